Background: an optimization exercise with open tools, aiming at small area. Do not read the settings as production practice.
At most, simulation tests tie the RTL to the original design; equivalence was not proved.
Order is by start time. A run may have started before the one above it ended, and the first run may already hold edits.
The series may have gaps, and a smaller design here may also do less where the tests do not look.
Only the layout flow was run in run 4; the RTL was not checked for function there.
No activity file was given, so power comes from the tool's default toggle rates.

## flow/config.mk

```make
export PLATFORM = sky130hd
export DESIGN_NAME = m_branch_target_buffer
export DESIGN_NICKNAME = m_branch_target_buffer
export VERILOG_FILES = /design/flow/design.v
export SDC_FILE = /design/flow/constraint.sdc
export NUM_CORES = 4
export LEC_CHECK = 0
export CAP_MARGIN = 20
export CORE_MARGIN = 2
export CORE_UTILIZATION = 40
export SLEW_MARGIN = 20
```

## flow/constraint.sdc

```tcl
create_clock -name core_clock -period 5.0 [get_ports {clk}]
set_input_delay 1.0000 -clock core_clock [delete_from_list [all_inputs] [get_ports {clk}]]
set_output_delay 1.0000 -clock core_clock [all_outputs]
set_load 0.01 [all_outputs]
```

## flow/design.v

```verilog
package proc_pkg;
    localparam logic [1:0]  BTB_CNT_SNT = 2'd0;
    localparam logic [1:0]  BTB_CNT_WNT = 2'd1;
    localparam logic [1:0]  BTB_CNT_WT  = 2'd2;
    localparam logic [1:0]  BTB_CNT_ST  = 2'd3;
    localparam logic [4:0]  OPC_BRANCH  = 5'b11000;
    localparam logic [31:0] NOP_INSTR   = 32'h0000_0013;
    localparam logic [31:0] HALT_INSTR  = 32'h000f_0033;
endpackage
module m_sat_counter2 (
    input  logic [1:0] ctr,
    input  logic       taken,
    output logic [1:0] next
);
    always_comb begin
        next = ctr;
        if (taken) begin
            if (ctr != proc_pkg::BTB_CNT_ST) next = ctr + 2'd1;
        end else begin
            if (ctr != proc_pkg::BTB_CNT_SNT) next = ctr - 2'd1;
        end
    end
endmodule
module m_branch_target_buffer #(
    parameter int unsigned IDX_W    = 6,
    parameter int unsigned TAG_W    = 8,
    parameter logic [1:0]  CNT_INIT = 2'b10
) (
    input  logic        clk,
    input  logic        rst,
    input  logic        ce,
    input  logic        lookup_en,
    input  logic [31:0] lookup_pc,
    output logic        pred_hit,
    output logic        pred_taken,
    output logic [31:0] pred_target,
    input  logic        upd_en,
    input  logic [31:0] upd_pc,
    input  logic        upd_taken,
    input  logic [31:0] upd_target,
    input  logic        upd_mispredict,
    output logic [31:0] hit_cnt,
    output logic [31:0] mispredict_cnt
);
    localparam int unsigned ENTRIES = 2 ** IDX_W;
    localparam int unsigned TAG_LO  = IDX_W + 2;
    localparam int unsigned TAG_HI  = IDX_W + TAG_W + 1;
    logic [ENTRIES-1:0] valid_q;
    logic [TAG_W-1:0]   tag_q [ENTRIES];
    logic [31:0]        tgt_q [ENTRIES];
    logic [1:0]         ctr_q [ENTRIES];
    logic [IDX_W-1:0]   lk_idx, upd_idx;
    logic [TAG_W-1:0]   lk_tag, upd_tag;
    logic               upd_hit, wr_en;
    logic [1:0]         ctr_nxt, wr_ctr;
    logic [31:0]        wr_tgt;
    logic               bypass, rd_valid, lk_hit;
    logic [TAG_W-1:0]   rd_tag;
    logic [31:0]        rd_tgt;
    logic [1:0]         rd_ctr;
    logic               pred_hit_q, pred_hit_d;
    logic               pred_taken_q, pred_taken_d;
    logic [31:0]        pred_target_q, pred_target_d;
    logic [31:0]        hit_cnt_q, hit_cnt_d;
    logic [31:0]        mis_cnt_q, mis_cnt_d;
    logic               unused_pc_bits;
    assign lk_idx  = lookup_pc[IDX_W+1:2];
    assign lk_tag  = lookup_pc[TAG_HI:TAG_LO];
    assign upd_idx = upd_pc[IDX_W+1:2];
    assign upd_tag = upd_pc[TAG_HI:TAG_LO];
    assign unused_pc_bits = ^{lookup_pc[31:TAG_HI+1], lookup_pc[1:0],
                              upd_pc[31:TAG_HI+1], upd_pc[1:0]};
    m_sat_counter2 u_upd_ctr (
        .ctr   (ctr_q[upd_idx]),
        .taken (upd_taken),
        .next  (ctr_nxt)
    );
    always_comb begin
        upd_hit = valid_q[upd_idx] && (tag_q[upd_idx] == upd_tag);
        wr_en   = ce && upd_en && (upd_hit || upd_taken);
        wr_ctr  = upd_hit ? ctr_nxt : CNT_INIT;
        wr_tgt  = upd_taken ? upd_target : tgt_q[upd_idx];
    end
    always_ff @(posedge clk or posedge rst) begin
        if (rst) begin
            valid_q <= '0;
        end else if (wr_en) begin
            valid_q[upd_idx] <= 1'b1;
        end
    end
    always_ff @(posedge clk) begin
        if (wr_en) begin
            tag_q[upd_idx] <= upd_tag;
            tgt_q[upd_idx] <= wr_tgt;
            ctr_q[upd_idx] <= wr_ctr;
        end
    end
    always_comb begin
        bypass   = wr_en && (upd_idx == lk_idx);
        rd_valid = bypass ? 1'b1    : valid_q[lk_idx];
        rd_tag   = bypass ? upd_tag : tag_q[lk_idx];
        rd_tgt   = bypass ? wr_tgt  : tgt_q[lk_idx];
        rd_ctr   = bypass ? wr_ctr  : ctr_q[lk_idx];
        lk_hit   = rd_valid && (rd_tag == lk_tag);
    end
    always_comb begin
        pred_hit_d    = pred_hit_q;
        pred_taken_d  = pred_taken_q;
        pred_target_d = pred_target_q;
        hit_cnt_d     = hit_cnt_q;
        mis_cnt_d     = mis_cnt_q;
        if (ce && lookup_en) begin
            pred_hit_d    = lk_hit;
            pred_taken_d  = lk_hit && rd_ctr[1];
            pred_target_d = lk_hit ? rd_tgt : 32'h0;
            if (lk_hit && (hit_cnt_q != 32'hFFFF_FFFF)) hit_cnt_d = hit_cnt_q + 32'd1;
        end
        if (ce && upd_en && upd_mispredict && (mis_cnt_q != 32'hFFFF_FFFF)) begin
            mis_cnt_d = mis_cnt_q + 32'd1;
        end
    end
    always_ff @(posedge clk or posedge rst) begin
        if (rst) begin
            pred_hit_q    <= 1'b0;
            pred_taken_q  <= 1'b0;
            pred_target_q <= 32'h0;
            hit_cnt_q     <= 32'h0;
            mis_cnt_q     <= 32'h0;
        end else begin
            pred_hit_q    <= pred_hit_d;
            pred_taken_q  <= pred_taken_d;
            pred_target_q <= pred_target_d;
            hit_cnt_q     <= hit_cnt_d;
            mis_cnt_q     <= mis_cnt_d;
        end
    end
    assign pred_hit       = pred_hit_q;
    assign pred_taken     = pred_taken_q;
    assign pred_target    = pred_target_q;
    assign hit_cnt        = hit_cnt_q;
    assign mispredict_cnt = mis_cnt_q;
endmodule
```

## flow/run.sh

```bash
#!/bin/bash
# synth_recipe.tcl (not shown) runs the flow's synth.tcl, then flattens the netlist and writes it again
# the make line also repeats each setting of config.mk as NAME=value (left out here)
make -C /OpenROAD-flow-scripts/flow DESIGN_CONFIG=/design/flow/config.mk WORK_HOME=/design/flow/orfs CLKGATE_MAP_FILE= SYNTH_SCRIPT=/design/flow/synth_recipe.tcl finish
```

==> flow_summary.toml, run 1 <==
[critical_path]
cp_data_required_time_ns = 5.81
cp_data_arrival_time_ns = 5.72
reg2reg_from = "tag_q[62][0]"
cp_slowest_cell = "nand3_1"
cpPeakStageDelay_ns = 0.90
critPathKind = "in2reg"
crit_path_start_kind = "input pin"
crit_fanout = 19
r2r-end = "pred_target_q[6]"
reg2reg_slack_ns = 0.57
path_common_cell = "buf_4"
end_kind = "register"
r2r_cells = 15
crit_buf_inv = 6
cp_top_family = "buffers and inverters"
worstPathCellList = "buf_6 > nand3_1 > buf_4 > o211ai_1 > nor4_2 > xnor2_1 > nor4_4 > a41o_2 > buf_4 > nand2_4 > buf_4 > buf_12 > mux2i_1 > buf_4 > o21ai_1"

[route]
top_layer_used = "met5"
first_iter_violations = 17470
wl_met3_mm = 80.24
routed-wl-met2_mm = 235.4
first_pass_iters = 8
totalWireLength_mm = 544.5
ant_nets = 0
vias = 91950
wl_per_cell_um = 42.12
m1WireLength_mm = 192.1
viasPerCell = 7.113
drc = 0

[clock_tree]
path_clk_slew_ns = 0.06
post_cts_buffers = 0
clock-sinks = 2850
cts_buffer_depth = 4
cts_tree = "done"
clock_latency_ns = 0.97
cts_made_buffers = 310
cts_resized = 0
root_buffer = "clkbuf_16"
ctsHoldBuffers = 0
h-tree-depth = 5

[layout]
final_cell_mix = "edfxtp_1, mux4_2, o22ai_1, buf_4, buf_12"
finalNonFillerCells = 12930
nFillCells = 26250
nets = 8459
seq_area_sq_um = 84770
final_layout_size_suffix_gt1_share_pct = 31.34
multiInputGateArea_sq_um = 42880
final_common_cell = "edfxtp_1"
area_growth_pct = 21.91

[grt]
grt_use_total_pct = 32.55
antenna_found_initial = 32
grt_pass1_wl_mm = 736.1
grt-ovfl-total = 0
grt_max_degree = 89
grt_pass1_vias = 88490

[yosys]
yosys-top-cells-area = "edfxtp_1, mux4_2, dfrtp_1, o22ai_1, mux2i_1"
synth_edf_count = 2688
synth-seq-area-share_pct = 65.55
yosys.area.top_type = "edfxtp_1"
syn_area_per_cell_sq_um = 17.24
ys_seq_elements = 2850
synth.distinct_cells = 89
ys.flop_type = "edfxtp_1"
synthArstFlopShare_pct = 5.684
yosysTopAreaCellShare_pct = 62.41
netlist_instances = 7500
netlist_area_sq_um = 129300
yosys_warnings = 2

[sta]
hold_violations = 0
slew_headroom_pct = 22.89
setup_viol = 0
finalHoldWorstSlack_ns = 0.4790
period_needed_ns = 4.910
skew_ns = 0.08792
slew_viol_final = 0
max_freq_ghz = 0.2037
rsz0062_at_grt = "false"
tightest_slew_ns = 1.157
fin_crit_sh_pct = 98.20

[hold_path]
min_from = "pred_hit_q"
hold_end = "pred_hit_q"
holdPathStages = 2
hp-class = "reg2reg"

[placement]
numPortBuffers = 164
hpwlAfterDp_mm = 345.5
finalWeightedCongestion = 0.9487
placed_cells = 12340

[floorplanning]
die-area_sq_um = 327900
fp.dieH_um = 572.6
core_area_sq_um = 321400
ios = 201
initial_core_util_pct = 40.24
placementRows = 208
die_w_um = 572.6

[pwr]
p_leak_uw = 0.05146
ir_drop_mv = 0.3268
power-per-cell-area_nw_per_um2 = 347.0

[flow_run]
maxCapViolCount = 0

[outcome]
status = "complete, no violations"
==> logic make-up (layout without fill, tap and decap cells) <==
group / after synthesis / after routing / share of synthesized area [%]
muxes: 1324 / 1324 / 19.19
AOI/OAI and AO/OA: 1705 / 1705 / 9.143
xor gates and xnor gates: 91 / 91 / 0.6163
buffers and inverters: 631 / 1729 / 2.156
DFF: 2850 / 2850 / 65.55
and+or+nand+nor: 893 / 893 / 3.288
adders and majority gates: 6 / 6 / 0.05805
other: 0 / 23 / 0
==> final cells by class <==
type	instances	area share (%)
clock inverters	147	0.8976
clock buffers	413	5.361
inverters	13	0.04048
diodes	23	0.03651
well taps	4305	3.417
flip-flops and latches	2850	53.77
multi-input cells	4019	27.20
repair buffers	1156	9.280
==> cells in the mapped netlist, drive strengths merged (42+ instances only) <==
master,number
nor3,57
clkbuf,329
o22ai,628
xnor2,66
mux2i,229
mux2,190
a221oi,79
a22oi,136
nor4,51
nand2,233
o21ai,153
a31oi,42
nand4,52
nand3,84
edfxtp,2688
o221ai,163
nor2,283
dfrtp,162
o22a,76
buf,289
o21bai,63
a21oi,168
mux4,905
==> flip-flops by register name, summed over array words and instances, names as in the netlist <==
name           cells
ctr_q            128
hit_cnt_q         32
mis_cnt_q         32
pred_hit_q         1
pred_taken_q       1
pred_target_q     32
tag_q            512
tgt_q           2048
valid_q           64
==> worst register-to-register path: cells and delay by family, from the launching register on <==
kind | cells | cell delay [ns]
AO/OA/AOI/OAI | 3 | 0.51
XOR/XNOR | 1 | 0.42
buffers and inverters | 4 | 0.84
flip-flops | 1 | 0.40
multiplexers | 3 | 1.53
AND/OR/NAND/NOR | 4 | 0.64
==> routing by layer <==
| layer | vias up | GRT usage, % |
|---|---|---|
| li1 | 33820 | - |
| met1 | 47610 | 43.04 |
| met2 | 8749 | 47.33 |
| met3 | 1739 | 9.960 |
| met4 | 32 | 19.31 |
| met5 | - | 0 |
==> worst max-delay path by stage <==
| stage | end | slack [ns] | cells past startpoint | start |
|---|---|---|---|---|
| 5_1_grt | pred_target_q[6] | 0.24 | 16 | upd_pc[6] |
| 6_report | pred_target_q[6] | 0.09 | 15 | upd_pc[5] |
| 3_3_place_gp | pred_target_q[6] | -0.67 | 16 | upd_pc[6] |
| 2_1_floorplan | ctr_q[0][0] | -0.72 | 17 | upd_pc[2] |
| 4_1_cts | pred_target_q[6] | 0.29 | 15 | upd_pc[5] |
| 3_5_place_dp | pred_target_q[6] | -0.69 | 15 | upd_pc[5] |
==> report_power, final <==
part           internal, uW  switching, uW  leakage (uW)  total [uW]
sequential            26500           92.1        0.0267       26600
clock                 13000           9810       0.00479       22800
combinational          2030           3290        0.0200        5330
==> metrics by stage <==
step                      setup TNS (ns)  instance area (sq um)  setup slack (ns)  utilization, %  power (uW)
after CTS                              0                 157600            0.2873           49.03       54660
final                                  0                 157700           0.09006           49.05       54710
after detailed placement         -604.39                 147700           -0.6921           45.96       32270
after floorplan                 -1388.37                 129900           -0.7157               -       29890
after global routing                   0                 157600            0.2397           49.04       55850
after global placement           -551.06                 147700           -0.6711           45.96       32200
==> run 2: changes to the inputs <==
==> flow/design.v (replaced) <==
package proc_pkg;
    localparam logic [1:0]  BTB_CNT_SNT = 2'd0;
    localparam logic [1:0]  BTB_CNT_WNT = 2'd1;
    localparam logic [1:0]  BTB_CNT_WT  = 2'd2;
    localparam logic [1:0]  BTB_CNT_ST  = 2'd3;
    localparam logic [4:0]  OPC_BRANCH  = 5'b11000;
    localparam logic [31:0] NOP_INSTR   = 32'h0000_0013;
    localparam logic [31:0] HALT_INSTR  = 32'h000f_0033;
endpackage
module m_sat_counter2 (
    input  logic [1:0] ctr,
    input  logic       taken,
    output logic [1:0] next
);
    always_comb begin
        next = ctr;
        if (taken) begin
            if (ctr != proc_pkg::BTB_CNT_ST) next = ctr + 2'd1;
        end else begin
            if (ctr != proc_pkg::BTB_CNT_SNT) next = ctr - 2'd1;
        end
    end
endmodule
module m_branch_target_buffer #(
    parameter int unsigned IDX_W    = 6,
    parameter int unsigned TAG_W    = 8,
    parameter logic [1:0]  CNT_INIT = 2'b10
) (
    input  logic        clk,
    input  logic        rst,
    input  logic        ce,
    input  logic        lookup_en,
    input  logic [31:0] lookup_pc,
    output logic        pred_hit,
    output logic        pred_taken,
    output logic [31:0] pred_target,
    input  logic        upd_en,
    input  logic [31:0] upd_pc,
    input  logic        upd_taken,
    input  logic [31:0] upd_target,
    input  logic        upd_mispredict,
    output logic [31:0] hit_cnt,
    output logic [31:0] mispredict_cnt
);
    localparam int unsigned ENTRIES = 2 ** IDX_W;
    localparam int unsigned TAG_LO  = IDX_W + 2;
    localparam int unsigned TAG_HI  = IDX_W + TAG_W + 1;
    logic [ENTRIES-1:0] valid_q;
    logic [TAG_W-1:0]   tag_q [ENTRIES];
    logic [31:0]        tgt_q [ENTRIES];
    logic [1:0]         ctr_q [ENTRIES];
    logic [IDX_W-1:0]   lk_idx, upd_idx;
    logic [TAG_W-1:0]   lk_tag, upd_tag;
    logic [ENTRIES-1:0] lk_sel, upd_sel;
    logic               t_we, c_we, upd_hit;
    logic               u_valid;
    logic [TAG_W-1:0]   u_tag;
    logic [1:0]         u_ctr, ctr_nxt, wr_ctr;
    logic               r_valid, r_ctr1;
    logic [TAG_W-1:0]   r_tag;
    logic [31:0]        r_tgt;
    logic               same_idx, byp_t, byp_c, lk_hit, rd_ctr1;
    logic [31:0]        rd_tgt;
    logic               pred_hit_q, pred_taken_q;
    logic [31:0]        pred_target_q;
    logic [31:0]        hit_cnt_q, mis_cnt_q;
    logic               unused_pc_bits;
    assign lk_idx  = lookup_pc[IDX_W+1:2];
    assign lk_tag  = lookup_pc[TAG_HI:TAG_LO];
    assign upd_idx = upd_pc[IDX_W+1:2];
    assign upd_tag = upd_pc[TAG_HI:TAG_LO];
    assign unused_pc_bits = ^{lookup_pc[31:TAG_HI+1], lookup_pc[1:0],
                              upd_pc[31:TAG_HI+1], upd_pc[1:0]};
    always_comb begin
        for (int i = 0; i < ENTRIES; i++) begin
            lk_sel[i]  = (lk_idx == i[IDX_W-1:0]);
            upd_sel[i] = (upd_idx == i[IDX_W-1:0]);
        end
    end
    always_comb begin
        u_valid = 1'b0;
        u_tag   = '0;
        u_ctr   = '0;
        for (int i = 0; i < ENTRIES; i++) begin
            u_valid = u_valid | (upd_sel[i] & valid_q[i]);
            u_tag   = u_tag   | ({TAG_W{upd_sel[i]}} & tag_q[i]);
            u_ctr   = u_ctr   | ({2{upd_sel[i]}} & ctr_q[i]);
        end
    end
    m_sat_counter2 u_upd_ctr (
        .ctr   (u_ctr),
        .taken (upd_taken),
        .next  (ctr_nxt)
    );
    always_comb begin
        upd_hit = u_valid && (u_tag == upd_tag);
        t_we    = ce && upd_en && upd_taken;
        c_we    = ce && upd_en && (upd_hit || upd_taken);
        wr_ctr  = upd_hit ? ctr_nxt : CNT_INIT;
    end
    for (genvar g = 0; g < ENTRIES; g++) begin : g_ent
        always_ff @(posedge clk or posedge rst) begin
            if (rst) begin
                valid_q[g] <= 1'b0;
            end else if (t_we && upd_sel[g]) begin
                valid_q[g] <= 1'b1;
            end
        end
        always_ff @(posedge clk) begin
            if (t_we && upd_sel[g]) begin
                tag_q[g] <= upd_tag;
                tgt_q[g] <= upd_target;
            end
        end
        always_ff @(posedge clk) begin
            if (c_we && upd_sel[g]) begin
                ctr_q[g] <= wr_ctr;
            end
        end
    end
    always_comb begin
        r_valid = 1'b0;
        r_tag   = '0;
        r_tgt   = '0;
        r_ctr1  = 1'b0;
        for (int i = 0; i < ENTRIES; i++) begin
            r_valid = r_valid | (lk_sel[i] & valid_q[i]);
            r_tag   = r_tag   | ({TAG_W{lk_sel[i]}} & tag_q[i]);
            r_tgt   = r_tgt   | ({32{lk_sel[i]}} & tgt_q[i]);
            r_ctr1  = r_ctr1  | (lk_sel[i] & ctr_q[i][1]);
        end
    end
    always_comb begin
        same_idx = (upd_idx == lk_idx);
        byp_t    = t_we && same_idx;
        byp_c    = c_we && same_idx;
        lk_hit   = byp_t ? (upd_tag == lk_tag) : (r_valid && (r_tag == lk_tag));
        rd_tgt   = byp_t ? upd_target : r_tgt;
        rd_ctr1  = byp_c ? wr_ctr[1] : r_ctr1;
    end
    always_ff @(posedge clk or posedge rst) begin
        if (rst) begin
            pred_hit_q    <= 1'b0;
            pred_taken_q  <= 1'b0;
            pred_target_q <= 32'h0;
        end else if (ce && lookup_en) begin
            pred_hit_q    <= lk_hit;
            pred_taken_q  <= lk_hit && rd_ctr1;
            pred_target_q <= lk_hit ? rd_tgt : 32'h0;
        end
    end
    always_ff @(posedge clk or posedge rst) begin
        if (rst) begin
            hit_cnt_q <= 32'h0;
        end else if (ce && lookup_en && lk_hit && (hit_cnt_q != 32'hFFFF_FFFF)) begin
            hit_cnt_q <= hit_cnt_q + 32'd1;
        end
    end
    always_ff @(posedge clk or posedge rst) begin
        if (rst) begin
            mis_cnt_q <= 32'h0;
        end else if (ce && upd_en && upd_mispredict && (mis_cnt_q != 32'hFFFF_FFFF)) begin
            mis_cnt_q <= mis_cnt_q + 32'd1;
        end
    end
    assign pred_hit       = pred_hit_q;
    assign pred_taken     = pred_taken_q;
    assign pred_target    = pred_target_q;
    assign hit_cnt        = hit_cnt_q;
    assign mispredict_cnt = mis_cnt_q;
endmodule
==> run 2 against run 1 <==
  * Highest routed layer unchanged
  * Critical path type unchanged
  * Count of clock-buffer cells in the layout shrank 23
  * Register-to-register slack gained 0.27 ns
  * Routed wire length grew 2.3%
  * Synthesized cell count shrank 6.5%
  * Synthesized area shrank 15%
  * Sequential power is essentially flat
  * Worst hold slack lost 0.0011 ns
  * Via count shrank 8.9%
  * Combinational power shrank 58%
==> flow_summary.toml, run 2 <==
[outcome]
status = "complete, no violations"

[sta]
slew_headroom_pct = 15.20
hold_violations = 0
skew_ns = 0.08680
setup_viol = 0
period_needed_ns = 4.715
fin_crit_sh_pct = 94.29
rsz0062_at_grt = "false"
finalHoldWorstSlack_ns = 0.4780
tightest_slew_ns = 1.272
slew_viol_final = 0
max_freq_ghz = 0.2121

[placement]
numPortBuffers = 164
finalWeightedCongestion = 1.023
hpwlAfterDp_mm = 324.0

[yosys]
synth_compound_area_share_pct = 9.775
synth.most_common_cell = "edfxtp_1"
synth_comb_area_leader = "simple AND/OR/NAND/NOR gates"
netlist_area_sq_um = 110400
netlist_instances = 7009
yosys_warnings = 5
synth-xor-area-share_pct = 0.6979
synthArstFlopShare_pct = 5.684
yosysTopAreaCellShare_pct = 73.09
synth_mux_area_share_pct = 0.4498
synth-seq-area-share_pct = 76.76
ys.flop_type = "edfxtp_1"
synthTopCellsByCount = "edfxtp_1, a22oi_1, nand3_1"
synth.distinct_cells = 76
syn_area_per_cell_sq_um = 15.76
synth-adder-area-share_pct = 0.03172
synthSimpleGateAreaFrac_pct = 10.40
synth_edf_count = 2688
yosys-top-cells-area = "edfxtp_1, a22oi_1, dfrtp_1, nand3_1, nand4_1"
yosys.area.top_type = "edfxtp_1"
ys_seq_elements = 2850

[layout]
area_growth_pct = 21.15
nets = 7857
nFillCells = 23100
final_layout_size_suffix_gt1_share_pct = 19.63
final_cell_mix = "edfxtp_1, a22oi_1, nand3_1, buf_4, nand4_1"
final_common_cell = "edfxtp_1"
largest_reg_flops = 2048
largest-register = "tgt_q"
top_regs = "tgt_q: 2048 flops, tag_q: 512 flops, ctr_q: 128 flops"
utilization_pct = 48.81

[flow_run]
maxCapViolCount = 0

[critical_path]
cp_slowest_cell = "nor3_2"
cp_top_family = "simple AND/OR/NAND/NOR gates"
critPathKind = "in2reg"
end_kind = "register"
crit_path_start_kind = "input pin"
path_common_cell = "buf_12"
worstPathCellList = "clkdlybuf4s50_1 > buf_12 > buf_4 > nand2_1 > buf_12 > nor3_2 > a22oi_1 > nand4_1 > or4_1 > buf_12 > o2111ai_1 > nor4_1 > buf_4 > a31oi_4 > buf_12 > buf_4 > nor3_2 > xor2_1"
crit_fanout = 10
cpPeakStageDelay_ns = 0.69
cp_data_arrival_time_ns = 5.49
cp_data_required_time_ns = 5.78
crit_buf_inv = 8

[floorplanning]
die-area_sq_um = 280300
fp.dieH_um = 529.4
ios = 201
core_area_sq_um = 274100
placementRows = 192
initial_core_util_pct = 40.29
die_w_um = 529.4

[pwr]
p_leak_uw = 0.04395
power-per-cell-area_nw_per_um2 = 388.2
ir_drop_mv = 0.2988
power_uw = 51940

[clock_tree]
cts_resized = 0
clock-sinks = 2850
cts_made_buffers = 306
cts_tree = "done"
clock_latency_ns = 0.92
root_buffer = "clkbuf_16"
ctsHoldBuffers = 0
path_clk_slew_ns = 0.06
cts_buffer_depth = 4
post_cts_buffers = 0
h-tree-depth = 5

[route]
viasPerCell = 7.158
first_pass_iters = 7
totalWireLength_mm = 556.9
ant_nets = 0
wl_per_cell_um = 47.59
vias = 83760
first_iter_violations = 19500
drc = 0

[grt]
grt_pass1_wl_mm = 723.3
grt_use_total_pct = 38.76
grt-ovfl-total = 0
grt_max_degree = 66
grt_pass1_vias = 76320
antenna_found_initial = 40

[hold_path]
hp-class = "in2reg"
run 2: logic make-up (layout without fill, tap and decap cells):
family                     Yosys count  count (layout)
AOI/OAI and AO/OA                 1409            1409
adders and majority gates            3               3
other                                0              22
buffers and inverters              519            1503
muxes                               45              45
xor gates and xnor gates            88              88
DFF                               2850            2850
and+or+nand+nor                   2095            2095
run 2: worst paths after layout:
path	cells after the start	slack, ns	start	endpoint
min in group asynchronous	2	0.61	rst	hit_cnt_q[14]
max in group asynchronous	3	3.50	rst	valid_q[46]
max	18	0.29	lookup_pc[3]	hit_cnt_q[18]
min	1	0.48	upd_target[13]	tgt_q[30][13]
max reg2reg	12	0.84	tag_q[20][3]	ctr_q[17][0]
min reg2reg	2	0.48	pred_hit_q	pred_hit_q
run 2: final cells by class:
type,instances,area (sq um),share of cell area [%]
antenna,22,55.05,0.04115
clock buffer,390,8244,6.162
clock inverter,159,1854,1.386
inverter,11,45.04,0.03367
multi-input combinational,3640,24700,18.46
sequential,2850,84770,63.36
tap,3686,4612,3.447
timing repair buffer,943,9512,7.109
run 2: power by group:
| part | internal (uW) | total [uW] | switching [uW] |
|---|---|---|---|
| Sequential | 26200 | 26300 | 95.5 |
| Combinational | 632 | 2220 | 1580 |
| Clock | 13700 | 23400 | 9780 |
| Total | 40500 | 51900 | 11500 |
run 2: layer usage:
| metal | vias to the layer above | part of all wire (%) | wire, um | track usage [%] |
|---|---|---|---|---|
| met5 | - | 0.023 | 126 | 0 |
| met4 | 22 | 7.5 | 41970 | 24.22 |
| met3 | 1947 | 16 | 86490 | 11.71 |
| met2 | 8833 | 42 | 234600 | 55.75 |
| met1 | 42580 | 35 | 193600 | 51.21 |
| li1 | 30380 | - | - | - |
run 2: metrics by stage:
| step | cells | worst slack [ns] | area (sq um) | setup TNS [ns] |
|---|---|---|---|---|
| floorplan | 7009 | -0.2388 | 110500 | -177.51 |
| global placement | 11130 | -0.5685 | 123500 | -146.90 |
| detailed placement | 11130 | -0.4869 | 123600 | -107.43 |
| CTS | 11680 | 0.4103 | 133700 | 0 |
| global route | 11680 | 0.2758 | 133700 | 0 |
| finish | 11700 | 0.2853 | 133800 | 0 |
==> run 3: changes to the inputs <==
--- a/flow/config.mk
+++ b/flow/config.mk
@@ -8,4 +8,6 @@
 export CAP_MARGIN = 20
 export CORE_MARGIN = 2
-export CORE_UTILIZATION = 40
+export CORE_UTILIZATION = 70
+export CTS_BUF_LIST = sky130_fd_sc_hd__clkbuf_8
+export PLACE_DENSITY = 0.82
 export SLEW_MARGIN = 20
==> run 3 against run 2 <==
  * The flow now stops in global routing (5_1_grt)
  * Synthesized cell count is the same
  * Synthesized area unchanged
==> flow_summary.toml, run 3 <==
[clock_tree]
cts_made_buffers = 428
root_buffer = "clkbuf_8"
ctsHoldBuffers = 0
clock-sinks = 2850
cts_buffer_depth = 4
post_cts_buffers = 0
h-tree-depth = 5

[outcome]
stop_error = "[ERROR GRT-0232] Routing congestion too high. Check the congestion heatmap in the GUI."
stop_stage = "global routing (5_1_grt)"
status = "aborted with a tool error"

[grt]
grt-ovfl-total = 244
grt_use_total_pct = 84.95
antenna_found_initial = 106
grt_max_degree = 68

[floorplanning]
fp.dieH_um = 401.2
die_w_um = 401.2
initial_core_util_pct = 70.62
placementRows = 145
ios = 201

[placement]
numPortBuffers = 164
dpl_worst_slack_ns = -1.264
hpwlAfterDp_mm = 302.7
finalWeightedCongestion = 1.105
placed_cells = 9359

[yosys]
syn_area_per_cell_sq_um = 15.76
yosys_warnings = 5
synth-seq-area-share_pct = 76.76
synthArstFlopShare_pct = 5.684
synthTopCellsByCount = "edfxtp_1, a22oi_1, nand3_1"
ys_seq_elements = 2850
yosysTopAreaCellShare_pct = 73.09
yosys.area.top_type = "edfxtp_1"
netlist_area_sq_um = 110400
ys.flop_type = "edfxtp_1"
synth_edf_count = 2688
netlist_instances = 7009
yosys-top-cells-area = "edfxtp_1, a22oi_1, dfrtp_1, nand3_1, nand4_1"
synth.distinct_cells = 76
synth.most_common_cell = "edfxtp_1"

[sta]
grt_repair_worst_endpoint = "ctr_q[63][1]$_DFFE_PP_/DE"
worst_path_end_type = "register input"
-- run 3: cell counts after synthesis --
Identical to the previous run, type by type.
-- run 3: repair_timing --
action / 4_1_cts
cloned: 0
setup endpoints to repair: 256
gates resized for setup: 1
pin swaps: 0
-- run 3: metrics by stage --
step	power [uW]	cell area (sq um)	utilization [%]
after floorplan	27450	110500	-
after global placement	28600	120100	76.81
after detailed placement	28680	120100	76.82
after CTS	47470	128200	81.96
-- run 3: worst max-delay path by stage --
stage / from / end / slack, ns / cells after the start
after floorplan: upd_pc[2] / tag_q[11][0] / -0.24 / 10
after global placement: upd_pc[3] / ctr_q[32][0] / -1.40 / 16
after detailed placement: upd_pc[3] / ctr_q[11][1] / -1.26 / 16
after CTS: upd_pc[3] / ctr_q[63][1] / 0.10 / 16
-- run 3: power by group through the flow --
stage | logic, uW | registers, uW | clock network (uW)
2_1_floorplan | 700 | 26800 | 0
3_3_place_gp | 1820 | 26800 | 0
3_5_place_dp | 1900 | 26800 | 0
4_1_cts | 1950 | 26300 | 19200
-- run 3: per-layer routing --
metal  overflow  track usage (%)
met5          2            64.76
met4         72            79.85
met3         25            79.94
met2        104            92.93
met1         41            85.17
-- run 3: kinds of logic after synthesis --
logic type | Yosys count | synth area share (%)
AND/OR/NAND/NOR | 2095 | 10.40
adder cells (fa/ha/maj) | 3 | 0.03172
XOR/XNOR | 88 | 0.6979
flip-flops | 2850 | 76.76
buffers and inverters | 519 | 1.884
AO/OA/AOI/OAI | 1409 | 9.775
multiplexers | 45 | 0.4498
==> run 4: changes to the inputs <==
--- a/flow/design.v
+++ b/flow/design.v
@@ -53,5 +53,5 @@
     logic [TAG_W-1:0]   lk_tag, upd_tag;
     logic [ENTRIES-1:0] lk_sel, upd_sel;
-    logic               t_we, c_we, upd_hit;
+    logic               u_we, t_we, upd_hit;
     logic               u_valid;
     logic [TAG_W-1:0]   u_tag;
@@ -60,8 +60,8 @@
     logic [TAG_W-1:0]   r_tag;
     logic [31:0]        r_tgt;
-    logic               same_idx, byp_t, byp_c, lk_hit, rd_ctr1;
+    logic               lk_en, same_idx, byp_t, byp_c, lk_hit, rd_ctr1, miss_c1;
     logic [31:0]        rd_tgt;
-    logic               pred_hit_q, pred_taken_q;
-    logic [31:0]        pred_target_q;
+    logic               pred_hit_q, pred_ctr1_q;
+    logic [31:0]        pred_tgt_q;
     logic [31:0]        hit_cnt_q, mis_cnt_q;
     logic               unused_pc_bits;
@@ -95,7 +95,7 @@
     always_comb begin
         upd_hit = u_valid && (u_tag == upd_tag);
-        t_we    = ce && upd_en && upd_taken;
-        c_we    = ce && upd_en && (upd_hit || upd_taken);
-        wr_ctr  = upd_hit ? ctr_nxt : CNT_INIT;
+        u_we    = ce && upd_en;
+        t_we    = u_we && upd_taken;
+        wr_ctr  = upd_hit ? ctr_nxt : (upd_taken ? CNT_INIT : u_ctr);
     end
     for (genvar g = 0; g < ENTRIES; g++) begin : g_ent
@@ -114,5 +114,5 @@
         end
         always_ff @(posedge clk) begin
-            if (c_we && upd_sel[g]) begin
+            if (u_we && upd_sel[g]) begin
                 ctr_q[g] <= wr_ctr;
             end
@@ -132,20 +132,24 @@
     end
     always_comb begin
+        lk_en    = ce && lookup_en;
         same_idx = (upd_idx == lk_idx);
         byp_t    = t_we && same_idx;
-        byp_c    = c_we && same_idx;
-        lk_hit   = byp_t ? (upd_tag == lk_tag) : (r_valid && (r_tag == lk_tag));
+        byp_c    = u_we && same_idx;
+        lk_hit   = (byp_t || r_valid) && ((byp_t ? upd_tag : r_tag) == lk_tag);
         rd_tgt   = byp_t ? upd_target : r_tgt;
-        rd_ctr1  = byp_c ? wr_ctr[1] : r_ctr1;
+        miss_c1  = upd_taken ? CNT_INIT[1] : u_ctr[1];
+        rd_ctr1  = upd_hit ? (byp_c ? ctr_nxt[1] : r_ctr1) : (byp_c ? miss_c1 : r_ctr1);
     end
     always_ff @(posedge clk or posedge rst) begin
         if (rst) begin
-            pred_hit_q    <= 1'b0;
-            pred_taken_q  <= 1'b0;
-            pred_target_q <= 32'h0;
-        end else if (ce && lookup_en) begin
-            pred_hit_q    <= lk_hit;
-            pred_taken_q  <= lk_hit && rd_ctr1;
-            pred_target_q <= lk_hit ? rd_tgt : 32'h0;
+            pred_hit_q <= 1'b0;
+        end else if (lk_en) begin
+            pred_hit_q <= lk_hit;
+        end
+    end
+    always_ff @(posedge clk) begin
+        if (lk_en) begin
+            pred_ctr1_q <= rd_ctr1;
+            pred_tgt_q  <= rd_tgt;
         end
     end
@@ -153,5 +157,5 @@
         if (rst) begin
             hit_cnt_q <= 32'h0;
-        end else if (ce && lookup_en && lk_hit && (hit_cnt_q != 32'hFFFF_FFFF)) begin
+        end else if (lk_en && lk_hit && (hit_cnt_q != 32'hFFFF_FFFF)) begin
             hit_cnt_q <= hit_cnt_q + 32'd1;
         end
@@ -165,6 +169,6 @@
     end
     assign pred_hit       = pred_hit_q;
-    assign pred_taken     = pred_taken_q;
-    assign pred_target    = pred_target_q;
+    assign pred_taken     = pred_hit_q & pred_ctr1_q;
+    assign pred_target    = {32{pred_hit_q}} & pred_tgt_q;
     assign hit_cnt        = hit_cnt_q;
     assign mispredict_cnt = mis_cnt_q;
==> flow/flow/run.sh (new file) <==
#!/bin/bash
# Own layout flow: the standard flow (standard.sh) run stage by stage, with
#  - the standard synthesis unchanged;
#  - the large buffers kept out of placement's design repair (slew and capacitance then get
#    small buffers); timing repair after clock tree synthesis may use any cell;
#  - clock tree: larger sink clusters and no dummy loads.
# Variables go on make's command line (ORFS drops environment variables in its sub-makes).
# Each stage's full make output goes to its own log file in the work folder.
set -euo pipefail

PLAT="sky130_fd_sc_hd__probe_p_8 sky130_fd_sc_hd__probec_p_8 sky130_fd_sc_hd__lpflow_bleeder_1 sky130_fd_sc_hd__lpflow_clkbufkapwr_1 sky130_fd_sc_hd__lpflow_clkbufkapwr_16 sky130_fd_sc_hd__lpflow_clkbufkapwr_2 sky130_fd_sc_hd__lpflow_clkbufkapwr_4 sky130_fd_sc_hd__lpflow_clkbufkapwr_8 sky130_fd_sc_hd__lpflow_clkinvkapwr_1 sky130_fd_sc_hd__lpflow_clkinvkapwr_16 sky130_fd_sc_hd__lpflow_clkinvkapwr_2 sky130_fd_sc_hd__lpflow_clkinvkapwr_4 sky130_fd_sc_hd__lpflow_clkinvkapwr_8 sky130_fd_sc_hd__lpflow_decapkapwr_12 sky130_fd_sc_hd__lpflow_decapkapwr_3 sky130_fd_sc_hd__lpflow_decapkapwr_4 sky130_fd_sc_hd__lpflow_decapkapwr_6 sky130_fd_sc_hd__lpflow_decapkapwr_8 sky130_fd_sc_hd__lpflow_inputiso0n_1 sky130_fd_sc_hd__lpflow_inputiso0p_1 sky130_fd_sc_hd__lpflow_inputiso1n_1 sky130_fd_sc_hd__lpflow_inputiso1p_1 sky130_fd_sc_hd__lpflow_inputisolatch_1 sky130_fd_sc_hd__lpflow_isobufsrc_1 sky130_fd_sc_hd__lpflow_isobufsrc_16 sky130_fd_sc_hd__lpflow_isobufsrc_2 sky130_fd_sc_hd__lpflow_isobufsrc_4 sky130_fd_sc_hd__lpflow_isobufsrc_8 sky130_fd_sc_hd__lpflow_isobufsrckapwr_16 sky130_fd_sc_hd__lpflow_lsbuf_lh_hl_isowell_tap_1 sky130_fd_sc_hd__lpflow_lsbuf_lh_hl_isowell_tap_2 sky130_fd_sc_hd__lpflow_lsbuf_lh_hl_isowell_tap_4 sky130_fd_sc_hd__lpflow_lsbuf_lh_isowell_4 sky130_fd_sc_hd__lpflow_lsbuf_lh_isowell_tap_1 sky130_fd_sc_hd__lpflow_lsbuf_lh_isowell_tap_2 sky130_fd_sc_hd__lpflow_lsbuf_lh_isowell_tap_4"
BIG="sky130_fd_sc_hd__buf_6 sky130_fd_sc_hd__buf_8 sky130_fd_sc_hd__buf_12 sky130_fd_sc_hd__buf_16 sky130_fd_sc_hd__bufbuf_8 sky130_fd_sc_hd__bufbuf_16 sky130_fd_sc_hd__bufinv_8 sky130_fd_sc_hd__bufinv_16 sky130_fd_sc_hd__clkbuf_8 sky130_fd_sc_hd__clkdlybuf4s50_1 sky130_fd_sc_hd__clkdlybuf4s50_2 sky130_fd_sc_hd__clkdlybuf4s25_1 sky130_fd_sc_hd__clkdlybuf4s25_2 sky130_fd_sc_hd__clkdlybuf4s15_1 sky130_fd_sc_hd__clkdlybuf4s15_2 sky130_fd_sc_hd__clkdlybuf4s18_1 sky130_fd_sc_hd__clkdlybuf4s18_2"
CLK16="sky130_fd_sc_hd__clkbuf_16"
CTS="-sink_clustering_enable -repair_clock_nets -dont_use_dummy_load -sink_clustering_size 20 -sink_clustering_max_diameter 60 -buf_list $CLK16"

bash standard.sh synth > log_synth.txt 2>&1
bash standard.sh floorplan "DONT_USE_CELLS=$PLAT $BIG $CLK16" > log_floorplan.txt 2>&1
bash standard.sh place "DONT_USE_CELLS=$PLAT $BIG $CLK16" > log_place.txt 2>&1
bash standard.sh cts "DONT_USE_CELLS=$PLAT" "CTS_ARGS=$CTS" > log_cts.txt 2>&1
bash standard.sh finish "DONT_USE_CELLS=$PLAT" > log_finish.txt 2>&1
==> flow/standard.sh (new file) <==
#!/bin/bash
# synth_recipe.tcl (not shown) runs the flow's synth.tcl, then flattens the netlist and writes it again
# the make line also repeats each setting of config.mk as NAME=value (left out here)
make -C /OpenROAD-flow-scripts/flow DESIGN_CONFIG=/design/flow/config.mk WORK_HOME=/design/flow/orfs CLKGATE_MAP_FILE= SYNTH_SCRIPT=/design/flow/synth_recipe.tcl "${@:-finish}"
==> flow/config.mk (replaced) <==
export PLATFORM = sky130hd
export DESIGN_NAME = m_branch_target_buffer
export DESIGN_NICKNAME = m_branch_target_buffer
export VERILOG_FILES = /design/flow/design.v
export SDC_FILE = /design/flow/constraint.sdc
export NUM_CORES = 4
export LEC_CHECK = 0
export CAP_MARGIN = 10
export CORE_MARGIN = 2
export CORE_UTILIZATION = 40
export GPL_TIMING_DRIVEN = 0
export PLACE_DENSITY = 0.6
export SLEW_MARGIN = 10
removed: flow/run.sh
==> run 4 against run 3 <==
  * Synthesized cell count down 5.3%
  * Now fails the layout checks on capacitance limit, slew limit, setup timing
  * Synthesized area down 1.3%
==> flow_summary.toml, run 4 <==
[floorplanning]
die-area_sq_um = 276600
placementRows = 191
die_w_um = 525.9
fp.dieH_um = 525.9
core_area_sq_um = 270800
ios = 201
initial_core_util_pct = 40.24

[yosys]
ys_seq_elements = 2850
yosys-top-cells-area = "edfxtp_1, a22oi_1, dfrtp_1, nand4_1, nand2_1"
ys.flop_type = "edfxtp_1"
yosys.area.top_type = "edfxtp_1"
yosys_warnings = 5
synth_edf_count = 2721
netlist_instances = 6637
syn_area_per_cell_sq_um = 16.42
synth-seq-area-share_pct = 77.95
yosysTopAreaCellShare_pct = 74.99
synth.most_common_cell = "edfxtp_1"
synthTopCellsByCount = "edfxtp_1, a22oi_1, nand2_1"
synthArstFlopShare_pct = 4.526
synth.distinct_cells = 72
netlist_area_sq_um = 109000

[critical_path]
cp_data_required_time_ns = 5.62
crit_path_start_kind = "input pin"
critPathKind = "in2reg"
reg2reg_slack_ns = 0.51
cp_data_arrival_time_ns = 6.05
crit_fanout = 10
r2r-end = "ctr_q[49][0]"
reg2reg_from = "tag_q[57][5]"
end_kind = "register"
r2r_cells = 11

[layout]
nFillCells = 23250
area_growth_pct = 14.95
utilization_pct = 46.26
final_cell_mix = "edfxtp_1, a22oi_1, buf_4, nand2_1, nand4_1"
finalNonFillerCells = 11130
final_common_cell = "edfxtp_1"
final_layout_size_suffix_gt1_share_pct = 18.59
nets = 7542
largest_reg_flops = 2048
largest-register = "tgt_q"
top_regs = "tgt_q: 2048 flops, tag_q: 512 flops, ctr_q: 128 flops"

[hold_path]
holdPathStages = 1
min_from = "upd_target[22]"
hp-class = "in2reg"
hold_end = "tgt_q[47][22]"

[route]
totalWireLength_mm = 647.7
ant_nets = 0
drc = 0
vias = 86530
first_pass_iters = 9
first_iter_violations = 22210
wl_per_cell_um = 58.21
viasPerCell = 7.776

[clock_tree]
cts_tree = "done"
clock-sinks = 2850
cts_buffer_depth = 4
clock_latency_ns = 0.97
cts_made_buffers = 209
path_clk_slew_ns = 0.09
h-tree-depth = 4
root_buffer = "clkbuf_16"

[grt]
use_met1_pct = 54.44
busiest_layer = "met2"
grt_pass1_vias = 74320
grt_max_degree = 68
use_met3_pct = 21.43
grt_pass1_wl_mm = 806.6
grt_use_total_pct = 45.57
antenna_found_initial = 105
gr-usage-met2_pct = 61.91
grt-ovfl-total = 0

[sta]
max_freq_ghz = 0.1843
tightest_slew_ns = 1.601
setup_ws_ns = -0.4257
period_needed_ns = 5.426
hold_violations = 0
slew_viol_final = 22
fin_crit_sh_pct = 108.5
skew_ns = 0.1107
setup_tns_ns = -60.86
setup_viol = 504
slew_headroom_pct = -6.761

[outcome]
so.violations = "capacitance limit, slew limit, setup timing"
status = "finished with violations"

[placement]
placed_cells = 10760
hpwlAfterDp_mm = 443.2
numPortBuffers = 161
finalWeightedCongestion = 1.053

[pwr]
p_leak_uw = 0.04097
power-per-cell-area_nw_per_um2 = 352.5
ir_drop_mv = 0.3141

[flow_run]
maxCapViolCount = 2
==> run 4: what timing repair did <==
item | CTS | global route
endpoints found under the hold margin | 1 | 0
setup buffers | 28 | 21
gates resized for setup | 249 | 189
hold buffers | 1 | 0
pin swaps | 23 | 25
setup endpoints to repair | 2848 | 255
==> run 4: area by class of cell <==
class                           count  area [sq um]  area share, %
Timing Repair Buffer              600          4020          3.210
Sequential cell                  2850         84940          67.81
Clock buffer                      209          5230          4.175
Buffer                            415          2439          1.947
Multi-Input combinational cell   3352         23820          19.01
Inverter                            9         38.79        0.03097
Antenna cell                      123         307.8         0.2457
Tap cell                         3570          4467          3.566
==> run 4: worst max-delay path, stage by stage <==
cell and delay [ns]:
buf_1 0.30, buf_6 0.27, nand2_2 0.22, buf_4 0.29
nor2_4 0.37, buf_4 0.38, clkbuf_2 0.82, clkbuf_1 1.21
a22oi_1 0.15, nand4_1 0.23, nor3_1 0.07, a21oi_1 0.68
==> run 4: per-layer routing <==
layer,share of wire [%],vias to the layer above
met5,0.092,-
met4,11,48
met3,17,3159
met2,40,11310
met1,32,43010
li1,-,29000
==> run 4: power breakdown <==
group          switching [uW]  internal, uW  total (uW)
combinational            1750           453        2200
clock                    8230          7350       15600
sequential               93.0         26300       26400
==> run 4: kinds of logic (layout without fill, tap and decap cells) <==
| logic type | count (synthesis) | count (layout) | share of synthesized area [%] |
|---|---|---|---|
| compound gates | 1684 | 1684 | 11.94 |
| xor+xnor | 83 | 83 | 0.6671 |
| fa+ha+maj | 4 | 4 | 0.04133 |
| buf+inv | 435 | 1233 | 1.588 |
| flops | 2850 | 2850 | 77.95 |
| mux | 28 | 28 | 0.2744 |
| other cells | 0 | 123 | 0 |
| simple gates | 1553 | 1553 | 7.543 |
==> run 4: per-stage QoR <==
stage / setup WS [ns] / hold WS (ns) / instance area [sq um] / total power (uW)
floorplan: -0.1867 / 0.4629 / 109100 / 27510
global placement: -9.695 / 0.4729 / 114100 / 28780
detailed placement: -4.720 / 0.4753 / 118200 / 28830
CTS: -0.3044 / 0.2920 / 124300 / 43680
global route: -0.01515 / 0.3257 / 125000 / 44610
finish: -0.4257 / 0.3072 / 125300 / 44150
==> run 4: worst max-delay path by stage <==
stage / startpoint / to / slack, ns / depth (start not counted)
floorplan: upd_pc[2] / tag_q[35][0] / -0.19 / 10
detailed placement: upd_pc[3] / tgt_q[31][29] / -4.72 / 16
global route: upd_pc[6] / ctr_q[41][1] / -0.02 / 16
global placement: upd_pc[3] / valid_q[35] / -9.70 / 12
CTS: lookup_pc[3] / hit_cnt_q[25] / -0.30 / 18
finish: lookup_pc[3] / pred_tgt_q[22] / -0.43 / 12
==> run 5: changes to the inputs <==
--- a/flow/design.v
+++ b/flow/design.v
@@ -64,5 +64,6 @@
     logic               pred_hit_q, pred_ctr1_q;
     logic [31:0]        pred_tgt_q;
-    logic [31:0]        hit_cnt_q, mis_cnt_q;
+    logic [31:0]        hit_base_q, mis_base_q, hit_sum, mis_sum;
+    logic               hit_pend_q, mis_pend_q, hit_full, mis_full;
     logic               unused_pc_bits;
     assign lk_idx  = lookup_pc[IDX_W+1:2];
@@ -154,16 +155,17 @@
         end
     end
+    m_btb_count_add1 u_hit_sum (.base(hit_base_q), .inc(hit_pend_q), .sum(hit_sum), .full(hit_full));
+    m_btb_count_add1 u_mis_sum (.base(mis_base_q), .inc(mis_pend_q), .sum(mis_sum), .full(mis_full));
     always_ff @(posedge clk or posedge rst) begin
         if (rst) begin
-            hit_cnt_q <= 32'h0;
-        end else if (lk_en && lk_hit && (hit_cnt_q != 32'hFFFF_FFFF)) begin
-            hit_cnt_q <= hit_cnt_q + 32'd1;
-        end
-    end
-    always_ff @(posedge clk or posedge rst) begin
-        if (rst) begin
-            mis_cnt_q <= 32'h0;
-        end else if (ce && upd_en && upd_mispredict && (mis_cnt_q != 32'hFFFF_FFFF)) begin
-            mis_cnt_q <= mis_cnt_q + 32'd1;
+            hit_base_q <= 32'h0;
+            hit_pend_q <= 1'b0;
+            mis_base_q <= 32'h0;
+            mis_pend_q <= 1'b0;
+        end else begin
+            hit_base_q <= hit_sum;
+            hit_pend_q <= lk_en && lk_hit && !hit_full;
+            mis_base_q <= mis_sum;
+            mis_pend_q <= ce && upd_en && upd_mispredict && !mis_full;
         end
     end
@@ -171,5 +173,28 @@
     assign pred_taken     = pred_hit_q & pred_ctr1_q;
     assign pred_target    = {32{pred_hit_q}} & pred_tgt_q;
-    assign hit_cnt        = hit_cnt_q;
-    assign mispredict_cnt = mis_cnt_q;
+    assign hit_cnt        = hit_sum;
+    assign mispredict_cnt = mis_sum;
 endmodule
+module m_btb_count_add1 (
+    input  logic [31:0] base,
+    input  logic        inc,
+    output logic [31:0] sum,
+    output logic        full
+);
+    logic [7:0] grp_ones;
+    logic [7:0] grp_cin;
+    always_comb begin
+        for (int g = 0; g < 8; g++) grp_ones[g] = &base[4*g +: 4];
+        grp_cin[0] = inc;
+        for (int g = 1; g < 8; g++) grp_cin[g] = grp_cin[g-1] & grp_ones[g-1];
+        for (int g = 0; g < 8; g++) begin
+            for (int b = 0; b < 4; b++) begin
+                logic c;
+                c = grp_cin[g];
+                for (int k = 0; k < b; k++) c = c & base[4*g + k];
+                sum[4*g + b] = base[4*g + b] ^ c;
+            end
+        end
+        full = &sum;
+    end
+endmodule
==> flow/run.sh (new file) <==
#!/bin/bash
# synth_recipe.tcl (not shown) runs the flow's synth.tcl, then flattens the netlist and writes it again
# the make line also repeats each setting of config.mk as NAME=value (left out here)
make -C /OpenROAD-flow-scripts/flow DESIGN_CONFIG=/design/flow/config.mk WORK_HOME=/design/flow/orfs CLKGATE_MAP_FILE= SYNTH_SCRIPT=/design/flow/synth_recipe.tcl finish
--- a/flow/config.mk
+++ b/flow/config.mk
@@ -6,8 +6,8 @@
 export NUM_CORES = 4
 export LEC_CHECK = 0
-export CAP_MARGIN = 10
+export CAP_MARGIN = 20
 export CORE_MARGIN = 2
 export CORE_UTILIZATION = 40
-export GPL_TIMING_DRIVEN = 0
-export PLACE_DENSITY = 0.6
-export SLEW_MARGIN = 10
+export CTS_CLUSTER_DIAMETER = 60
+export CTS_CLUSTER_SIZE = 20
+export SLEW_MARGIN = 20
removed: flow/flow/run.sh
removed: flow/standard.sh
==> run 5 against run 4 <==
  * Now clean on timing, DRC and antenna
  * Fmax up 14%
  * First-iteration DRC count down 9.0%
  * Critical path depth down 1
  * Die area up 1.0%
  * Critical path type is now reg2out
  * Sequential share of layout area down 2.9 points
  * Core utilization up 1.6 points
  * Combinational power up 7%
  * Final cell count up 2.5%
  * Synthesized cell count up 3.9%
  * Synthesized area up 1.0%
  * Highest routed layer unchanged
  * Total power up 2.8%
  * Non-clock buffer count up 41
==> flow_summary.toml, run 5 <==
[floorplanning]
fp.dieH_um = 528.6
core_area_sq_um = 273600
initial_core_util_pct = 40.24
placementRows = 192
ios = 201
die-area_sq_um = 279500
die_w_um = 528.6

[sta]
rsz0062_at_grt = "false"
slew_viol_final = 0
setup_tns_ns = 0
fin_crit_sh_pct = 95.22
skew_ns = 0.09705
slew_headroom_pct = 9.410
max_freq_ghz = 0.2100
period_needed_ns = 4.761
hold_violations = 0
setup_ws_ns = 0.2391
setup_viol = 0
tightest_slew_ns = 1.356

[critical_path]
cp_slowest_cell = "clkdlybuf4s50_1"
cp_top_family = "simple AND/OR/NAND/NOR gates"
end_kind = "primary output"
r2r-end = "ctr_q[7][0]"
worstPathCellList = "nand2_1 > nor3_2 > inv_1 > nor4_4 > inv_1 > nor3_1 > ha_1 > ha_1 > ha_1 > xor2_1 > clkdlybuf4s50_1"
cp_data_required_time_ns = 4.00
crit_fanout = 3
reg2reg_from = "tag_q[14][4]"
cp_data_arrival_time_ns = 3.76
crit_path_start_kind = "register"
crit_buf_inv = 3
critPathKind = "reg2out"
r2r_cells = 13
path_common_cell = "ha_1"
reg2reg_slack_ns = 0.99
cpPeakStageDelay_ns = 0.58

[yosys]
synth-seq-area-share_pct = 77.19
synth.most_common_cell = "edfxtp_1"
ys.flop_type = "edfxtp_1"
netlist_instances = 6899
yosys_warnings = 6
synthArstFlopShare_pct = 4.593
yosysTopAreaCellShare_pct = 74.22
synth.distinct_cells = 65
yosys-top-cells-area = "edfxtp_1, a22oi_1, dfrtp_1, nand3_1, nand4_1"
synthTopCellsByCount = "edfxtp_1, a22oi_1, nand3_1"
yosys.area.top_type = "edfxtp_1"
syn_area_per_cell_sq_um = 15.96
ys_seq_elements = 2852
netlist_area_sq_um = 110100
synth_edf_count = 2721

[layout]
nets = 7824
largest-register = "tgt_q"
finalNonFillerCells = 11410
final_cell_mix = "edfxtp_1, a22oi_1, buf_4, nand3_1, nand4_1"
final_layout_size_suffix_gt1_share_pct = 19.00
top_regs = "tgt_q: 2048 flops, tag_q: 512 flops, ctr_q: 128 flops"
area_growth_pct = 18.89
final_common_cell = "edfxtp_1"
largest_reg_flops = 2048
finish.instance_area_sq_um = 130900

[placement]
place_area_sq_um = 124500
hpwlAfterDp_mm = 344.1
finalWeightedCongestion = 1.034
numPortBuffers = 164
dpl_worst_slack_ns = -0.2019
placed_cells = 11050

[grt]
grt-ovfl-total = 0
grt_pass1_vias = 75870
antenna_found_initial = 65
grt_max_degree = 67
grt_pass1_wl_mm = 738.6
grt_use_total_pct = 40.10

[clock_tree]
cts_made_buffers = 203
cts_tree = "done"
path_clk_slew_ns = 0.08
h-tree-depth = 4
cts_buffer_depth = 4
post_cts_buffers = 0
clock_latency_ns = 0.95
root_buffer = "clkbuf_16"
clock-sinks = 2852

[hold_path]
hp-class = "in2reg"
hold_end = "tag_q[58][4]"
holdPathStages = 1
min_from = "upd_pc[12]"

[route]
ant_nets = 0
totalWireLength_mm = 573.4
viasPerCell = 7.367
wl_per_cell_um = 50.25
vias = 84050
drc = 0
first_iter_violations = 20210
first_pass_iters = 7

[flow_run]
maxCapViolCount = 0

[pwr]
power_uw = 45370
ir_drop_mv = 0.2624
p_leak_uw = 0.04321
power-per-cell-area_nw_per_um2 = 346.6

[outcome]
status = "complete, no violations"
[run 5: power by group]
| group | internal, uW | switching [uW] |
|---|---|---|
| Clock | 7940 | 8710 |
| Sequential | 26300 | 86.1 |
| Combinational | 692 | 1670 |
| Total | 34900 | 10500 |
[run 5: worst max-delay path by stage]
stage                  start            endpoint  slack [ns]  depth (start not counted)
2_1_floorplan      upd_pc[6]         tag_q[1][0]        0.16                          9
3_3_place_gp    lookup_pc[2]          pred_hit_q       -0.34                         13
3_5_place_dp    lookup_pc[2]          hit_pend_q       -0.20                         15
4_1_cts        mis_base_q[3]  mispredict_cnt[31]        0.03                         11
5_1_grt        mis_base_q[7]  mispredict_cnt[31]        0.05                         11
6_report          hit_pend_q         hit_cnt[31]        0.24                         11
[run 5: stage by stage]
stage | hold slack [ns] | utilization (%)
final | 0.4520 | 47.84
after global routing | 0.4545 | 47.81
after CTS | 0.4237 | 47.74
after detailed placement | 0.4770 | 45.51
after global placement | 0.4653 | 45.46
after floorplan | 0.4530 | -
[run 5: logic make-up (layout without fill, tap and decap cells)]
kind of cell             after synthesis  after routing  synth area share, %
buffers and inverters                496           1377                1.918
AND/OR/NAND/NOR                     2013           2013                9.943
multiplexers                          29             29               0.2841
flip-flops                          2852           2852                77.19
other                                  0             40                    0
adder cells (fa/ha/maj)               50             50               0.5648
XOR/XNOR                              35             35               0.2784
AO/OA/AOI/OAI                       1424           1424                9.818
[run 5: per-layer routing]
layer  up-vias  GRT usage [%]  part of all wire, %  wire [um]
met5         -              0                0.026        149
met4        22          24.77                  7.4      42670
met3      1916          13.43                   17      94810
met2      9589          55.39                   41     233500
met1     42630          54.27                   35     202300
li1      29900              -                    -          -
[run 5: worst register-to-register path, stage by stage, from the launching register on]
cell	delay [ns]
edfxtp_1	0.44
nor3b_1	0.17
o21ai_0	0.31
buf_4	0.18
nand4_1	0.07
nor4_1	0.68
a21oi_1	0.13
a2111oi_0	0.44
buf_4	0.23
o2111ai_1	0.11
buf_4	0.20
nor2_1	0.10
mux2_2	0.40
buf_12	0.19
[run 5: final cells by class]
type	instances	area (sq um)
sequential	2852	84990
fill	22970	142700
antenna	40	100.1
clock inverter	76	770.7
timing repair buffer	1056	11150
tap	3589	4491
multi-input combinational	3551	24060
clock buffer	236	5303
inverter	9	36.28
[run 5: timing repair]
action	in CTS	in global routing
endpoints found under the hold margin	0	0
hold buffers	0	0
gates resized for setup	7	2
endpoints found under the setup margin	7	2
pin swaps	0	1
cloned	0	0
==> run 6: changes to the inputs <==
==> flow/flow/run.sh (new file) <==
#!/bin/bash
# Own layout flow: the standard flow (standard.sh) run stage by stage, with
#  - the standard synthesis unchanged;
#  - the large buffers kept out of placement's design repair (slew and capacitance then get
#    small buffers); timing repair after clock tree synthesis may use any cell;
#  - clock tree: larger sink clusters and no dummy loads.
# Variables go on make's command line (ORFS drops environment variables in its sub-makes).
# Each stage's full make output goes to its own log file in the work folder.
set -euo pipefail

PLAT="sky130_fd_sc_hd__probe_p_8 sky130_fd_sc_hd__probec_p_8 sky130_fd_sc_hd__lpflow_bleeder_1 sky130_fd_sc_hd__lpflow_clkbufkapwr_1 sky130_fd_sc_hd__lpflow_clkbufkapwr_16 sky130_fd_sc_hd__lpflow_clkbufkapwr_2 sky130_fd_sc_hd__lpflow_clkbufkapwr_4 sky130_fd_sc_hd__lpflow_clkbufkapwr_8 sky130_fd_sc_hd__lpflow_clkinvkapwr_1 sky130_fd_sc_hd__lpflow_clkinvkapwr_16 sky130_fd_sc_hd__lpflow_clkinvkapwr_2 sky130_fd_sc_hd__lpflow_clkinvkapwr_4 sky130_fd_sc_hd__lpflow_clkinvkapwr_8 sky130_fd_sc_hd__lpflow_decapkapwr_12 sky130_fd_sc_hd__lpflow_decapkapwr_3 sky130_fd_sc_hd__lpflow_decapkapwr_4 sky130_fd_sc_hd__lpflow_decapkapwr_6 sky130_fd_sc_hd__lpflow_decapkapwr_8 sky130_fd_sc_hd__lpflow_inputiso0n_1 sky130_fd_sc_hd__lpflow_inputiso0p_1 sky130_fd_sc_hd__lpflow_inputiso1n_1 sky130_fd_sc_hd__lpflow_inputiso1p_1 sky130_fd_sc_hd__lpflow_inputisolatch_1 sky130_fd_sc_hd__lpflow_isobufsrc_1 sky130_fd_sc_hd__lpflow_isobufsrc_16 sky130_fd_sc_hd__lpflow_isobufsrc_2 sky130_fd_sc_hd__lpflow_isobufsrc_4 sky130_fd_sc_hd__lpflow_isobufsrc_8 sky130_fd_sc_hd__lpflow_isobufsrckapwr_16 sky130_fd_sc_hd__lpflow_lsbuf_lh_hl_isowell_tap_1 sky130_fd_sc_hd__lpflow_lsbuf_lh_hl_isowell_tap_2 sky130_fd_sc_hd__lpflow_lsbuf_lh_hl_isowell_tap_4 sky130_fd_sc_hd__lpflow_lsbuf_lh_isowell_4 sky130_fd_sc_hd__lpflow_lsbuf_lh_isowell_tap_1 sky130_fd_sc_hd__lpflow_lsbuf_lh_isowell_tap_2 sky130_fd_sc_hd__lpflow_lsbuf_lh_isowell_tap_4"
BIG="sky130_fd_sc_hd__buf_6 sky130_fd_sc_hd__buf_8 sky130_fd_sc_hd__buf_12 sky130_fd_sc_hd__buf_16 sky130_fd_sc_hd__bufbuf_8 sky130_fd_sc_hd__bufbuf_16 sky130_fd_sc_hd__bufinv_8 sky130_fd_sc_hd__bufinv_16 sky130_fd_sc_hd__clkbuf_8 sky130_fd_sc_hd__clkdlybuf4s50_1 sky130_fd_sc_hd__clkdlybuf4s50_2 sky130_fd_sc_hd__clkdlybuf4s25_1 sky130_fd_sc_hd__clkdlybuf4s25_2 sky130_fd_sc_hd__clkdlybuf4s15_1 sky130_fd_sc_hd__clkdlybuf4s15_2 sky130_fd_sc_hd__clkdlybuf4s18_1 sky130_fd_sc_hd__clkdlybuf4s18_2"
CLK16="sky130_fd_sc_hd__clkbuf_16"
CTS="-sink_clustering_enable -repair_clock_nets -dont_use_dummy_load -sink_clustering_size 20 -sink_clustering_max_diameter 60 -buf_list $CLK16"

bash standard.sh synth > log_synth.txt 2>&1
bash standard.sh floorplan "DONT_USE_CELLS=$PLAT $BIG $CLK16" REMOVE_ABC_BUFFERS=1 > log_floorplan.txt 2>&1
bash standard.sh place "DONT_USE_CELLS=$PLAT $BIG $CLK16" > log_place.txt 2>&1
bash standard.sh cts "DONT_USE_CELLS=$PLAT" "CTS_ARGS=$CTS" > log_cts.txt 2>&1
bash standard.sh finish "DONT_USE_CELLS=$PLAT" > log_finish.txt 2>&1
==> flow/standard.sh (new file) <==
#!/bin/bash
# synth_recipe.tcl (not shown) runs the flow's synth.tcl, then flattens the netlist and writes it again
# the make line also repeats each setting of config.mk as NAME=value (left out here)
make -C /OpenROAD-flow-scripts/flow DESIGN_CONFIG=/design/flow/config.mk WORK_HOME=/design/flow/orfs CLKGATE_MAP_FILE= SYNTH_SCRIPT=/design/flow/synth_recipe.tcl "${@:-finish}"
--- a/flow/config.mk
+++ b/flow/config.mk
@@ -9,5 +9,6 @@
 export CORE_MARGIN = 2
 export CORE_UTILIZATION = 40
-export CTS_CLUSTER_DIAMETER = 60
-export CTS_CLUSTER_SIZE = 20
+export GPL_TIMING_DRIVEN = 0
+export PLACE_DENSITY = 0.6
+export SETUP_SLACK_MARGIN = 0.6
 export SLEW_MARGIN = 20
removed: flow/run.sh
==> run 6 against run 5 <==
  * Sequential cell count unchanged
  * Fmax increased by 0.89%
  * Sequential share of layout area increased by 2.9 points
  * Cell area decreased by 4.3%
==> flow_summary.toml, run 6 <==
[outcome]
status = "complete, no violations"

[yosys]
syn_area_per_cell_sq_um = 15.96
yosys_warnings = 6
yosys-top-cells-area = "edfxtp_1, a22oi_1, dfrtp_1, nand3_1, nand4_1"
yosysTopAreaCellShare_pct = 74.22
netlist_instances = 6899
netlist_area_sq_um = 110100
synthArstFlopShare_pct = 4.593
synth-seq-area-share_pct = 77.19
synth.distinct_cells = 65
synth_edf_count = 2721
yosys.area.top_type = "edfxtp_1"
synthTopCellsByCount = "edfxtp_1, a22oi_1, nand3_1"
synth.most_common_cell = "edfxtp_1"
ys_seq_elements = 2852
ys.flop_type = "edfxtp_1"

[pwr]
power-per-cell-area_nw_per_um2 = 338.3
p_leak_uw = 0.04125
power_uw = 42390
ir_drop_mv = 0.2611

[sta]
setup_ws_ns = 0.2813
hold_violations = 0
finalHoldWorstSlack_ns = 0.1668
setup_viol = 0
slew_headroom_pct = 16.06
tightest_slew_ns = 1.259
period_needed_ns = 4.719
rsz0062_at_grt = "true"
max_freq_ghz = 0.2119
slew_viol_final = 0
fin_crit_sh_pct = 94.37
setup_tns_ns = 0
skew_ns = 0.08334

[route]
viasPerCell = 7.622
wl_per_cell_um = 47.93
totalWireLength_mm = 537.9
drc = 0
first_iter_violations = 22350
first_pass_iters = 14
vias = 85520
ant_nets = 0

[clock_tree]
clock-sinks = 2852
cts_made_buffers = 179
root_buffer = "clkbuf_16"
ctsHoldBuffers = 0
cts_buffer_depth = 3
clock_latency_ns = 0.90
cts_tree = "done"
path_clk_slew_ns = 0.08
h-tree-depth = 4

[grt]
grt_pass1_vias = 74690
grt_max_degree = 74
gr-usage-met2_pct = 51.39
busiest_layer = "met2"
grt_use_total_pct = 37.14
antenna_found_initial = 73
use_met3_pct = 18.83
use_met1_pct = 45.31
grt_pass1_wl_mm = 693.0
grt-ovfl-total = 0

[placement]
hpwlAfterDp_mm = 352.8
finalWeightedCongestion = 0.9221
numPortBuffers = 164
dpl_worst_slack_ns = -1.948

[critical_path]
crit_path_start_kind = "input pin"
crit_fanout = 22
cp_data_arrival_time_ns = 5.27
end_kind = "register"
critPathKind = "in2reg"
cp_data_required_time_ns = 5.55

[floorplanning]
die-area_sq_um = 279500
core_area_sq_um = 273600
die_w_um = 528.6
ios = 201
fp.dieH_um = 528.6
initial_core_util_pct = 40.24
placementRows = 192

[layout]
final_layout_size_suffix_gt1_share_pct = 17.53
largest_reg_flops = 2048
largest-register = "tgt_q"
final_cell_mix = "edfxtp_1, a22oi_1, nand3_1, buf_4, nand4_1"
top_regs = "tgt_q: 2048 flops, tag_q: 512 flops, ctr_q: 128 flops"
final_common_cell = "edfxtp_1"
nFillCells = 23370
area_growth_pct = 13.84
nets = 7700

[flow_run]
maxCapViolCount = 0

[hold_path]
hp-class = "in2async"
run 6: cell counts after synthesis:
No cell type changed its count.
run 6: worst max-delay path, cell delays in order:
cell       delay [ns]
clkbuf_4         0.35
buf_4            0.49
nand2_1          0.40
nor2_2           0.93
a2111oi_0        0.27
and4_1           0.29
nand4_1          0.23
xnor2_1          0.19
and4_1           0.29
nand4bb_4        0.29
maj3_4           0.50
run 6: logic make-up (layout without fill, tap and decap cells):
| kind of cell | Yosys count | count (layout) | share of synthesized area, % |
|---|---|---|---|
| DFF | 2852 | 2852 | 77.19 |
| and+or+nand+nor | 2013 | 2020 | 9.943 |
| AOI/OAI and AO/OA | 1424 | 1424 | 9.818 |
| buffers and inverters | 496 | 1125 | 1.918 |
| adders and majority gates | 50 | 56 | 0.5648 |
| xor gates and xnor gates | 35 | 35 | 0.2784 |
| muxes | 29 | 35 | 0.2841 |
| other | 0 | 85 | 0 |
run 6: what timing repair did:
action,4_1_cts,5_1_grt
resized for setup,110,59
setup endpoints to repair,203,138
pin swaps,18,14
setup buffers,36,29
gates cloned,10,11
run 6: per-layer routing:
layer	routed length, um	vias to the layer above
met5	754	-
met4	47120	44
met3	103100	2924
met2	215500	10840
met1	171400	42140
li1	-	29580
run 6: area by class of cell:
type                    count  area, sq um  share of cell area [%]
repair buffers            937         6489                   5.177
clock buffers             179         4479                   3.574
inverters                   9        43.79                 0.03494
flip-flops and latches   2852        84990                   67.81
diodes                     85        212.7                  0.1697
multi-input cells        3570        24620                   19.65
well taps                3589         4491                   3.583
run 6: report_power, final:
| group | total (uW) | switching (uW) | internal (uW) | leakage [uW] |
|---|---|---|---|---|
| sequential | 26300 | 70.1 | 26300 | 0.0263 |
| clock | 14000 | 7670 | 6320 | 0.00221 |
| combinational | 2050 | 1570 | 485 | 0.0128 |
| total | 42400 | 9310 | 33100 | 0.0413 |
run 6: metrics by stage:
stage               util, %  cell area (sq um)  std cells
floorplan                 -             108000       6412
global placement      41.34             113100      10170
detailed placement    43.56             119200      10870
CTS                   45.50             124500      11100
global route          45.75             125200      11160
finish                45.80             125300      11220
run 6: worst paths after layout:
check	from	endpoint	slack [ns]	cells past startpoint
setup / recovery	upd_pc[6]	ctr_q[31][1]	0.28	11
hold / removal	rst	hit_base_q[3]	0.17	2
setup reg to reg	tag_q[62][4]	ctr_q[31][0]	1.13	10
hold reg to reg	hit_base_q[31]	hit_base_q[31]	0.48	1
max in group asynchronous	rst	pred_hit_q	3.43	3
min in group core_clock	upd_target[9]	tgt_q[54][9]	0.37	1
==> run 7: changes to the inputs <==
==> flow/flow/run.sh (replaced) <==
#!/bin/bash
# Own layout flow: the standard flow (standard.sh) run stage by stage, with
#  - the standard synthesis unchanged;
#  - the clock-delay cells kept out of every repair step (so the port buffers are plain
#    buffers and timing repair does not size them into delay cells);
#  - clock tree: sink clusters of up to 20 flip-flops and no dummy loads.
# Variables go on make's command line (ORFS drops environment variables in its sub-makes).
# Each stage's full make output goes to its own log file in the work folder.
set -euo pipefail

PLAT="sky130_fd_sc_hd__probe_p_8 sky130_fd_sc_hd__probec_p_8 sky130_fd_sc_hd__lpflow_bleeder_1 sky130_fd_sc_hd__lpflow_clkbufkapwr_1 sky130_fd_sc_hd__lpflow_clkbufkapwr_16 sky130_fd_sc_hd__lpflow_clkbufkapwr_2 sky130_fd_sc_hd__lpflow_clkbufkapwr_4 sky130_fd_sc_hd__lpflow_clkbufkapwr_8 sky130_fd_sc_hd__lpflow_clkinvkapwr_1 sky130_fd_sc_hd__lpflow_clkinvkapwr_16 sky130_fd_sc_hd__lpflow_clkinvkapwr_2 sky130_fd_sc_hd__lpflow_clkinvkapwr_4 sky130_fd_sc_hd__lpflow_clkinvkapwr_8 sky130_fd_sc_hd__lpflow_decapkapwr_12 sky130_fd_sc_hd__lpflow_decapkapwr_3 sky130_fd_sc_hd__lpflow_decapkapwr_4 sky130_fd_sc_hd__lpflow_decapkapwr_6 sky130_fd_sc_hd__lpflow_decapkapwr_8 sky130_fd_sc_hd__lpflow_inputiso0n_1 sky130_fd_sc_hd__lpflow_inputiso0p_1 sky130_fd_sc_hd__lpflow_inputiso1n_1 sky130_fd_sc_hd__lpflow_inputiso1p_1 sky130_fd_sc_hd__lpflow_inputisolatch_1 sky130_fd_sc_hd__lpflow_isobufsrc_1 sky130_fd_sc_hd__lpflow_isobufsrc_16 sky130_fd_sc_hd__lpflow_isobufsrc_2 sky130_fd_sc_hd__lpflow_isobufsrc_4 sky130_fd_sc_hd__lpflow_isobufsrc_8 sky130_fd_sc_hd__lpflow_isobufsrckapwr_16 sky130_fd_sc_hd__lpflow_lsbuf_lh_hl_isowell_tap_1 sky130_fd_sc_hd__lpflow_lsbuf_lh_hl_isowell_tap_2 sky130_fd_sc_hd__lpflow_lsbuf_lh_hl_isowell_tap_4 sky130_fd_sc_hd__lpflow_lsbuf_lh_isowell_4 sky130_fd_sc_hd__lpflow_lsbuf_lh_isowell_tap_1 sky130_fd_sc_hd__lpflow_lsbuf_lh_isowell_tap_2 sky130_fd_sc_hd__lpflow_lsbuf_lh_isowell_tap_4"
DLY="sky130_fd_sc_hd__clkdlybuf4s50_1 sky130_fd_sc_hd__clkdlybuf4s50_2 sky130_fd_sc_hd__clkdlybuf4s25_1 sky130_fd_sc_hd__clkdlybuf4s25_2 sky130_fd_sc_hd__clkdlybuf4s15_1 sky130_fd_sc_hd__clkdlybuf4s15_2 sky130_fd_sc_hd__clkdlybuf4s18_1 sky130_fd_sc_hd__clkdlybuf4s18_2"
CTS="-sink_clustering_enable -repair_clock_nets -dont_use_dummy_load -sink_clustering_size 20 -sink_clustering_max_diameter 60 -buf_list sky130_fd_sc_hd__clkbuf_16"

bash standard.sh synth > log_synth.txt 2>&1
bash standard.sh floorplan "DONT_USE_CELLS=$PLAT $DLY" > log_floorplan.txt 2>&1
bash standard.sh place "DONT_USE_CELLS=$PLAT $DLY" > log_place.txt 2>&1
bash standard.sh cts "DONT_USE_CELLS=$PLAT $DLY" "CTS_ARGS=$CTS" > log_cts.txt 2>&1
bash standard.sh finish "DONT_USE_CELLS=$PLAT $DLY" > log_finish.txt 2>&1
--- a/flow/config.mk
+++ b/flow/config.mk
@@ -9,6 +9,3 @@
 export CORE_MARGIN = 2
 export CORE_UTILIZATION = 40
-export GPL_TIMING_DRIVEN = 0
-export PLACE_DENSITY = 0.6
-export SETUP_SLACK_MARGIN = 0.6
 export SLEW_MARGIN = 20
==> run 7 against run 6 <==
  * Now fails the layout checks on setup timing
  * Sequential cell count is the same
  * First-iteration DRC count down 14%
  * Die area is the same
  * Clock power rose by 9%
  * Sequential share of layout area decreased by 1.0 points
  * Core utilization grew 0.70 points
  * Synthesized area unchanged
  * Largest cell class unchanged
  * Highest routed layer unchanged
==> flow_summary.toml, run 7 <==
[floorplanning]
die-area_sq_um = 279500
initial_core_util_pct = 40.24
placementRows = 192
ios = 201
die_w_um = 528.6
core_area_sq_um = 273600
fp.dieH_um = 528.6

[yosys]
netlist_instances = 6899
synthArstFlopShare_pct = 4.593
netlist_area_sq_um = 110100
synth-seq-area-share_pct = 77.19
yosys_warnings = 6
yosys.area.top_type = "edfxtp_1"
ys_seq_elements = 2852
yosysTopAreaCellShare_pct = 74.22
synth.most_common_cell = "edfxtp_1"
synth_edf_count = 2721
syn_area_per_cell_sq_um = 15.96
yosys-top-cells-area = "edfxtp_1, a22oi_1, dfrtp_1, nand3_1, nand4_1"
synth.distinct_cells = 65
synthTopCellsByCount = "edfxtp_1, a22oi_1, nand3_1"
ys.flop_type = "edfxtp_1"

[flow_run]
maxCapViolCount = 0

[outcome]
so.violations = "setup timing"
status = "finished with violations"

[grt]
antenna_found_initial = 60
grt_use_total_pct = 40.07
grt-ovfl-total = 0
grt_max_degree = 73
grt_pass1_vias = 75370
grt_pass1_wl_mm = 737.6

[route]
viasPerCell = 7.345
drc = 0
first_iter_violations = 19230
vias = 83530
wl_per_cell_um = 50.46
totalWireLength_mm = 573.8
ant_nets = 0
first_pass_iters = 9

[critical_path]
reg2reg_slack_ns = 1.02
crit_path_start_kind = "input pin"
endpoint = "hit_pend_q"
cp_slowest_cell = "nor3_4"
r2r_cells = 14
crit_buf_inv = 6
r2r-end = "ctr_q[44][0]"
reg2reg_from = "valid_q[24]"
crit_fanout = 13
cp_data_arrival_time_ns = 5.78
end_kind = "register"
critPathKind = "in2reg"
worstPathCellList = "buf_1 > buf_4 > buf_1 > nand2_1 > nor3_4 > a22oi_1 > nand3_1 > nor4_1 > buf_2 > a31oi_1 > buf_6 > xnor2_1 > o2111ai_1 > buf_2 > nor4_2"
startpoint = "lookup_pc[7]"
cp_top_family = "simple AND/OR/NAND/NOR gates"
crit_cells = 15
cpPeakStageDelay_ns = 1.07
cp_data_required_time_ns = 5.76

[sta]
finalHoldWorstSlack_ns = 0.3116
fin_crit_sh_pct = 100.4
setup_ws_ns = -0.02132
slew_headroom_pct = 14.88
tightest_slew_ns = 1.273
hold_violations = 0
setup_viol = 1
period_needed_ns = 5.021
slew_viol_final = 0
setup_tns_ns = -0.02132
max_freq_ghz = 0.1992
skew_ns = 0.09318

[pwr]
switching_share_pct = 22.26
clkPwrFrac_pct = 34.9
seqPwrFrac_pct = 60.1
power-per-cell-area_nw_per_um2 = 345.2
p_leak_uw = 0.04163
p_int_uw = 34140
pwr-share-comb_pct = 5.0
switchingPower_uw = 9776
ir_drop_mv = 0.3073

[layout]
finalNonFillerCells = 11370
final_layout_size_suffix_gt1_share_pct = 16.40
final_common_cell = "edfxtp_1"
largest_reg_flops = 2048
finish.instance_area_sq_um = 127200
largest-register = "tgt_q"
top_regs = "tgt_q: 2048 flops, tag_q: 512 flops, ctr_q: 128 flops"
nFillCells = 23520
final_cell_mix = "edfxtp_1, a22oi_1, nand3_1, nand4_1, buf_1"
nets = 7895
area_growth_pct = 15.57

[clock_tree]
clock_latency_ns = 0.94
ctsHoldBuffers = 0
h-tree-depth = 4
path_clk_slew_ns = 0.08
clock-sinks = 2852
cts_made_buffers = 207
cts_buffer_depth = 4
cts_tree = "done"
root_buffer = "clkbuf_16"

[hold_path]
hp-class = "in2async"

[placement]
hpwlAfterDp_mm = 350.3
placed_cells = 11120
finalWeightedCongestion = 1.040
numPortBuffers = 164
place_area_sq_um = 121900
run 7: power by group through the flow:
stage / Sequential (uW) / Combinational, uW / Clock, uW
after floorplan: 26900 / 706 / 0
after global placement: 26900 / 2070 / 0
after detailed placement: 26900 / 2090 / 0
after CTS: 26400 / 2100 / 15200
after global routing: 26400 / 2210 / 16000
final: 26400 / 2220 / 15300
run 7: how the worst min path moves through the flow:
stage	from	to	slack, ns	depth (start not counted)
after floorplan	valid_q[43]	valid_q[43]	0.45	2
after global placement	hit_base_q[31]	hit_base_q[31]	0.46	1
after detailed placement	valid_q[51]	valid_q[51]	0.47	1
after CTS	rst	hit_base_q[9]	0.31	2
after global routing	rst	hit_base_q[9]	0.39	2
final	rst	hit_base_q[9]	0.31	2
run 7: kinds of logic (layout without fill, tap and decap cells):
| group | count (synthesis) | after routing | share of synthesized area (%) |
|---|---|---|---|
| DFF | 2852 | 2852 | 77.19 |
| and+or+nand+nor | 2013 | 2013 | 9.943 |
| AOI/OAI and AO/OA | 1424 | 1424 | 9.818 |
| buffers and inverters | 496 | 1339 | 1.918 |
| adders and majority gates | 50 | 50 | 0.5648 |
| xor gates and xnor gates | 35 | 35 | 0.2784 |
| muxes | 29 | 29 | 0.2841 |
| other | 0 | 41 | 0 |
run 7: per-layer routing:
| metal | GRT usage (%) | up-vias | part of all wire [%] |
|---|---|---|---|
| met5 | 0 | - | 0.028 |
| met4 | 24.50 | 26 | 7.5 |
| met3 | 13.67 | 1996 | 16 |
| met2 | 56.26 | 9224 | 41 |
| met1 | 53.38 | 42360 | 35 |
| li1 | - | 29920 | - |
run 7: per-stage QoR:
step                utilization, %  worst slack (ns)  total power [uW]
CTS                          46.45            0.1329             43710
finish                       46.50          -0.02132             43920
global route                 46.47          -0.01539             44610
global placement             44.54           -0.6655             28980
floorplan                        -            0.1578             27570
detailed placement           44.56           -0.4729             29000
run 7: cell type report:
type	count	area (sq um)	share of cell area [%]
Inverter	9	36.28	0.02852
Antenna cell	41	102.6	0.08063
Timing Repair Buffer	1123	8443	6.635
Tap cell	3589	4491	3.529
Sequential cell	2852	84990	66.79
Clock buffer	207	5180	4.071
Multi-Input combinational cell	3551	24000	18.86
run 7: repair_timing:
| item | in CTS | in global routing |
|---|---|---|
| gates resized for setup | 1 | 2 |
| setup buffers | 0 | 0 |
| setup endpoints to repair | 1 | 2 |
==> run 8: changes to the inputs <==
==> flow/flow/run.sh (replaced) <==
#!/bin/bash
# Own layout flow: the standard flow (standard.sh) run stage by stage, with
#  - the standard synthesis unchanged;
#  - the large buffers kept out of placement's design repair (slew and capacitance then get
#    small buffers); timing repair after clock tree synthesis may use any cell;
#  - clock tree: clkbuf_8 sink buffers on clusters of up to 14 flip-flops, no dummy loads.
# Variables go on make's command line (ORFS drops environment variables in its sub-makes).
# Each stage's full make output goes to its own log file in the work folder.
set -euo pipefail

PLAT="sky130_fd_sc_hd__probe_p_8 sky130_fd_sc_hd__probec_p_8 sky130_fd_sc_hd__lpflow_bleeder_1 sky130_fd_sc_hd__lpflow_clkbufkapwr_1 sky130_fd_sc_hd__lpflow_clkbufkapwr_16 sky130_fd_sc_hd__lpflow_clkbufkapwr_2 sky130_fd_sc_hd__lpflow_clkbufkapwr_4 sky130_fd_sc_hd__lpflow_clkbufkapwr_8 sky130_fd_sc_hd__lpflow_clkinvkapwr_1 sky130_fd_sc_hd__lpflow_clkinvkapwr_16 sky130_fd_sc_hd__lpflow_clkinvkapwr_2 sky130_fd_sc_hd__lpflow_clkinvkapwr_4 sky130_fd_sc_hd__lpflow_clkinvkapwr_8 sky130_fd_sc_hd__lpflow_decapkapwr_12 sky130_fd_sc_hd__lpflow_decapkapwr_3 sky130_fd_sc_hd__lpflow_decapkapwr_4 sky130_fd_sc_hd__lpflow_decapkapwr_6 sky130_fd_sc_hd__lpflow_decapkapwr_8 sky130_fd_sc_hd__lpflow_inputiso0n_1 sky130_fd_sc_hd__lpflow_inputiso0p_1 sky130_fd_sc_hd__lpflow_inputiso1n_1 sky130_fd_sc_hd__lpflow_inputiso1p_1 sky130_fd_sc_hd__lpflow_inputisolatch_1 sky130_fd_sc_hd__lpflow_isobufsrc_1 sky130_fd_sc_hd__lpflow_isobufsrc_16 sky130_fd_sc_hd__lpflow_isobufsrc_2 sky130_fd_sc_hd__lpflow_isobufsrc_4 sky130_fd_sc_hd__lpflow_isobufsrc_8 sky130_fd_sc_hd__lpflow_isobufsrckapwr_16 sky130_fd_sc_hd__lpflow_lsbuf_lh_hl_isowell_tap_1 sky130_fd_sc_hd__lpflow_lsbuf_lh_hl_isowell_tap_2 sky130_fd_sc_hd__lpflow_lsbuf_lh_hl_isowell_tap_4 sky130_fd_sc_hd__lpflow_lsbuf_lh_isowell_4 sky130_fd_sc_hd__lpflow_lsbuf_lh_isowell_tap_1 sky130_fd_sc_hd__lpflow_lsbuf_lh_isowell_tap_2 sky130_fd_sc_hd__lpflow_lsbuf_lh_isowell_tap_4"
BIG="sky130_fd_sc_hd__buf_6 sky130_fd_sc_hd__buf_8 sky130_fd_sc_hd__buf_12 sky130_fd_sc_hd__buf_16 sky130_fd_sc_hd__bufbuf_8 sky130_fd_sc_hd__bufbuf_16 sky130_fd_sc_hd__bufinv_8 sky130_fd_sc_hd__bufinv_16 sky130_fd_sc_hd__clkbuf_8 sky130_fd_sc_hd__clkdlybuf4s50_1 sky130_fd_sc_hd__clkdlybuf4s50_2 sky130_fd_sc_hd__clkdlybuf4s25_1 sky130_fd_sc_hd__clkdlybuf4s25_2 sky130_fd_sc_hd__clkdlybuf4s15_1 sky130_fd_sc_hd__clkdlybuf4s15_2 sky130_fd_sc_hd__clkdlybuf4s18_1 sky130_fd_sc_hd__clkdlybuf4s18_2"
CLK16="sky130_fd_sc_hd__clkbuf_16"
CTS="-sink_clustering_enable -repair_clock_nets -dont_use_dummy_load -sink_clustering_size 14 -sink_clustering_max_diameter 50 -buf_list sky130_fd_sc_hd__clkbuf_8 -root_buf $CLK16 -sink_clustering_buffer sky130_fd_sc_hd__clkbuf_8"

bash standard.sh synth > log_synth.txt 2>&1
bash standard.sh floorplan "DONT_USE_CELLS=$PLAT $BIG $CLK16" REMOVE_ABC_BUFFERS=1 > log_floorplan.txt 2>&1
bash standard.sh place "DONT_USE_CELLS=$PLAT $BIG $CLK16" > log_place.txt 2>&1
bash standard.sh cts "DONT_USE_CELLS=$PLAT" "CTS_ARGS=$CTS" > log_cts.txt 2>&1
bash standard.sh finish "DONT_USE_CELLS=$PLAT" > log_finish.txt 2>&1
--- a/flow/config.mk
+++ b/flow/config.mk
@@ -9,3 +9,6 @@
 export CORE_MARGIN = 2
 export CORE_UTILIZATION = 40
+export GPL_TIMING_DRIVEN = 0
+export PLACE_DENSITY = 0.6
+export SETUP_SLACK_MARGIN = 0.6
 export SLEW_MARGIN = 20
==> run 8 against run 7 <==
  * Now clean on timing, DRC and antenna
  * Final cell count shrank 0.53%
  * Critical path type unchanged
  * Clock power decreased by 12%
  * Via count grew 3.0%
  * Critical endpoint unchanged
  * Non-clock buffer count decreased by 187
  * Register-to-register slack worse by 0.06 ns
  * Worst setup slack improved by 0.31 ns
  * Sequential share of layout area grew 1.2 points
  * Critical path depth is 3 lower
  * Highest routed layer unchanged
  * Cell area shrank 1.8%
  * First-iteration DRC count up 18%
==> flow_summary.toml, run 8 <==
[route]
first_pass_iters = 22
ant_nets = 0
vias = 86020
viasPerCell = 7.604
totalWireLength_mm = 539.5
wl_per_cell_um = 47.69
drc = 0
first_iter_violations = 22610

[layout]
largest-register = "tgt_q"
nets = 7791
finalNonFillerCells = 11310
final_common_cell = "edfxtp_1"
final_layout_size_suffix_gt1_share_pct = 18.55
largest_reg_flops = 2048
area_growth_pct = 13.54
top_regs = "tgt_q: 2048 flops, tag_q: 512 flops, ctr_q: 128 flops"
final_cell_mix = "edfxtp_1, a22oi_1, nand3_1, buf_4, nand4_1"
utilization_pct = 45.69

[sta]
slew_headroom_pct = 13.67
fin_crit_sh_pct = 94.30
skew_ns = 0.09632
slew_viol_final = 0
setup_viol = 0
setup_tns_ns = 0
max_freq_ghz = 0.2121
tightest_slew_ns = 1.294
rsz0062_at_grt = "false"
period_needed_ns = 4.715
hold_violations = 0

[placement]
numPortBuffers = 164
placed_cells = 10870
finalWeightedCongestion = 0.9221
hpwlAfterDp_mm = 352.8

[clock_tree]
cts_tree = "done"
ctsHoldBuffers = 0
clock_latency_ns = 0.92
h-tree-depth = 5
cts_buffer_depth = 4
cts_made_buffers = 275
path_clk_slew_ns = 0.10
root_buffer = "clkbuf_16"
clock-sinks = 2852

[critical_path]
cp_data_required_time_ns = 5.79
cp_data_arrival_time_ns = 5.50
crit_fanout = 17
end_kind = "register"
critPathKind = "in2reg"
crit_path_start_kind = "input pin"

[grt]
grt_max_degree = 74
grt_use_total_pct = 37.27
grt_pass1_vias = 75580
antenna_found_initial = 62
grt-ovfl-total = 0
grt_pass1_wl_mm = 696.0

[floorplanning]
initial_core_util_pct = 40.24
ios = 201
die-area_sq_um = 279500
core_area_sq_um = 273600
placementRows = 192
die_w_um = 528.6
fp.dieH_um = 528.6

[yosys]
netlist_instances = 6899
synth.distinct_cells = 65
synth_edf_count = 2721
ys_seq_elements = 2852
yosys_warnings = 6
yosysTopAreaCellShare_pct = 74.22
synthArstFlopShare_pct = 4.593
yosys.area.top_type = "edfxtp_1"
netlist_area_sq_um = 110100
syn_area_per_cell_sq_um = 15.96
ys.flop_type = "edfxtp_1"
yosys-top-cells-area = "edfxtp_1, a22oi_1, dfrtp_1, nand3_1, nand4_1"
synth-seq-area-share_pct = 77.19
synth_comb_area_leader = "simple AND/OR/NAND/NOR gates"
synthTopCellsByCount = "edfxtp_1, a22oi_1, nand3_1"
synth_mux_area_share_pct = 0.2841
synth-adder-area-share_pct = 0.5648
synth_compound_area_share_pct = 9.818
synthSimpleGateAreaFrac_pct = 9.943
synth-xor-area-share_pct = 0.2784
synth.most_common_cell = "edfxtp_1"

[pwr]
power_uw = 41860
ir_drop_mv = 0.1972
p_leak_uw = 0.04119
power-per-cell-area_nw_per_um2 = 334.9

[flow_run]
maxCapViolCount = 0

[hold_path]
hp-class = "in2async"

[outcome]
status = "complete, no violations"
## run 8: cell counts after synthesis
Identical to the previous run, type by type.
## run 8: stage by stage
step | hold slack, ns | area (sq um) | setup slack, ns
finish | 0.1548 | 125000 | 0.2850
global route | 0.1727 | 124800 | 0.5849
CTS | 0.1349 | 124100 | 0.5877
detailed placement | 0.4646 | 119200 | -1.948
global placement | 0.4648 | 113100 | -18.54
floorplan | 0.4530 | 108000 | -4.271
## run 8: path summary, 6_finish.rpt
path                                start             end  slack (ns)  depth (start not counted)
setup reg to reg             tag_q[20][4]    ctr_q[20][0]        0.96                         10
setup / recovery             lookup_pc[4]      hit_pend_q        0.28                         12
hold reg to reg            hit_base_q[31]  hit_base_q[31]        0.48                          1
max in group asynchronous             rst      pred_hit_q        3.45                          3
hold / removal                        rst  mis_base_q[26]        0.15                          2
min in group core_clock     upd_target[9]    tgt_q[54][9]        0.38                          1
## run 8: power by group
part	total, uW	internal [uW]	leakage, uW	switching [uW]
Combinational	2040	485	0.0128	1560
Clock	13500	5540	0.00215	7930
Sequential	26300	26300	0.0263	69.9
## run 8: final cells by class
class | instances | area, sq um
sequential | 2852 | 84990
antenna | 85 | 212.7
inverter | 9 | 43.79
timing repair buffer | 936 | 6502
fill | 23410 | 148600
tap | 3589 | 4491
multi-input combinational | 3566 | 24610
clock buffer | 275 | 4156
## run 8: cells by family after synthesis
family / count (synthesis)
XOR/XNOR: 35
flip-flops: 2852
AND/OR/NAND/NOR: 2013
multiplexers: 29
buffers and inverters: 496
adder cells (fa/ha/maj): 50
AO/OA/AOI/OAI: 1424
## run 8: critical path, stage by stage
cell and delay, ns:
clkdlybuf4s18_2 0.45, nor4bb_4 0.50, buf_4 0.39, and2_4 0.64, buf_4 0.55, a22oi_1 0.21, nand3_1 0.12, nor4_1 0.06
a31oi_2 0.56, xnor2_1 0.24, o2111ai_4 0.36, nor4_2 0.35
## run 8: repair_timing
action,CTS,global route
setup endpoints to repair,192,135
pin swaps,16,19
hold endpoints to repair,0,0
resized for setup,104,81
setup buffers,31,34
cloned,10,6
## run 8: per-layer routing
metal | GRT usage [%] | part of all wire, %
met5 | 1.766 | 0.19
met4 | 25.00 | 9.0
met3 | 18.45 | 19
met2 | 51.34 | 40
met1 | 45.59 | 32

==> port drivers added, routing unchanged <==
Ports are ideal in the flow. The routed layouts listed here were re-timed in OpenROAD.
Step 1 (the two cells are an assumption about what drives the block):
set clk [get_ports {clk}]
set_driving_cell -lib_cell sky130_fd_sc_hd__clkbuf_16 $clk
set_driving_cell -lib_cell sky130_fd_sc_hd__buf_2 [delete_from_list [all_inputs] $clk]
Step 2 also shifts input and output timing later by t, the mid clock arrival at the registers, as if the neighbouring blocks saw the same clock.
Slacks: ideal / step 1 / step 2; pairs: ideal / step 1.
run	t, ns	setup slack, ns	hold WS [ns]
run 1	1.041	0.090 / 0.157 / -0.884	0.479 / 0.455 / 0.479
run 2	0.987	0.285 / 0.357 / -0.629	0.478 / 0.412 / 0.483
run 4	1.034	-0.426 / -0.343 / -1.377	0.307 / 0.281 / 0.484
run 5	1.001	0.239 / 0.136 / -0.564	0.452 / 0.410 / 0.480
run 6	0.964	0.281 / 0.332 / -0.632	0.167 / 0.082 / 0.483
run 7	1.002	-0.021 / 0.050 / -0.952	0.312 / 0.229 / 0.493
run 8	0.981	0.285 / 0.343 / -0.638	0.155 / 0.069 / 0.484
Met with ideal ports but missed after step 2: setup timing in 5 of these runs. For run 1, which loses most, drivers alone change the setup slack by +0.067 ns; drivers and shift together by -0.974 ns.
